This design comes from an exercise in tuning for a short achievable clock period and few clock cycles on the open sky130 flow, not from production work. In this exercise RTL edits were held to simulation tests only and were not proved equivalent to the original. The runs stand in the order in which they began. Some may have run side by side, so a run need not build on the results above it, and the first need not be the original design. Some runs may be left out. An edit can pass the tests and still lose a function that they never use. Power figures rest on the tool's default switching activity, not on a simulated workload.

**flow/design.v**
```verilog
`default_nettype none
package mc_pkg;
    localparam int c_XLEN = 32;
    localparam logic [5:0] c_OP_RTYPE = 6'h00;
    localparam logic [5:0] c_OP_J     = 6'h02;
    localparam logic [5:0] c_OP_BEQ   = 6'h04;
    localparam logic [5:0] c_OP_BNE   = 6'h05;
    localparam logic [5:0] c_OP_ADDI  = 6'h08;
    localparam logic [5:0] c_OP_LW    = 6'h23;
    localparam logic [5:0] c_OP_SW    = 6'h2B;
    localparam logic [5:0] c_FN_SLL = 6'h00;
    localparam logic [5:0] c_FN_ADD = 6'h20;
    localparam logic [5:0] c_FN_SUB = 6'h22;
    localparam logic [5:0] c_FN_AND = 6'h24;
    localparam logic [5:0] c_FN_OR  = 6'h25;
    localparam logic [5:0] c_FN_SLT = 6'h2A;
    localparam logic [3:0] c_ALU_ADD = 4'd0;
    localparam logic [3:0] c_ALU_SUB = 4'd1;
    localparam logic [3:0] c_ALU_AND = 4'd2;
    localparam logic [3:0] c_ALU_OR  = 4'd3;
    localparam logic [3:0] c_ALU_SLT = 4'd4;
    localparam logic [3:0] c_ALU_SLL = 4'd5;
    typedef enum logic [2:0] {
        S_FETCH  = 3'd0,
        S_DECODE = 3'd1,
        S_EXEC   = 3'd2,
        S_MEM    = 3'd3,
        S_WB     = 3'd4,
        S_HALT   = 3'd5
    } state_e;
    function automatic logic [c_XLEN-1:0] signExt(input logic [15:0] imm);
        signExt = {{16{imm[15]}}, imm};
    endfunction
    function automatic logic [3:0] functToAlu(input logic [5:0] funct);
        case (funct)
            c_FN_SUB: functToAlu = c_ALU_SUB;
            c_FN_AND: functToAlu = c_ALU_AND;
            c_FN_OR:  functToAlu = c_ALU_OR;
            c_FN_SLT: functToAlu = c_ALU_SLT;
            c_FN_SLL: functToAlu = c_ALU_SLL;
            default:  functToAlu = c_ALU_ADD;
        endcase
    endfunction
    function automatic logic isLegal(input logic [5:0] op, input logic [5:0] funct);
        case (op)
            c_OP_RTYPE: begin
                case (funct)
                    c_FN_SLL, c_FN_ADD, c_FN_SUB,
                    c_FN_AND, c_FN_OR, c_FN_SLT: isLegal = 1'b1;
                    default:                    isLegal = 1'b0;
                endcase
            end
            c_OP_J, c_OP_BEQ, c_OP_BNE,
            c_OP_ADDI, c_OP_LW, c_OP_SW: isLegal = 1'b1;
            default:                     isLegal = 1'b0;
        endcase
    endfunction
endpackage
`default_nettype wire
`default_nettype none
import mc_pkg::*;
module mc_regfile
(
    input  logic              clk,
    input  logic [4:0]        i_rdAddrA,
    output logic [c_XLEN-1:0] o_rdDataA,
    input  logic [4:0]        i_rdAddrB,
    output logic [c_XLEN-1:0] o_rdDataB,
    input  logic              i_we,
    input  logic [4:0]        i_wrAddr,
    input  logic [c_XLEN-1:0] i_wrData
);
    logic [c_XLEN-1:0] r_regs [0:31];
    always_ff @(posedge clk) begin
        if (i_we && (i_wrAddr != 5'd0)) begin
            r_regs[i_wrAddr] <= i_wrData;
        end
    end
    assign o_rdDataA = (i_rdAddrA == 5'd0) ? '0 : r_regs[i_rdAddrA];
    assign o_rdDataB = (i_rdAddrB == 5'd0) ? '0 : r_regs[i_rdAddrB];
endmodule
`default_nettype wire
`default_nettype none
import mc_pkg::*;
module mc_core
#(
    parameter logic [31:0] RESET_PC        = 32'h0000_0000,
    parameter bit          HALT_ON_ILLEGAL = 1'b1
) (
    input  logic              clk,
    input  logic              reset,
    output logic              mem_req,
    output logic              mem_we,
    output logic [c_XLEN-1:0] mem_addr,
    output logic [c_XLEN-1:0] mem_wdata,
    input  logic [c_XLEN-1:0] mem_rdata,
    input  logic              mem_ack,
    output logic              retire,
    output logic              halted,
    output logic [c_XLEN-1:0] dbg_pc
);
    mc_pkg::state_e    r_state;
    logic [c_XLEN-1:0] r_pc, r_ir, r_a, r_b, r_aluOut, r_mdr;
    logic              r_memReq, r_memWe, r_halted;
    logic [c_XLEN-1:0] r_memAddr, r_memWdata;
    logic [5:0]        w_op, w_funct;
    logic [4:0]        w_rs, w_rt, w_rd, w_shamt;
    logic [c_XLEN-1:0] w_imm, w_rfA, w_rfB, w_aluIn2, w_aluResult;
    logic [c_XLEN-1:0] w_ldstAddr, w_jumpTarget, w_execNextPc, w_wbData;
    logic [3:0]        w_aluCtl;
    logic              w_isRtype, w_legal, w_isBranch, w_isJump, w_taken;
    logic              w_rfWe, w_retire;
    logic [4:0]        w_wbAddr;
    assign w_op         = r_ir[31:26];
    assign w_rs         = r_ir[25:21];
    assign w_rt         = r_ir[20:16];
    assign w_rd         = r_ir[15:11];
    assign w_shamt      = r_ir[10:6];
    assign w_funct      = r_ir[5:0];
    assign w_imm        = mc_pkg::signExt(r_ir[15:0]);
    assign w_isRtype    = (w_op == c_OP_RTYPE);
    assign w_legal      = mc_pkg::isLegal(w_op, w_funct);
    assign w_isBranch   = (w_op == c_OP_BEQ) || (w_op == c_OP_BNE);
    assign w_isJump     = (w_op == c_OP_J);
    assign w_taken      = (w_op == c_OP_BEQ) ? (r_a == r_b) :
                          (w_op == c_OP_BNE) ? (r_a != r_b) : 1'b0;
    assign w_jumpTarget = {r_pc[31:28], r_ir[25:0], 2'b00};
    assign w_ldstAddr   = r_a + w_imm;
    assign w_aluCtl     = w_isRtype ? mc_pkg::functToAlu(w_funct) : c_ALU_ADD;
    assign w_aluIn2     = w_isRtype ? r_b : w_imm;
    assign w_execNextPc = !w_legal ? r_pc :
                          w_isJump ? w_jumpTarget :
                          w_taken  ? r_aluOut : r_pc;
    always_comb begin
        w_aluResult = '0;
        case (w_aluCtl)
            c_ALU_ADD: w_aluResult = r_a + w_aluIn2;
            c_ALU_SUB: w_aluResult = r_a - w_aluIn2;
            c_ALU_AND: w_aluResult = r_a & w_aluIn2;
            c_ALU_OR:  w_aluResult = r_a | w_aluIn2;
            c_ALU_SLT: w_aluResult = {31'd0, $signed(r_a) < $signed(w_aluIn2)};
            c_ALU_SLL: w_aluResult = r_b << w_shamt;
            default:   w_aluResult = '0;
        endcase
    end
    always_comb begin
        w_retire = 1'b0;
        case (r_state)
            S_EXEC:  w_retire = w_isBranch || w_isJump || !w_legal;
            S_MEM:   w_retire = mem_ack && (w_op == c_OP_SW);
            S_WB:    w_retire = 1'b1;
            default: w_retire = 1'b0;
        endcase
    end
    assign w_rfWe   = (r_state == S_WB);
    assign w_wbAddr = w_isRtype ? w_rd : w_rt;
    assign w_wbData = (w_op == c_OP_LW) ? r_mdr : r_aluOut;
    mc_regfile u_regfile (
        .clk       (clk),
        .i_rdAddrA (w_rs),
        .o_rdDataA (w_rfA),
        .i_rdAddrB (w_rt),
        .o_rdDataB (w_rfB),
        .i_we      (w_rfWe),
        .i_wrAddr  (w_wbAddr),
        .i_wrData  (w_wbData)
    );
    always_ff @(posedge clk) begin
        if (reset) begin
            r_state    <= S_FETCH;
            r_pc       <= RESET_PC;
            r_memReq   <= 1'b0;
            r_memWe    <= 1'b0;
            r_memAddr  <= '0;
            r_memWdata <= '0;
            r_halted   <= 1'b0;
        end else begin
            case (r_state)
                S_FETCH: begin
                    if (!r_memReq) begin
                        r_memReq  <= 1'b1;
                        r_memWe   <= 1'b0;
                        r_memAddr <= r_pc;
                    end else if (mem_ack) begin
                        r_ir     <= mem_rdata;
                        r_pc     <= r_pc + 32'd4;
                        r_memReq <= 1'b0;
                        r_state  <= S_DECODE;
                    end
                end
                S_DECODE: begin
                    r_a      <= w_rfA;
                    r_b      <= w_rfB;
                    r_aluOut <= r_pc + (w_imm << 2);
                    if (!w_legal && HALT_ON_ILLEGAL) begin
                        r_halted <= 1'b1;
                        r_state  <= S_HALT;
                    end else begin
                        r_state <= S_EXEC;
                    end
                end
                S_EXEC: begin
                    if (w_isBranch || w_isJump || !w_legal) begin
                        r_pc      <= w_execNextPc;
                        r_memReq  <= 1'b1;
                        r_memWe   <= 1'b0;
                        r_memAddr <= w_execNextPc;
                        r_state   <= S_FETCH;
                    end else if ((w_op == c_OP_LW) || (w_op == c_OP_SW)) begin
                        r_aluOut   <= w_ldstAddr;
                        r_memReq   <= 1'b1;
                        r_memWe    <= (w_op == c_OP_SW);
                        r_memAddr  <= w_ldstAddr;
                        r_memWdata <= r_b;
                        r_state    <= S_MEM;
                    end else begin
                        r_aluOut <= w_aluResult;
                        r_state  <= S_WB;
                    end
                end
                S_MEM: begin
                    if (mem_ack) begin
                        if (w_op == c_OP_SW) begin
                            r_memReq  <= 1'b1;
                            r_memWe   <= 1'b0;
                            r_memAddr <= r_pc;
                            r_state   <= S_FETCH;
                        end else begin
                            r_mdr    <= mem_rdata;
                            r_memReq <= 1'b0;
                            r_memWe  <= 1'b0;
                            r_state  <= S_WB;
                        end
                    end
                end
                S_WB: begin
                    r_memReq  <= 1'b1;
                    r_memWe   <= 1'b0;
                    r_memAddr <= r_pc;
                    r_state   <= S_FETCH;
                end
                default: begin
                    r_state <= S_HALT;
                end
            endcase
        end
    end
    assign mem_req   = r_memReq;
    assign mem_we    = r_memWe;
    assign mem_addr  = r_memAddr;
    assign mem_wdata = r_memWdata;
    assign retire    = w_retire;
    assign halted    = r_halted;
    assign dbg_pc    = r_pc;
endmodule
`default_nettype wire
```
**flow/run.sh**
```bash
#!/bin/bash
# synth_recipe.tcl (not shown) runs the flow's synth.tcl, then flattens the netlist and writes it again
# the make line also repeats each setting of config.mk as NAME=value (left out here)
make -C /OpenROAD-flow-scripts/flow DESIGN_CONFIG=/design/flow/config.mk WORK_HOME=/design/flow/orfs CLKGATE_MAP_FILE= SYNTH_SCRIPT=/design/flow/synth_recipe.tcl finish
```
**flow/config.mk**
```make
export PLATFORM = sky130hd
export DESIGN_NAME = mc_core
export DESIGN_NICKNAME = mc_core
export VERILOG_FILES = /design/flow/design.v
export SDC_FILE = /design/flow/constraint.sdc
export NUM_CORES = 4
export LEC_CHECK = 0
export CAP_MARGIN = 20
export CORE_MARGIN = 2
export CORE_UTILIZATION = 40
export SLEW_MARGIN = 20
```
**flow/constraint.sdc**
```tcl
create_clock -name core_clock -period 10.0 [get_ports {clk}]
set_input_delay 2.0000 -clock core_clock [delete_from_list [all_inputs] [get_ports {clk}]]
set_output_delay 2.0000 -clock core_clock [all_outputs]
set_load 0.01 [all_outputs]
```
==> results.tsv, run 1 <==
metric	value	unit
status	complete, no violations	
cts repair resizes	0	
fraction of registers with async set/reset	0	%
Hold Violations, Final	0	
CP Capture Type	primary output	
GPL Wtd Cong	0.988	
P per Cell Area	191	mW/mm²
worst r2r src	r_ir[29]	
layout overhead on the synthesized area	13.0	%
crit path launch	r_ir[29]	
setup slack after placement	3850	ps
worst endpoint required time	8000	ps
Post-Syn Area	0.0684	mm²
vias in the first global route	44900	
final core occ	45.6	%
Tmin final	6450	ps
Post-synth top flop	edfxtp_1	
sequential share of the synthesized area	55.0	%
Ports	135	
R2R setup slack	3720	ps
later-pin clock latency in the skew report	830	ps
count of cell types in the netlist	86	
commonest non-fill, non-tap cell in the layout	edfxtp_1	
Ys Warns	2	
fin. max-slew vios	0	
Worst slew margin	24.6	%
Nets	4912	
RSZ-0062 raised after global routing	false	
Syn Inst Count	4621	
CP Max Fanout	36	
largest net degree at the start of global routing	130	
die area	0.174	mm²
hpwl dp	152000	µm
multi-input gate area in the final layout	0.0295	mm²
Hold Path Class	flip-flop to flip-flop	
FF+latch area	0.0376	mm²
VDD IR max	0.153	mV
CP endpoint	retire	
Worst EP arrival	4450	ps
maximum clock rate	155	MHz
Worst Reg-to-Reg Cells	18	
setup violators final	0	
CTS hold repair buffers	0	
worst-case clock buffer depth	3	
clk_skew	60.2	ps
number of buffers created by CTS	142	
DR DRC count	0	
commonest non-fill, non-tap cells in the layout	1,184 x edfxtp_1, 658 x mux4_2, 362 x nand2_1, 332 x a21oi_1, 219 x nor2_1	
# clock sinks	1286	
GRT Util Overall	28.0	%
setup bufs post-CTS	0	
Final WS setup	3550	ps
crit path launch type	flip-flop	
FF+latch count, synth	1286	
worst slew pin tran	1130	ps
GR Overflow Total	0	
r2r endpoint	r_aluOut[31]	
drt total wl	246000	µm
DR vias/cell	6.56	
die height	418	µm
global-route wire length before repair	344000	µm
Port Buffer Count	134	
1st-iter DRT viols	6515	
CP Class	flip-flop to primary output	
max cap viols	0	
Core Area	0.170	mm²
initial antenna violation count	24	
Post-synth EDFFs	1184	
Final Cycle Share	64.5	%
WL/cell	34.9	µm
antenna-violating nets left	0	
Die W	418	µm
via count	46200	
Final TNS setup	0	ps
placement row count	151	
Fillers	14800	
CTS tree	built	
Initial Utilization	40.3	%
leakage power	25.3	nW
share of layout cells above drive strength 1	22.8	%
Clk pin slew, worst setup/hold paths	60	ps
CTS root buf	clkbuf_16	
1st-pass router iterations	10	
post-layout power	14.8	mW
syn_area_per_cell	14.8	µm²
CTS H-tree lvls	4	
[worst min-delay path by stage]
stage,from,to,slack (ps),depth (start not counted)
floorplan,r_memAddr[29],r_memAddr[29],480,2
global placement,r_memWdata[4],r_memWdata[4],450,2
detailed placement,r_memWdata[25],r_memWdata[25],450,2
CTS,r_memWdata[3],r_memWdata[3],460,2
global route,r_memWdata[25],r_memWdata[25],480,2
finish,r_memWdata[30],r_memWdata[30],450,2
[metal layers]
metal	vias to the layer above	wire [µm]	track usage [%]
li1	18900	-	-
met1	24200	94900	37.2
met2	2544	117000	45.2
met3	542	21600	4.87
met4	6	12100	12.4
met5	-	32	0
[critical path, stage by stage (launching register included)]
cell and delay (ps):
edfxtp_1 600, or3_1 520, or2_2 300, buf_4 280, a211o_1 320, o41a_1 120, buf_4 270, nand2_1 480
o211ai_1 190, clkdlybuf4s50_1 540
[Yosys cell counts (all sizes together), types with 10 or more instances]
library cell | n | area, µm²
inv | 126 | 473
nand2b | 19 | 119
mux2 | 47 | 529
a311oi | 10 | 87.6
buf | 82 | 353
nor3 | 70 | 355
edfxtp | 1184 | 35600
o22ai | 43 | 269
o21a | 16 | 120
dfxtp | 102 | 2040
o31ai | 19 | 143
nand3 | 36 | 180
and3 | 13 | 81.3
mux2i | 83 | 831
ha | 164 | 2050
o21ai | 187 | 943
or3 | 16 | 100
nand4 | 21 | 131
o221ai | 20 | 175
xor2 | 55 | 482
o211ai | 22 | 165
xnor2 | 35 | 307
clkbuf | 251 | 943
nor4 | 22 | 138
a211oi | 46 | 350
a21o | 55 | 413
a22oi | 12 | 90.1
nand2 | 365 | 1370
a221o | 20 | 200
mux4 | 658 | 14800
a22o | 15 | 131
a221oi | 24 | 210
nor2b | 16 | 100
a31oi | 24 | 150
a21oi | 332 | 1660
a211o | 10 | 87.6
and2 | 11 | 68.8
o21bai | 15 | 113
nor2 | 256 | 963
[through the flow]
step,area [µm²],hold WS (ps),cells
after floorplan,68500,479,4652
after global placement,72600,446,6783
after detailed placement,72600,448,6783
after CTS,77300,456,7041
after global routing,77300,481,7041
final,77300,454,7050
[sequential cells by signal, indices dropped and copies added, names as in the netlist]
| name | count |
|---|---|
| r_a | 32 |
| r_b | 32 |
| r_memWdata | 32 |
| u_regfile.r_regs | 1024 |
| r_ir | 32 |
| r_memReq | 1 |
| r_halted | 1 |
| r_memWe | 1 |
| r_aluOut | 32 |
| r_pc | 32 |
| r_memAddr | 32 |
| r_mdr | 32 |
| r_state | 3 |
[power breakdown]
part           switching, mW  internal, mW  total [mW]
clock network           2.28          3.00        5.28
registers              0.299          6.24        6.54
logic                   1.86          1.09        2.95
total                   4.44          10.3        14.8
[final cells by class]
type / count / area share [%]
Sequential cell: 1286 / 48.6
Tap cell: 2218 / 3.59
Clock buffer: 187 / 4.98
Inverter: 126 / 0.618
Multi-Input combinational cell: 2907 / 38.2
Clock inverter: 71 / 1.03
Timing Repair Buffer: 246 / 2.92
Antenna cell: 9 / 0.0291
[logic make-up (layout without fill, tap and decap cells)]
logic type	Yosys count	after routing	synth area share, %
xor+xnor	90	90	1.15
mux	788	788	23.7
other cells	1	41	0.00548
buf+inv	459	630	2.59
compound gates	940	940	8.72
fa+ha+maj	168	168	3.12
flops	1286	1286	55.0
simple gates	889	889	5.80
Testbench counts, summed over its fixed seeds: cycles 50,199.
==> run 2, diff against run 1 <==
==> flow/design.v (replaced) <==
`default_nettype none
package mc_pkg;
    localparam int c_XLEN = 32;
    localparam logic [5:0] c_OP_RTYPE = 6'h00;
    localparam logic [5:0] c_OP_J     = 6'h02;
    localparam logic [5:0] c_OP_BEQ   = 6'h04;
    localparam logic [5:0] c_OP_BNE   = 6'h05;
    localparam logic [5:0] c_OP_ADDI  = 6'h08;
    localparam logic [5:0] c_OP_LW    = 6'h23;
    localparam logic [5:0] c_OP_SW    = 6'h2B;
    localparam logic [5:0] c_FN_SLL = 6'h00;
    localparam logic [5:0] c_FN_ADD = 6'h20;
    localparam logic [5:0] c_FN_SUB = 6'h22;
    localparam logic [5:0] c_FN_AND = 6'h24;
    localparam logic [5:0] c_FN_OR  = 6'h25;
    localparam logic [5:0] c_FN_SLT = 6'h2A;
    localparam logic [3:0] c_ALU_ADD = 4'd0;
    localparam logic [3:0] c_ALU_SUB = 4'd1;
    localparam logic [3:0] c_ALU_AND = 4'd2;
    localparam logic [3:0] c_ALU_OR  = 4'd3;
    localparam logic [3:0] c_ALU_SLT = 4'd4;
    localparam logic [3:0] c_ALU_SLL = 4'd5;
    typedef enum logic [2:0] {
        S_FETCH  = 3'd0,
        S_DECODE = 3'd1,
        S_EXEC   = 3'd2,
        S_MEM    = 3'd3,
        S_WB     = 3'd4,
        S_HALT   = 3'd5
    } state_e;
    function automatic logic [c_XLEN-1:0] signExt(input logic [15:0] imm);
        signExt = {{16{imm[15]}}, imm};
    endfunction
    function automatic logic [3:0] functToAlu(input logic [5:0] funct);
        case (funct)
            c_FN_SUB: functToAlu = c_ALU_SUB;
            c_FN_AND: functToAlu = c_ALU_AND;
            c_FN_OR:  functToAlu = c_ALU_OR;
            c_FN_SLT: functToAlu = c_ALU_SLT;
            c_FN_SLL: functToAlu = c_ALU_SLL;
            default:  functToAlu = c_ALU_ADD;
        endcase
    endfunction
    function automatic logic isLegal(input logic [5:0] op, input logic [5:0] funct);
        case (op)
            c_OP_RTYPE: begin
                case (funct)
                    c_FN_SLL, c_FN_ADD, c_FN_SUB,
                    c_FN_AND, c_FN_OR, c_FN_SLT: isLegal = 1'b1;
                    default:                    isLegal = 1'b0;
                endcase
            end
            c_OP_J, c_OP_BEQ, c_OP_BNE,
            c_OP_ADDI, c_OP_LW, c_OP_SW: isLegal = 1'b1;
            default:                     isLegal = 1'b0;
        endcase
    endfunction
endpackage
`default_nettype wire
`default_nettype none
import mc_pkg::*;
module mc_regfile
(
    input  logic              clk,
    input  logic [4:0]        i_rdAddrA,
    output logic [c_XLEN-1:0] o_rdDataA,
    input  logic [4:0]        i_rdAddrB,
    output logic [c_XLEN-1:0] o_rdDataB,
    input  logic              i_we,
    input  logic [4:0]        i_wrAddr,
    input  logic [c_XLEN-1:0] i_wrData
);
    logic [c_XLEN-1:0] r_regs [0:31];
    always_ff @(posedge clk) begin
        if (i_we && (i_wrAddr != 5'd0)) begin
            r_regs[i_wrAddr] <= i_wrData;
        end
    end
    assign o_rdDataA = (i_rdAddrA == 5'd0) ? '0 : r_regs[i_rdAddrA];
    assign o_rdDataB = (i_rdAddrB == 5'd0) ? '0 : r_regs[i_rdAddrB];
endmodule
`default_nettype wire
`default_nettype none
import mc_pkg::*;
module mc_core
#(
    parameter logic [31:0] RESET_PC = 32'h0000_0000
) (
    input  logic              clk,
    input  logic              reset,
    output logic              mem_req,
    output logic              mem_we,
    output logic [c_XLEN-1:0] mem_addr,
    output logic [c_XLEN-1:0] mem_wdata,
    input  logic [c_XLEN-1:0] mem_rdata,
    input  logic              mem_ack,
    output logic              retire,
    output logic              halted,
    output logic [c_XLEN-1:0] dbg_pc
);
    localparam int IB  = 6;              
    localparam int NC  = 1 << IB;        
    localparam int TB  = 12 - IB;        
    localparam int WIN = 16;             
    logic        r_memReq, r_memWe, r_kindData;
    logic [31:0] r_memAddr, r_memWdata;
    logic        f_valid, f_fresh;
    logic [31:0] f_addr, f_data;
    logic [31:0] c_data [0:NC-1];
    logic [TB-1:0] c_tag [0:NC-1];
    logic        c_pt   [0:NC-1];
    logic [11:0] c_ptgt [0:NC-1];
    logic [NC-1:0] c_valid;
    logic [31:0] r_fpc, r_pf;
    logic        r_stop;
    logic        d_valid, d_predT;
    logic [31:0] d_ir, d_pc;
    logic        x_valid, x_predT;
    logic [31:0] x_a, x_b, x_opb, x_pc4, x_tgt;
    logic [4:0]  x_rd, x_shamt;
    logic        x_isLoad, x_isStore, x_isBeq, x_isBne, x_isJ, x_illegal;
    logic        x_add, x_sub, x_and, x_or, x_slt, x_sll;
    logic        m_valid, m_isLoad, m_isMem, m_illegal;
    logic [4:0]  m_rd;
    logic [31:0] m_val, m_npc;
    logic        w_valid, w_illegal;
    logic [4:0]  w_rd;
    logic [31:0] w_val, w_npc;
    logic        r_halted;
    logic [31:0] r_dbgpc;
    logic [5:0]  f_op;
    logic        f_isB, f_isJ, f_inRange, f_predT, f_sIn, f_jIn;
    logic [17:0] f_sum;
    logic [11:0] f_ptgt;
    assign f_op      = f_data[31:26];
    assign f_isB     = (f_op == c_OP_BEQ) || (f_op == c_OP_BNE);
    assign f_isJ     = (f_op == c_OP_J);
    assign f_inRange = (f_addr[31:14] == 18'd0);
    assign f_sum     = {6'd0, f_addr[13:2]} + 18'd1 + {{2{f_data[15]}}, f_data[15:0]};
    assign f_sIn     = (f_sum[17:12] == 6'd0);
    assign f_jIn     = (f_data[25:12] == 14'd0);
    always_comb begin
        f_predT = 1'b0;
        if (f_isJ)
            f_predT = f_jIn;
        else if (f_op == c_OP_BEQ)
            f_predT = f_sIn && ((f_data[25:21] == f_data[20:16]) || f_data[15]);
        else if (f_op == c_OP_BNE)
            f_predT = f_sIn && (f_data[25:21] != f_data[20:16]);
    end
    assign f_ptgt = f_isJ ? f_data[11:0] : f_sum[11:0];
    logic [IB-1:0] fIdx;
    logic          fInRange, cHit, fHitF, fHit, fPredT;
    logic [31:0]   fInstr, fNext;
    logic [11:0]   fPtgt;
    assign fIdx     = r_fpc[IB+1:2];
    assign fInRange = (r_fpc[31:14] == 18'd0);
    assign cHit     = c_valid[fIdx] && (c_tag[fIdx] == r_fpc[13:IB+2]) && fInRange;
    assign fHitF    = f_valid && (f_addr == r_fpc);
    assign fHit     = !r_stop && (cHit || fHitF);
    assign fInstr   = cHit ? c_data[fIdx] : f_data;
    assign fPredT   = cHit ? c_pt[fIdx]   : f_predT;
    assign fPtgt    = cHit ? c_ptgt[fIdx] : f_ptgt;
    assign fNext    = fPredT ? {18'd0, fPtgt, 2'b00} : (r_fpc + 32'd4);
    logic [5:0]  d_op, d_fn;
    logic [4:0]  d_rs, d_rt, d_rdR, d_dst;
    logic [31:0] d_imm, d_rfA, d_rfB, d_A, d_B, d_pc4;
    logic        d_legal, d_isR, d_isAddi, d_isLw, d_isSw, d_isBeq, d_isBne, d_isJ;
    logic        d_useRs, d_useRt, d_loadUse;
    assign d_op     = d_ir[31:26];
    assign d_fn     = d_ir[5:0];
    assign d_rs     = d_ir[25:21];
    assign d_rt     = d_ir[20:16];
    assign d_rdR    = d_ir[15:11];
    assign d_imm    = mc_pkg::signExt(d_ir[15:0]);
    assign d_legal  = mc_pkg::isLegal(d_op, d_fn);
    assign d_isR    = (d_op == c_OP_RTYPE);
    assign d_isAddi = (d_op == c_OP_ADDI);
    assign d_isLw   = (d_op == c_OP_LW);
    assign d_isSw   = (d_op == c_OP_SW);
    assign d_isBeq  = (d_op == c_OP_BEQ);
    assign d_isBne  = (d_op == c_OP_BNE);
    assign d_isJ    = (d_op == c_OP_J);
    assign d_dst    = !d_legal ? 5'd0 :
                      d_isR ? d_rdR :
                      (d_isAddi || d_isLw) ? d_rt : 5'd0;
    assign d_useRs  = (d_isR && (d_fn != c_FN_SLL)) || d_isAddi || d_isLw || d_isSw ||
                      d_isBeq || d_isBne;
    assign d_useRt  = d_isR || d_isSw || d_isBeq || d_isBne;
    assign d_loadUse = x_valid && x_isLoad && (x_rd != 5'd0) &&
                       ((d_useRs && (d_rs == x_rd)) || (d_useRt && (d_rt == x_rd)));
    assign d_pc4    = d_pc + 32'd4;
    mc_regfile u_regfile (
        .clk       (clk),
        .i_rdAddrA (d_rs),
        .o_rdDataA (d_rfA),
        .i_rdAddrB (d_rt),
        .o_rdDataB (d_rfB),
        .i_we      (w_valid),
        .i_wrAddr  (w_rd),
        .i_wrData  (w_val)
    );
    logic [31:0] x_result;
    logic [31:0] m_fwd;
    assign m_fwd = m_isLoad ? mem_rdata : m_val;
    always_comb begin
        if (d_rs == 5'd0)                       d_A = '0;
        else if (x_valid && (x_rd == d_rs))     d_A = x_result;
        else if (m_valid && (m_rd == d_rs))     d_A = m_fwd;
        else if (w_valid && (w_rd == d_rs))     d_A = w_val;
        else                                    d_A = d_rfA;
    end
    always_comb begin
        if (d_rt == 5'd0)                       d_B = '0;
        else if (x_valid && (x_rd == d_rt))     d_B = x_result;
        else if (m_valid && (m_rd == d_rt))     d_B = m_fwd;
        else if (w_valid && (w_rd == d_rt))     d_B = w_val;
        else                                    d_B = d_rfB;
    end
    logic [31:0] x_sum, x_diff, x_npc;
    logic        x_eq, x_lt, x_taken, x_isBr, x_mispredict, x_isMem;
    assign x_sum  = x_a + x_opb;
    assign x_diff = x_a - x_opb;
    assign x_lt   = (x_a[31] != x_opb[31]) ? x_a[31] : x_diff[31];
    always_comb begin
        x_result = x_sum;
        if (x_sub) x_result = x_diff;
        if (x_and) x_result = x_a & x_opb;
        if (x_or)  x_result = x_a | x_opb;
        if (x_slt) x_result = {31'd0, x_lt};
        if (x_sll) x_result = x_b << x_shamt;
    end
    assign x_eq      = (x_a == x_b);
    assign x_isBr    = x_isBeq || x_isBne;
    assign x_taken   = x_isJ || (x_isBeq && x_eq) || (x_isBne && !x_eq);
    assign x_npc     = x_taken ? x_tgt : x_pc4;
    assign x_mispredict = x_valid && (x_isJ || x_isBr) && (x_taken != x_predT);
    assign x_isMem   = x_isLoad || x_isStore;
    logic portFree, stallM, stallX, stallD, xAdv, dAdv, fAdv, xIssueMem, flush;
    assign portFree  = !r_memReq || mem_ack;
    assign stallM    = m_valid && m_isMem && !mem_ack;
    assign stallX    = stallM || (x_valid && x_isMem && !portFree);
    assign xAdv      = !stallX;                        
    assign xIssueMem = x_valid && x_isMem && !stallM && portFree;
    assign flush     = xAdv && x_valid && (x_mispredict || x_illegal);
    assign stallD    = stallX || d_loadUse;
    assign dAdv      = !stallD;                        
    assign fAdv      = fHit && (!d_valid || dAdv) && !flush;
    logic          inflightF, needFetch, pfInRange, pfBehind, pfWin, pfCached, pfOK;
    logic [12:0]   pfDiff;
    logic [IB-1:0] pfIdx;
    assign inflightF = r_memReq && !r_kindData && (r_memAddr == r_fpc);
    assign needFetch = !r_stop && !cHit && !fHitF && !inflightF;
    assign pfInRange = (r_pf[31:14] == 18'd0);
    assign pfDiff    = r_pf[14:2] - r_fpc[14:2];
    assign pfBehind  = pfDiff[12];
    assign pfWin     = (pfDiff < 13'(WIN));
    assign pfIdx     = r_pf[IB+1:2];
    assign pfCached  = c_valid[pfIdx] && (c_tag[pfIdx] == r_pf[13:IB+2]);
    assign pfOK      = !r_stop && fInRange && pfInRange && pfWin;
    always_ff @(posedge clk) begin
        if (reset) begin
            r_memReq   <= 1'b0;
            r_memWe    <= 1'b0;
            r_kindData <= 1'b0;
            r_memAddr  <= '0;
            r_memWdata <= '0;
            r_pf       <= RESET_PC;
        end else begin
            if (portFree) begin
                if (xIssueMem) begin
                    r_memReq   <= 1'b1;
                    r_memWe    <= x_isStore;
                    r_kindData <= 1'b1;
                    r_memAddr  <= x_sum;
                    r_memWdata <= x_b;
                end else if (needFetch) begin
                    r_memReq   <= 1'b1;
                    r_memWe    <= 1'b0;
                    r_kindData <= 1'b0;
                    r_memAddr  <= r_fpc;
                end else if (pfOK && !pfCached) begin
                    r_memReq   <= 1'b1;
                    r_memWe    <= 1'b0;
                    r_kindData <= 1'b0;
                    r_memAddr  <= r_pf;
                end else begin
                    r_memReq   <= 1'b0;
                    r_memWe    <= 1'b0;
                end
            end
            if (portFree && !xIssueMem && needFetch)
                r_pf <= r_fpc + 32'd4;
            else if (fInRange && pfInRange && pfBehind)
                r_pf <= r_fpc;
            else if (pfOK && (pfCached || (portFree && !xIssueMem && !needFetch)))
                r_pf <= r_pf + 32'd4;
        end
    end
    always_ff @(posedge clk) begin
        if (reset) begin
            f_valid <= 1'b0;
            f_fresh <= 1'b0;
        end else begin
            f_fresh <= 1'b0;
            if (r_memReq && !r_kindData && mem_ack) begin
                f_valid <= 1'b1;
                f_fresh <= 1'b1;
                f_addr  <= r_memAddr;
                f_data  <= mem_rdata;
            end else if (fAdv && fHitF && !cHit && !fInRange) begin
                f_valid <= 1'b0;             
            end
        end
    end
    always_ff @(posedge clk) begin
        if (f_fresh && f_inRange) begin
            c_data[f_addr[IB+1:2]] <= f_data;
            c_tag[f_addr[IB+1:2]]  <= f_addr[13:IB+2];
            c_pt[f_addr[IB+1:2]]   <= f_predT;
            c_ptgt[f_addr[IB+1:2]] <= f_ptgt;
        end
    end
    always_ff @(posedge clk) begin
        if (reset)
            c_valid <= '0;
        else if (f_fresh && f_inRange)
            c_valid[f_addr[IB+1:2]] <= 1'b1;
    end
    always_ff @(posedge clk) begin
        if (reset) begin
            r_fpc   <= RESET_PC;
            r_stop  <= 1'b0;
            d_valid <= 1'b0;
        end else begin
            if (flush) begin
                r_fpc   <= x_npc;
                d_valid <= 1'b0;
                if (x_illegal) r_stop <= 1'b1;
            end else if (fAdv) begin
                r_fpc   <= fNext;
                d_valid <= 1'b1;
                d_ir    <= fInstr;
                d_pc    <= r_fpc;
                d_predT <= fPredT;
            end else if (dAdv) begin
                d_valid <= 1'b0;
            end
        end
    end
    always_ff @(posedge clk) begin
        if (reset) begin
            x_valid <= 1'b0;
        end else if (xAdv) begin
            x_valid <= d_valid && !stallD && !flush;
            x_predT   <= d_predT;
            x_a       <= d_A;
            x_b       <= d_B;
            x_opb     <= d_isR ? d_B : d_imm;
            x_pc4     <= d_pc4;
            x_tgt     <= d_isJ ? {d_pc4[31:28], d_ir[25:0], 2'b00} : (d_pc4 + {d_imm[29:0], 2'b00});
            x_rd      <= d_dst;
            x_shamt   <= d_ir[10:6];
            x_isLoad  <= d_legal && d_isLw;
            x_isStore <= d_legal && d_isSw;
            x_isBeq   <= d_legal && d_isBeq;
            x_isBne   <= d_legal && d_isBne;
            x_isJ     <= d_legal && d_isJ;
            x_illegal <= !d_legal;
            x_add     <= 1'b0;
            x_sub     <= d_isR && (d_fn == c_FN_SUB);
            x_and     <= d_isR && (d_fn == c_FN_AND);
            x_or      <= d_isR && (d_fn == c_FN_OR);
            x_slt     <= d_isR && (d_fn == c_FN_SLT);
            x_sll     <= d_isR && (d_fn == c_FN_SLL);
        end
    end
    always_ff @(posedge clk) begin
        if (reset) begin
            m_valid <= 1'b0;
        end else if (!stallM) begin
            m_valid   <= x_valid && xAdv;
            m_isLoad  <= x_isLoad;
            m_isMem   <= x_isMem;
            m_illegal <= x_illegal;
            m_rd      <= x_isLoad ? x_rd : (x_isMem ? 5'd0 : x_rd);
            m_val     <= x_result;
            m_npc     <= x_npc;
        end
    end
    always_ff @(posedge clk) begin
        if (reset) begin
            w_valid   <= 1'b0;
            w_illegal <= 1'b0;
            r_halted  <= 1'b0;
            r_dbgpc   <= RESET_PC;
        end else begin
            if (w_valid && w_illegal) begin
                if (!r_memReq || mem_ack) r_halted <= 1'b1;
            end else begin
                w_valid   <= m_valid && !stallM;
                w_illegal <= m_illegal;
                w_rd      <= m_illegal ? 5'd0 : m_rd;
                w_val     <= m_fwd;
                w_npc     <= m_npc;
            end
            if (w_valid) r_dbgpc <= w_npc;
        end
    end
    assign mem_req   = r_memReq;
    assign mem_we    = r_memWe;
    assign mem_addr  = r_memAddr;
    assign mem_wdata = r_memWdata;
    assign retire    = w_valid && !w_illegal;
    assign halted    = r_halted;
    assign dbg_pc    = r_dbgpc;
endmodule
`default_nettype wire
==> run 2 against run 1 <==
Effect of this change: register-to-register slack got worse by 540 ps; combinational power fell by 7.8%; flip-flop and latch count increased by 3712; die area increased to 3.1 times the previous value; via count increased to 2.7 times the previous value.
==> results.tsv, run 2 <==
metric	value	unit
FF+latch count, synth	4998	
crit path max-delay cell type	mux2_2	
Nets	12000	
commonest non-fill, non-tap cell in the layout	edfxtp_1	
fin. max-slew vios	0	
worst-case clock buffer depth	4	
post-synth top area cell	edfxtp_1	
main combinational cell family by area after synthesis	multiplexers	
Tmin final	6820	ps
VDD IR max	0.191	mV
GRT Util Overall	25.2	%
hpwl dp	412000	µm
maximum clock rate	147	MHz
Compound-Gate Fraction of Synth Area	3.60	%
max reg flops	2048	
CP Capture Type	flip-flop	
status	complete, no violations	
CP Class	flip-flop to flip-flop	
GR Overflow Total	0	
cell-by-cell trace of the critical path	nand3_1 -> nor2_1 -> nand2_1 -> xnor2_1 -> ha_1 -> and3_1 -> a221o_1 -> a21o_1 -> o21ai_0 -> a21oi_1 -> a2bb2o_1 -> a41oi_1 -> mux2_2 -> and2b_1 -> nand3b_1 -> a311oi_1	
post-synth top area share	65.8	%
Worst EP arrival	7810	ps
DR DRC count	0	
worst endpoint required time	11000	ps
number of buffers created by CTS	526	
mux contribution to synthesized area	20.6	%
antenna-violating nets left	0	
sequential share of the synthesized area	68.2	%
fraction of registers with async set/reset	0	%
Final Cycle Share	68.2	%
met3 wire len	74700	µm
Post-Syn Area	0.216	mm²
CP Max Fanout	38	
post-synthesis xor/xnor area fraction	1.19	%
DR WL met2	325000	µm
CTS root buf	clkbuf_16	
dpl cells	18500	
RSZ-0062 raised after global routing	false	
1st-pass router iterations	5	
die height	739	µm
Hold Path Class	flip-flop to flip-flop	
Syn Inst Count	11500	
# clock sinks	4998	
via count	123000	
synth top area cells	edfxtp_1 66%, mux4_2 18%, dfxtp_1 2.4%	
largest net degree at the start of global routing	145	
Ys Warns	2	
clk_skew	117	ps
commonest non-fill, non-tap cells in the layout	4,740 x edfxtp_1, 1,769 x mux4_2, 543 x clkbuf_16, 514 x nor2_1, 415 x nand2_1	
cts repair resizes	0	
Top Layer Used	met5	
FF+latch area	0.148	mm²
global-route wire length before repair	973000	µm
leakage power	75.8	nW
list of most frequent post-synthesis cells	4,740 x edfxtp_1, 1,769 x mux4_2, 612 x nor2_1, 467 x clkbuf_1, 415 x nand2_1	
Final TNS setup	0	ps
multi-input gate area in the final layout	0.0660	mm²
setup bufs post-CTS	0	
count of cell types in the netlist	99	
share of layout cells above drive strength 1	26.2	%
syn_area_per_cell	18.8	µm²
max cap viols	0	
CTS hold repair buffers	0	
met1 WL	275000	µm
Port Buffer Count	134	
Initial Utilization	40.1	%
simple-gate share of the synthesized area	3.69	%
Clk pin slew, worst setup/hold paths	60	ps
initial antenna violation count	48	
Die W	739	µm
hold slack	417	ps
1st-iter DRT viols	18600	
WL/cell	36.2	µm
crit path launch type	flip-flop	
layout overhead on the synthesized area	13.1	%
DR vias/cell	6.34	
worst slew pin tran	1240	ps
Worst slew margin	16.9	%
placement row count	270	
Post-synth EDFFs	4740	
vias in the first global route	122000	
Hold Violations, Final	0	
CTS tree	built	
adder-cell share of the synthesized area	0.966	%
top-count cell post-synth	edfxtp_1	
P per Cell Area	187	mW/mm²
GPL Wtd Cong	0.954	
die area	0.547	mm²
drt total wl	705000	µm
Core Area	0.540	mm²
Fillers	45400	
post-route insts no fill	19500	
CTS H-tree lvls	6	
setup violators final	0	
Ports	135	
later-pin clock latency in the skew report	1110	ps
Post-synth top flop	edfxtp_1	
Crit path largest cell delay	880	ps
[run 2: changes by cell type after synthesis, moves of 156 or more]
cell / before / now
mux2i_1: 83 / 314
edfxtp_1: 1184 / 4740
clkbuf_1: 250 / 467
dfxtp_1: 102 / 258
nor2_1: 255 / 612
mux4_2: 658 / 1769
[run 2: critical path: cells and delay by family, from the launching register on]
family / cells / cell delay (ps)
compound gates: 7 / 2140
simple gates: 6 / 2350
fa+ha+maj: 1 / 380
mux: 1 / 880
flops: 1 / 700
xor+xnor: 1 / 180
[run 2: cells by family (layout without fill, tap and decap cells)]
logic type | count (synthesis) | after routing
xor+xnor | 293 | 293
flops | 4998 | 4998
mux | 2225 | 2225
fa+ha+maj | 164 | 164
compound gates | 1175 | 1175
buf+inv | 947 | 1651
other cells | 1 | 52
simple gates | 1698 | 1698
[run 2: final cells by class]
type | instances | share of cell area, %
sequential | 4998 | 60.3
clock buffer | 660 | 5.77
tap | 7208 | 3.69
multi-input combinational | 5587 | 27.0
clock inverter | 271 | 1.04
timing repair buffer | 521 | 1.88
antenna | 20 | 0.0205
inverter | 199 | 0.308
[run 2: final timing paths]
kind / startpoint / endpoint / slack, ps / depth (start not counted)
worst max-delay path: f_addr[2] / r_fpc[21] / 3180 / 16
worst min-delay path: m_npc[21] / w_npc[21] / 420 / 0
worst max register to register: f_addr[2] / r_fpc[21] / 3180 / 16
worst min register to register: m_npc[21] / w_npc[21] / 420 / 0
[run 2: report_power, final]
| part | internal, mW | leakage [nW] | switching [mW] | total, mW |
|---|---|---|---|---|
| sequential | 23.4 | 44.9 | 0.293 | 23.7 |
| clock | 10.9 | 8.13 | 8.26 | 19.2 |
| combinational | 0.808 | 22.7 | 1.92 | 2.72 |
[run 2: metrics by stage]
step,cell area [µm²],total power [mW],setup WS (ps),util (%)
2_1_floorplan,216000,25.7,2760,-
3_3_place_gp,228000,26.7,2900,42.2
3_5_place_dp,228000,26.8,2990,42.2
4_1_cts,244000,45.8,2910,45.3
5_1_grt,245000,46.8,2830,45.3
6_report,245000,45.6,3180,45.4
[run 2: metal layers]
| layer | vias up | global-route usage, % |
|---|---|---|
| li1 | 48100 | - |
| met1 | 66400 | 35.1 |
| met2 | 7423 | 39.5 |
| met3 | 1403 | 5.20 |
| met4 | 14 | 9.24 |
| met5 | - | 0 |
Testbench counts for the RTL of run 2, summed over its fixed seeds: cycles 15,112.
==> run 3, diff against run 2 <==
--- a/flow/design.v
+++ b/flow/design.v
@@ -102,9 +102,9 @@
     localparam int NC  = 1 << IB;        
     localparam int TB  = 12 - IB;        
-    localparam int WIN = 16;             
+    localparam int WIN = 48;             
     logic        r_memReq, r_memWe, r_kindData;
     logic [31:0] r_memAddr, r_memWdata;
-    logic        f_valid, f_fresh;
-    logic [31:0] f_addr, f_data;
+    logic        f_forFpc;               
+    logic [31:0] f_data;
     logic [31:0] c_data [0:NC-1];
     logic [TB-1:0] c_tag [0:NC-1];
@@ -113,7 +113,8 @@
     logic [NC-1:0] c_valid;
     logic [31:0] r_fpc, r_pf;
+    logic [NC-1:0] r_fsel;               
     logic        r_stop;
     logic        d_valid, d_predT;
-    logic [31:0] d_ir, d_pc;
+    logic [31:0] d_ir, d_pc, d_pc4;
     logic        x_valid, x_predT;
     logic [31:0] x_a, x_b, x_opb, x_pc4, x_tgt;
@@ -121,4 +122,6 @@
     logic        x_isLoad, x_isStore, x_isBeq, x_isBne, x_isJ, x_illegal;
     logic        x_add, x_sub, x_and, x_or, x_slt, x_sll;
+    logic [31:0] x_redir;
+    logic [NC-1:0] x_redirSel;
     logic        m_valid, m_isLoad, m_isMem, m_illegal;
     logic [4:0]  m_rd;
@@ -127,43 +130,70 @@
     logic [4:0]  w_rd;
     logic [31:0] w_val, w_npc;
-    logic        r_halted;
+    logic        r_halted, r_retire;
     logic [31:0] r_dbgpc;
-    logic [5:0]  f_op;
-    logic        f_isB, f_isJ, f_inRange, f_predT, f_sIn, f_jIn;
-    logic [17:0] f_sum;
+    logic [5:0]  p_op;
+    logic        p_isJ, p_predT, p_sIn, p_jIn;
+    logic [11:0] p_sum;
+    logic [11:0] p_ptgt;
+    logic        f_predT;
     logic [11:0] f_ptgt;
-    assign f_op      = f_data[31:26];
-    assign f_isB     = (f_op == c_OP_BEQ) || (f_op == c_OP_BNE);
-    assign f_isJ     = (f_op == c_OP_J);
-    assign f_inRange = (f_addr[31:14] == 18'd0);
-    assign f_sum     = {6'd0, f_addr[13:2]} + 18'd1 + {{2{f_data[15]}}, f_data[15:0]};
-    assign f_sIn     = (f_sum[17:12] == 6'd0);
-    assign f_jIn     = (f_data[25:12] == 14'd0);
+    assign p_op      = mem_rdata[31:26];
+    assign p_isJ     = (p_op == c_OP_J);
+    assign p_sum     = r_memAddr[13:2] + 12'd1 + mem_rdata[11:0];
+    logic signed [16:0] p_lo, p_hi, p_imm;
+    assign p_lo      = -$signed({5'd0, r_memAddr[13:2]}) - 17'sd1;
+    assign p_hi      = 17'sd4094 - $signed({5'd0, r_memAddr[13:2]});
+    assign p_imm     = $signed({mem_rdata[15], mem_rdata[15:0]});
+    assign p_sIn     = (p_imm >= p_lo) && (p_imm <= p_hi);
+    assign p_jIn     = (mem_rdata[25:12] == 14'd0);
     always_comb begin
-        f_predT = 1'b0;
-        if (f_isJ)
-            f_predT = f_jIn;
-        else if (f_op == c_OP_BEQ)
-            f_predT = f_sIn && ((f_data[25:21] == f_data[20:16]) || f_data[15]);
-        else if (f_op == c_OP_BNE)
-            f_predT = f_sIn && (f_data[25:21] != f_data[20:16]);
+        p_predT = 1'b0;
+        if (r_memAddr[31:14] != 18'd0)
+            p_predT = 1'b0;          
+        else if (p_isJ)
+            p_predT = p_jIn;
+        else if (p_op == c_OP_BEQ)
+            p_predT = p_sIn && ((mem_rdata[25:21] == mem_rdata[20:16]) || mem_rdata[15]);
+        else if (p_op == c_OP_BNE)
+            p_predT = p_sIn && (mem_rdata[25:21] != mem_rdata[20:16]);
     end
-    assign f_ptgt = f_isJ ? f_data[11:0] : f_sum[11:0];
+    assign p_ptgt = p_isJ ? mem_rdata[11:0] : p_sum[11:0];
     logic [IB-1:0] fIdx;
     logic          fInRange, cHit, fHitF, fHit, fPredT;
-    logic [31:0]   fInstr, fNext;
+    logic [31:0]   fInstr, fNext, fPc4;
     logic [11:0]   fPtgt;
+    logic [NC-1:0] cTagEq;
+    logic [31:0]   cRdData;
+    logic [11:0]   cRdPtgt;
+    logic          cRdPt;
+    always_comb begin
+        for (int i = 0; i < NC; i++) cTagEq[i] = (c_tag[i] == r_fpc[13:IB+2]);
+    end
+    always_comb begin
+        logic [NC-1:0] col;
+        for (int b = 0; b < 32; b++) begin
+            for (int i = 0; i < NC; i++) col[i] = c_data[i][b];
+            cRdData[b] = |(col & r_fsel);
+        end
+        for (int b = 0; b < 12; b++) begin
+            for (int i = 0; i < NC; i++) col[i] = c_ptgt[i][b];
+            cRdPtgt[b] = |(col & r_fsel);
+        end
+        for (int i = 0; i < NC; i++) col[i] = c_pt[i];
+        cRdPt = |(col & r_fsel);
+    end
     assign fIdx     = r_fpc[IB+1:2];
     assign fInRange = (r_fpc[31:14] == 18'd0);
-    assign cHit     = c_valid[fIdx] && (c_tag[fIdx] == r_fpc[13:IB+2]) && fInRange;
-    assign fHitF    = f_valid && (f_addr == r_fpc);
+    assign cHit     = |(r_fsel & c_valid & cTagEq) && fInRange;
+    assign fHitF    = f_forFpc;
     assign fHit     = !r_stop && (cHit || fHitF);
-    assign fInstr   = cHit ? c_data[fIdx] : f_data;
-    assign fPredT   = cHit ? c_pt[fIdx]   : f_predT;
-    assign fPtgt    = cHit ? c_ptgt[fIdx] : f_ptgt;
-    assign fNext    = fPredT ? {18'd0, fPtgt, 2'b00} : (r_fpc + 32'd4);
+    assign fInstr   = cHit ? cRdData : f_data;
+    assign fPredT   = cHit ? cRdPt   : f_predT;
+    assign fPtgt    = cHit ? cRdPtgt : f_ptgt;
+    assign fPc4     = r_fpc + 32'd4;
+    assign fNext    = fPredT ? {18'd0, fPtgt, 2'b00} : fPc4;
     logic [5:0]  d_op, d_fn;
     logic [4:0]  d_rs, d_rt, d_rdR, d_dst;
-    logic [31:0] d_imm, d_rfA, d_rfB, d_A, d_B, d_pc4;
+    logic [31:0] d_imm, d_rfA, d_rfB, d_A, d_B;
     logic        d_legal, d_isR, d_isAddi, d_isLw, d_isSw, d_isBeq, d_isBne, d_isJ;
     logic        d_useRs, d_useRt, d_loadUse;
@@ -190,5 +220,6 @@
     assign d_loadUse = x_valid && x_isLoad && (x_rd != 5'd0) &&
                        ((d_useRs && (d_rs == x_rd)) || (d_useRt && (d_rt == x_rd)));
-    assign d_pc4    = d_pc + 32'd4;
+    logic [31:0]   d_tgt;
+    assign d_tgt      = d_isJ ? {d_pc4[31:28], d_ir[25:0], 2'b00} : (d_pc4 + {d_imm[29:0], 2'b00});
     mc_regfile u_regfile (
         .clk       (clk),
@@ -204,7 +235,9 @@
     logic [31:0] m_fwd;
     assign m_fwd = m_isLoad ? mem_rdata : m_val;
+    logic d_fwdA, d_fwdB;
+    assign d_fwdA = x_valid && (x_rd == d_rs) && (d_rs != 5'd0);
+    assign d_fwdB = x_valid && (x_rd == d_rt) && (d_rt != 5'd0);
     always_comb begin
         if (d_rs == 5'd0)                       d_A = '0;
-        else if (x_valid && (x_rd == d_rs))     d_A = x_result;
         else if (m_valid && (m_rd == d_rs))     d_A = m_fwd;
         else if (w_valid && (w_rd == d_rs))     d_A = w_val;
@@ -213,23 +246,24 @@
     always_comb begin
         if (d_rt == 5'd0)                       d_B = '0;
-        else if (x_valid && (x_rd == d_rt))     d_B = x_result;
         else if (m_valid && (m_rd == d_rt))     d_B = m_fwd;
         else if (w_valid && (w_rd == d_rt))     d_B = w_val;
         else                                    d_B = d_rfB;
     end
-    logic [31:0] x_sum, x_diff, x_npc;
+    logic [31:0] x_sum, x_diff, x_npc, x_ea, x_eb, x_eopb;
+    logic [31:0] x_fA, x_fB, x_fOpb;
+    assign x_ea   = x_a   | x_fA;
+    assign x_eb   = x_b   | x_fB;
+    assign x_eopb = x_opb | x_fOpb;
     logic        x_eq, x_lt, x_taken, x_isBr, x_mispredict, x_isMem;
-    assign x_sum  = x_a + x_opb;
-    assign x_diff = x_a - x_opb;
-    assign x_lt   = (x_a[31] != x_opb[31]) ? x_a[31] : x_diff[31];
-    always_comb begin
-        x_result = x_sum;
-        if (x_sub) x_result = x_diff;
-        if (x_and) x_result = x_a & x_opb;
-        if (x_or)  x_result = x_a | x_opb;
-        if (x_slt) x_result = {31'd0, x_lt};
-        if (x_sll) x_result = x_b << x_shamt;
-    end
-    assign x_eq      = (x_a == x_b);
+    assign x_sum  = x_ea + x_eopb;
+    assign x_diff = x_ea - x_eopb;
+    assign x_lt   = (x_ea[31] != x_eopb[31]) ? x_ea[31] : x_diff[31];
+    assign x_result = ({32{x_add}} & x_sum) |
+                      ({32{x_sub}} & x_diff) |
+                      ({32{x_and}} & (x_ea & x_eopb)) |
+                      ({32{x_or}}  & (x_ea | x_eopb)) |
+                      {31'd0, x_slt & x_lt} |
+                      ({32{x_sll}} & (x_eb << x_shamt));
+    assign x_eq      = (x_ea == x_eb);
     assign x_isBr    = x_isBeq || x_isBne;
     assign x_taken   = x_isJ || (x_isBeq && x_eq) || (x_isBne && !x_eq);
@@ -238,4 +272,11 @@
     assign x_isMem   = x_isLoad || x_isStore;
     logic portFree, stallM, stallX, stallD, xAdv, dAdv, fAdv, xIssueMem, flush;
+    logic zeroX, d_early, d_earlyTaken, d_earlyMis, earlyRedir;
+    assign zeroX        = ((x_ea ^ x_eopb) == {x_ea[30:0] | x_eopb[30:0], 1'b0});
+    assign d_early      = d_valid && d_legal && (d_isBeq || d_isBne) && (d_rt == 5'd0) &&
+                          d_fwdA && x_add && !x_isLoad && !x_isStore;
+    assign d_earlyTaken = d_isBne ? !zeroX : zeroX;
+    assign d_earlyMis   = d_early && (d_earlyTaken != d_predT);
+    assign earlyRedir   = dAdv && !flush && d_earlyMis;
     assign portFree  = !r_memReq || mem_ack;
     assign stallM    = m_valid && m_isMem && !mem_ack;
@@ -246,9 +287,11 @@
     assign stallD    = stallX || d_loadUse;
     assign dAdv      = !stallD;                        
-    assign fAdv      = fHit && (!d_valid || dAdv) && !flush;
+    assign fAdv      = fHit && (!d_valid || dAdv) && !flush && !earlyRedir;
     logic          inflightF, needFetch, pfInRange, pfBehind, pfWin, pfCached, pfOK;
     logic [12:0]   pfDiff;
-    logic [IB-1:0] pfIdx;
-    assign inflightF = r_memReq && !r_kindData && (r_memAddr == r_fpc);
+    logic r_reqIsFpc;                    
+    logic fpcChange;
+    assign fpcChange = flush || earlyRedir || fAdv;
+    assign inflightF = r_memReq && r_reqIsFpc;
     assign needFetch = !r_stop && !cHit && !fHitF && !inflightF;
     assign pfInRange = (r_pf[31:14] == 18'd0);
@@ -256,7 +299,12 @@
     assign pfBehind  = pfDiff[12];
     assign pfWin     = (pfDiff < 13'(WIN));
-    assign pfIdx     = r_pf[IB+1:2];
-    assign pfCached  = c_valid[pfIdx] && (c_tag[pfIdx] == r_pf[13:IB+2]);
+    assign pfCached  = 1'b0;             
     assign pfOK      = !r_stop && fInRange && pfInRange && pfWin;
+    logic        r_pfChain, pfJump;
+    logic [31:0] pfTarget, pfTarget4;
+    assign pfJump    = r_memReq && !r_kindData && mem_ack && r_pfChain && !r_stop &&
+                       p_isJ && (r_memAddr[31:14] == 18'd0) && (mem_rdata[25:12] == 14'd0);
+    assign pfTarget  = {18'd0, mem_rdata[11:0], 2'b00};
+    assign pfTarget4 = {17'd0, {1'b0, mem_rdata[11:0]} + 13'd1, 2'b00};
     always_ff @(posedge clk) begin
         if (reset) begin
@@ -267,5 +315,20 @@
             r_memWdata <= '0;
             r_pf       <= RESET_PC;
+            r_pfChain  <= 1'b0;
+            r_reqIsFpc <= 1'b0;
         end else begin
+            if (!portFree)
+                r_reqIsFpc <= r_reqIsFpc && !fpcChange;
+            else if (xIssueMem)
+                r_reqIsFpc <= 1'b0;
+            else if (needFetch)
+                r_reqIsFpc <= !(flush || earlyRedir);
+            else if (pfJump)
+                r_reqIsFpc <= 1'b0;
+            else if (pfOK && !pfCached)
+                r_reqIsFpc <= !(flush || earlyRedir) &&
+                              (fAdv ? (!fPredT && (pfDiff == 13'd1)) : (pfDiff == 13'd0));
+            else
+                r_reqIsFpc <= 1'b0;
             if (portFree) begin
                 if (xIssueMem) begin
@@ -274,5 +337,5 @@
                     r_kindData <= 1'b1;
                     r_memAddr  <= x_sum;
-                    r_memWdata <= x_b;
+                    r_memWdata <= x_eb;
                 end else if (needFetch) begin
                     r_memReq   <= 1'b1;
@@ -280,4 +343,9 @@
                     r_kindData <= 1'b0;
                     r_memAddr  <= r_fpc;
+                end else if (pfJump) begin
+                    r_memReq   <= 1'b1;
+                    r_memWe    <= 1'b0;
+                    r_kindData <= 1'b0;
+                    r_memAddr  <= pfTarget;
                 end else if (pfOK && !pfCached) begin
                     r_memReq   <= 1'b1;
@@ -290,34 +358,39 @@
                 end
             end
-            if (portFree && !xIssueMem && needFetch)
-                r_pf <= r_fpc + 32'd4;
-            else if (fInRange && pfInRange && pfBehind)
-                r_pf <= r_fpc;
-            else if (pfOK && (pfCached || (portFree && !xIssueMem && !needFetch)))
-                r_pf <= r_pf + 32'd4;
+            if (portFree && !xIssueMem && needFetch) begin
+                r_pf      <= r_fpc + 32'd4;
+                r_pfChain <= 1'b1;
+            end else if (pfJump) begin
+                r_pf      <= (portFree && !xIssueMem) ? pfTarget4 : pfTarget;
+                r_pfChain <= portFree && !xIssueMem;
+            end else if (fInRange && pfInRange && pfBehind) begin
+                r_pf      <= r_fpc;
+                r_pfChain <= 1'b0;
+            end else if (pfOK && (pfCached || (portFree && !xIssueMem && !needFetch))) begin
+                r_pf      <= r_pf + 32'd4;
+                r_pfChain <= 1'b1;
+            end
         end
     end
+    logic wrCache;
+    assign wrCache = r_memReq && !r_kindData && mem_ack && (r_memAddr[31:14] == 18'd0);
     always_ff @(posedge clk) begin
         if (reset) begin
-            f_valid <= 1'b0;
-            f_fresh <= 1'b0;
-        end else begin
-            f_fresh <= 1'b0;
-            if (r_memReq && !r_kindData && mem_ack) begin
-                f_valid <= 1'b1;
-                f_fresh <= 1'b1;
-                f_addr  <= r_memAddr;
-                f_data  <= mem_rdata;
-            end else if (fAdv && fHitF && !cHit && !fInRange) begin
-                f_valid <= 1'b0;             
-            end
+            f_forFpc <= 1'b0;
+        end else if (r_memReq && !r_kindData && mem_ack) begin
+            f_forFpc <= r_reqIsFpc && !fpcChange;
+            f_data   <= mem_rdata;
+            f_predT  <= p_predT;
+            f_ptgt   <= p_ptgt;
+        end else if (fpcChange) begin
+            f_forFpc <= 1'b0;
         end
     end
     always_ff @(posedge clk) begin
-        if (f_fresh && f_inRange) begin
-            c_data[f_addr[IB+1:2]] <= f_data;
-            c_tag[f_addr[IB+1:2]]  <= f_addr[13:IB+2];
-            c_pt[f_addr[IB+1:2]]   <= f_predT;
-            c_ptgt[f_addr[IB+1:2]] <= f_ptgt;
+        if (wrCache) begin
+            c_data[r_memAddr[IB+1:2]] <= mem_rdata;
+            c_tag[r_memAddr[IB+1:2]]  <= r_memAddr[13:IB+2];
+            c_pt[r_memAddr[IB+1:2]]   <= p_predT;
+            c_ptgt[r_memAddr[IB+1:2]] <= p_ptgt;
         end
     end
@@ -325,22 +398,30 @@
         if (reset)
             c_valid <= '0;
-        else if (f_fresh && f_inRange)
-            c_valid[f_addr[IB+1:2]] <= 1'b1;
+        else if (wrCache)
+            c_valid[r_memAddr[IB+1:2]] <= 1'b1;
     end
     always_ff @(posedge clk) begin
         if (reset) begin
             r_fpc   <= RESET_PC;
+            r_fsel  <= NC'(1) << RESET_PC[IB+1:2];
             r_stop  <= 1'b0;
             d_valid <= 1'b0;
         end else begin
             if (flush) begin
-                r_fpc   <= x_npc;
-                d_valid <= 1'b0;
                 if (x_illegal) r_stop <= 1'b1;
+                r_fpc   <= x_redir;
+                r_fsel  <= x_redirSel;
+                d_valid <= 1'b0;
+            end else if (earlyRedir) begin
+                r_fpc   <= d_predT ? d_pc4 : d_tgt;
+                r_fsel  <= NC'(1) << (d_predT ? d_pc4[IB+1:2] : d_tgt[IB+1:2]);
+                d_valid <= 1'b0;
             end else if (fAdv) begin
                 r_fpc   <= fNext;
+                r_fsel  <= fPredT ? (NC'(1) << fPtgt[IB-1:0]) : {r_fsel[NC-2:0], r_fsel[NC-1]};
                 d_valid <= 1'b1;
                 d_ir    <= fInstr;
                 d_pc    <= r_fpc;
+                d_pc4   <= fPc4;
                 d_predT <= fPredT;
             end else if (dAdv) begin
@@ -349,15 +430,30 @@
         end
     end
+    logic fwdMaskA, fwdMaskB, fwdMaskOpb;
+    assign fwdMaskA   = d_fwdA && dAdv;
+    assign fwdMaskB   = d_fwdB && dAdv;
+    assign fwdMaskOpb = d_fwdB && d_isR && dAdv;
+    always_ff @(posedge clk) begin
+        x_fA   <= x_result & {32{fwdMaskA}};
+        x_fB   <= x_result & {32{fwdMaskB}};
+        x_fOpb <= x_result & {32{fwdMaskOpb}};
+    end
     always_ff @(posedge clk) begin
         if (reset) begin
             x_valid <= 1'b0;
-        end else if (xAdv) begin
+        end else if (!xAdv) begin
+            x_a      <= x_ea;
+            x_b      <= x_eb;
+            x_opb    <= x_eopb;
+        end else begin
             x_valid <= d_valid && !stallD && !flush;
-            x_predT   <= d_predT;
-            x_a       <= d_A;
-            x_b       <= d_B;
-            x_opb     <= d_isR ? d_B : d_imm;
+            x_predT   <= d_early ? d_earlyTaken : d_predT;
+            x_a       <= d_fwdA ? 32'd0 : d_A;
+            x_b       <= d_fwdB ? 32'd0 : d_B;
+            x_opb     <= d_isR ? (d_fwdB ? 32'd0 : d_B) : d_imm;
             x_pc4     <= d_pc4;
-            x_tgt     <= d_isJ ? {d_pc4[31:28], d_ir[25:0], 2'b00} : (d_pc4 + {d_imm[29:0], 2'b00});
+            x_tgt     <= d_tgt;
+            x_redir   <= d_predT ? d_pc4 : d_tgt;
+            x_redirSel <= NC'(1) << (d_predT ? d_pc4[IB+1:2] : d_tgt[IB+1:2]);
             x_rd      <= d_dst;
             x_shamt   <= d_ir[10:6];
@@ -368,5 +464,6 @@
             x_isJ     <= d_legal && d_isJ;
             x_illegal <= !d_legal;
-            x_add     <= 1'b0;
+            x_add     <= !(d_isR && ((d_fn == c_FN_SUB) || (d_fn == c_FN_AND) || (d_fn == c_FN_OR) ||
+                                     (d_fn == c_FN_SLT) || (d_fn == c_FN_SLL)));
             x_sub     <= d_isR && (d_fn == c_FN_SUB);
             x_and     <= d_isR && (d_fn == c_FN_AND);
@@ -394,10 +491,13 @@
             w_illegal <= 1'b0;
             r_halted  <= 1'b0;
+            r_retire  <= 1'b0;
             r_dbgpc   <= RESET_PC;
         end else begin
             if (w_valid && w_illegal) begin
+                r_retire <= 1'b0;
                 if (!r_memReq || mem_ack) r_halted <= 1'b1;
             end else begin
                 w_valid   <= m_valid && !stallM;
+                r_retire  <= m_valid && !stallM && !m_illegal;
                 w_illegal <= m_illegal;
                 w_rd      <= m_illegal ? 5'd0 : m_rd;
@@ -412,5 +512,5 @@
     assign mem_addr  = r_memAddr;
     assign mem_wdata = r_memWdata;
-    assign retire    = w_valid && !w_illegal;
+    assign retire    = r_retire;
     assign halted    = r_halted;
     assign dbg_pc    = r_dbgpc;
==> flow/flow/run.sh (new file) <==
#!/bin/bash
set -euo pipefail
bash standard.sh SETUP_SLACK_MARGIN=6.4 finish > make_finish.log 2>&1
==> flow/standard.sh (new file) <==
#!/bin/bash
# synth_recipe.tcl (not shown) runs the flow's synth.tcl, then flattens the netlist and writes it again
# the make line also repeats each setting of config.mk as NAME=value (left out here)
make -C /OpenROAD-flow-scripts/flow DESIGN_CONFIG=/design/flow/config.mk WORK_HOME=/design/flow/orfs CLKGATE_MAP_FILE= SYNTH_SCRIPT=/design/flow/synth_recipe.tcl "${@:-finish}"
--- a/flow/config.mk
+++ b/flow/config.mk
@@ -6,6 +6,10 @@
 export NUM_CORES = 4
 export LEC_CHECK = 0
+export ABC_CLOCK_PERIOD_IN_PS = 2500
 export CAP_MARGIN = 20
 export CORE_MARGIN = 2
-export CORE_UTILIZATION = 40
+export CORE_UTILIZATION = 35
+export PLACE_DENSITY = 0.45
+export SETUP_SLACK_MARGIN = 5
 export SLEW_MARGIN = 20
+export TNS_END_PERCENT = 100
removed: flow/run.sh
==> run 3 against run 2 <==
Effect of this change: still clean on timing, DRC and antenna; first-iteration DRC count rose by 42%; setup slack improved by 2000 ps; clock skew rose by 16 ps; via count rose by 25%; core utilization fell by 1.7 points; worst hold slack improved by 2.4 ps; total power rose by 19%; critical path depth did not move.
==> results.tsv, run 3 <==
metric	value	unit
Syn Inst Count	13300	
Post-Syn Area	0.216	mm²
CP Class	input pin to flip-flop	
placement row count	288	
CTS tree	built	
GPL Wtd Cong	0.901	
vias in the first global route	143000	
Port Buffer Count	134	
WL/cell	46.6	µm
clk_skew	133	ps
final instance area	0.268	mm²
worst r2r src	r_fsel[21]	
R2R setup slack	5530	ps
NetSw	15.0	mW
post-synth top area share	67.0	%
Core Area	0.615	mm²
RSZ-0062 raised after global routing	true	
commonest non-fill, non-tap cells in the layout	4,818 x edfxtp_1, 811 x buf_4, 711 x a221oi_1, 700 x a22o_1, 684 x nor2_1	
Ys Warns	2	
Final WS setup	5230	ps
Clk pwr share	39.6	%
synth top area cells	edfxtp_1 67%, mux4_2 6.7%, dfxtp_1 3.8%	
antenna-violating nets left	0	
Comb pwr share	13.9	%
GR Overflow Total	0	
crit path launch type	input pin	
die height	789	µm
sequential share of the synthesized area	70.8	%
Nets	14900	
post-synth top area cell	edfxtp_1	
number of buffers created by CTS	590	
1st-iter DRT viols	26400	
commonest non-fill, non-tap cell in the layout	edfxtp_1	
Die W	789	µm
Hold Violations, Final	0	
worst endpoint required time	10920	ps
fin. max-slew vios	0	
Fillers	53900	
later-pin clock latency in the skew report	1190	ps
drt total wl	1090000	µm
Tmin final	4770	ps
FF+latch count, synth	5226	
P per Cell Area	202	mW/mm²
die area	0.623	mm²
layout overhead on the synthesized area	24.4	%
CP Max Fanout	6	
max cap viols	0	
Hold Path Class	flip-flop to flip-flop	
fraction of registers with async set/reset	0	%
# clock sinks	5226	
syn_area_per_cell	16.2	µm²
via count	154000	
Ports	135	
count of cell types in the netlist	103	
maximum clock rate	210	MHz
status	complete, no violations	
CP Capture Type	flip-flop	
1st-pass router iterations	9	
Post-synth top flop	edfxtp_1	
initial antenna violation count	117	
GRT Util Overall	33.3	%
DR vias/cell	6.60	
Final TNS setup	0	ps
Worst EP arrival	5690	ps
worst slew pin tran	1380	ps
share of layout cells above drive strength 1	28.3	%
placed instance area	0.231	mm²
CTS H-tree lvls	6	
setup violators final	0	
post-layout power	54.2	mW
setup slack after placement	2590	ps
hpwl dp	602000	µm
CTS root buf	clkbuf_16	
leakage power	88.3	nW
Pint	39.2	mW
Worst slew margin	7.40	%
top-count cell post-synth	edfxtp_1	
global-route wire length before repair	1390000	µm
crit path launch	mem_rdata[13]	
switching share of power	27.7	%
Initial Utilization	35.1	%
hold slack	419	ps
VDD IR max	0.194	mV
DR DRC count	0	
max reg flops	2048	
Clk pin slew, worst setup/hold paths	60	ps
list of most frequent post-synthesis cells	4,818 x edfxtp_1, 897 x nor2_1, 752 x a221oi_1, 700 x a22o_1, 642 x mux4_2	
largest net degree at the start of global routing	137	
worst-case clock buffer depth	4	
Post-synth EDFFs	4818	
Final Cycle Share	47.7	%
Hold Startpoint	m_npc[6]	
sequential fraction of design power	46.4	%
==> run 3: cell types whose count changed in the layout (fill, tap and decap cells not counted), moves of 150 or more <==
cell / before / now
mux4_2: 1769 / 642
a221oi_1: 10 / 711
a22o_1: 41 / 700
buf_4: 351 / 811
buf_6: 3 / 261
nand4_1: 55 / 246
buf_12: 20 / 201
nor2_1: 514 / 684
xnor2_1: 184 / 349
mux2i_1: 314 / 164
==> run 3: cell families (layout without fill, tap and decap cells) <==
| logic type | count (synthesis) | count (layout) | share of synthesized area, % |
|---|---|---|---|
| mux | 953 | 953 | 8.20 |
| flops | 5226 | 5226 | 70.8 |
| buf+inv | 1137 | 2903 | 2.15 |
| other cells | 1 | 90 | 0.00174 |
| simple gates | 2319 | 2325 | 5.14 |
| xor+xnor | 593 | 593 | 2.41 |
| compound gates | 2917 | 2926 | 10.3 |
| fa+ha+maj | 177 | 177 | 1.05 |
==> run 3: layout make-up <==
type                       count  area, µm²  area share (%)
timing repair inverter         6       98.8          0.0368
inverter                     243        981           0.365
antenna                       58        145          0.0541
sequential                  5226     153000            57.1
timing repair buffer        1583      19400            7.24
clock inverter               317       2930            1.09
clock buffer                 754      15700            5.87
tap                         8120      10200            3.78
multi-input combinational   7006      65700            24.5
==> run 3: metrics by stage <==
step	util (%)	std cells
after floorplan	-	13400
after global placement	37.5	21300
after detailed placement	37.5	21300
after CTS	42.7	22900
after global routing	43.7	23300
final	43.7	23300
==> run 3: critical path, stage by stage <==
cell      delay, ps
buf_16          130
nor4_4          390
buf_6           280
nand4_1         860
nor2_4          380
buf_12          180
nand4_1         130
buf_6           190
buf_6           120
buf_6           100
buf_6           130
buf_16          140
buf_12          140
buf_4           130
a311oi_2        210
o41ai_1         110
==> run 3: metal layers <==
| layer | up-vias | global-route usage [%] | wire [µm] |
|---|---|---|---|
| li1 | 57200 | - | - |
| met1 | 81600 | 43.7 | 401000 |
| met2 | 12200 | 51.8 | 484000 |
| met3 | 2763 | 8.23 | 129000 |
| met4 | 50 | 16.8 | 71800 |
| met5 | - | 0 | 331 |
==> run 3: repair_timing <==
item,in CTS,in global routing
setup buffers,431,262
gates cloned,108,47
pin swaps,285,281
setup endpoints to repair,4650,1804
gates resized for setup,1942,537
hold buffers,0,0
==> run 3: path summary, 6_finish.rpt <==
check / endpoint / cells past startpoint
min: w_npc[6] / 0
min reg2reg: w_npc[6] / 0
max reg2reg: r_fpc[10] / 10
max: r_memAddr[28] / 16
==> run 3: power groups by stage <==
stage / sequential, mW / clock, mW / combinational, mW
finish: 25.2 / 21.5 / 7.55
global route: 25.1 / 22.4 / 7.65
CTS: 25.1 / 21.6 / 6.85
detailed placement: 25.7 / 0 / 5.69
global placement: 25.7 / 0 / 5.63
floorplan: 25.3 / 0 / 2.80
Testbench counts for the RTL of run 3, summed over its fixed seeds: cycles 13,867.

[separate check: timing with driven ports]
Ports are ideal in the flow. The routed layouts listed here were re-timed in OpenROAD. Step 1, drivers: a clkbuf_16 drives clk and a buf_2 each remaining input, both assumed. Step 2 moves the port delays by t, midway between the first and last clock arrival at a register: inputs arrive t later, outputs are due t later. That takes back most of the time a late clock gives input paths. Three values: ideal ports, drivers, drivers and shift; two values: the first two.
run	t, ns	setup slack, ns	worst register clock-pin slew, ns	worst slew at a driven data input, ns
run 1	0.881	3.550 / 3.466 / 3.718	0.08 / 0.08	0.06
run 2	1.161	3.183 / 3.183 / 3.183	0.07 / 0.07	0.15
run 3	1.243	5.231 / 5.243 / 4.000	0.07 / 0.07	0.38
After both steps every run listed still meets setup and hold. For run 3, which loses most, drivers alone change the setup slack by +0.012 ns; drivers and shift together by -1.231 ns.
